Source: an optimization exercise on an open RTL-to-GDS flow (aim: small area). Production flows keep margins and buffers that such runs may drop.
Only simulation tests tie the RTL to the original design; equivalence was not proved.
Runs are listed by start time; runs that overlapped did not see each other's results, and the first one shown may already differ from the original design.
Some runs may be left out. An edit can pass the tests and still lose a function that they never use.
Power and IR drop assume default switching activity.

==> design.v <==
`default_nettype none
package sketch_pkg;
        localparam int KMER_W = 98;
        localparam int TAP_W  = 80;
        localparam int ROW_W  = 64;
        localparam int CNT_W  = 2;
        localparam int SIG_W  = 32;
        localparam int POS_LSB = 90;
        localparam int POS_LIMIT = 212;
        typedef logic [KMER_W-1:0] kmer_t;
        typedef logic [TAP_W-1:0]  taps_t;
        typedef logic [7:0]        pos_t;
        typedef logic [ROW_W-1:0]  row_t;
        typedef logic [6:0]        row_addr_t;      
        typedef logic [4:0]        cnt_idx_t;       
        typedef logic [5:0]        bit_off_t;
        typedef logic [SIG_W-1:0]  sig_t;
        localparam row_addr_t ADDR_SEED = 7'b0101101;
        localparam cnt_idx_t  IDX_SEED1 = 5'b00101;
        localparam cnt_idx_t  IDX_SEED2 = 5'b11001;
        localparam cnt_idx_t  IDX_SEED3 = 5'b01101;
        localparam cnt_idx_t  IDX_SEED4 = 5'b01011;
        localparam logic [7*7-1:0] ADDR_TAPS = {7'd5, 7'd20, 7'd45, 7'd67, 7'd17, 7'd72, 7'd36};
        localparam logic [4*5*7-1:0] IDX_TAPS = {
                7'd15, 7'd51, 7'd25, 7'd50, 7'd31,
                7'd9,  7'd44, 7'd58, 7'd13, 7'd66,
                7'd40, 7'd24, 7'd55, 7'd20, 7'd60,
                7'd15, 7'd30, 7'd5,  7'd61, 7'd45
        };
endpackage
`default_nettype wire
`timescale 1ns/1ps
`default_nettype none
module kmer_hash (
        input  wire logic                  clk,
        input  wire logic                  reset,
        input  wire logic                  en_hash,
        input  wire sketch_pkg::taps_t     taps,
        output sketch_pkg::row_addr_t      hash_addr,
        output sketch_pkg::cnt_idx_t       hash_idx1,
        output sketch_pkg::cnt_idx_t       hash_idx2,
        output sketch_pkg::cnt_idx_t       hash_idx3,
        output sketch_pkg::cnt_idx_t       hash_idx4
);
        sketch_pkg::taps_t     mixed;
        sketch_pkg::row_addr_t next_addr;
        sketch_pkg::cnt_idx_t  next_idx [4];
        assign mixed = taps ^ {taps[sketch_pkg::TAP_W-2:0], 1'b0};
        always_comb begin
                for (int i = 0; i < 7; i++) begin
                        next_addr[6 - i] = mixed[sketch_pkg::ADDR_TAPS[(6 - i) * 7 +: 7]];
                end
        end
        always_comb begin
                for (int n = 0; n < 4; n++) begin
                        for (int i = 0; i < 5; i++) begin
                                next_idx[n][4 - i] = mixed[sketch_pkg::IDX_TAPS[(19 - 5 * n - i) * 7 +: 7]];
                        end
                end
        end
        always_ff @(posedge clk or negedge reset) begin
                if (!reset) begin
                        hash_addr <= sketch_pkg::ADDR_SEED;
                        hash_idx1 <= sketch_pkg::IDX_SEED1;
                        hash_idx2 <= sketch_pkg::IDX_SEED2;
                        hash_idx3 <= sketch_pkg::IDX_SEED3;
                        hash_idx4 <= sketch_pkg::IDX_SEED4;
                end else if (en_hash) begin
                        hash_addr <= next_addr;
                        hash_idx1 <= next_idx[0];
                        hash_idx2 <= next_idx[1];
                        hash_idx3 <= next_idx[2];
                        hash_idx4 <= next_idx[3];
                end
        end
endmodule
`default_nettype wire
`timescale 1ns/1ps
`default_nettype none
module row_capture (
        input  wire logic                  clk,
        input  wire logic                  reset,
        input  wire logic                  en_hash,
        input  wire logic                  read_add,
        input  wire logic                  get_row,
        input  wire sketch_pkg::pos_t      position,
        input  wire sketch_pkg::row_addr_t hash_addr,
        input  wire sketch_pkg::cnt_idx_t  hash_idx1,
        input  wire sketch_pkg::cnt_idx_t  hash_idx2,
        input  wire sketch_pkg::cnt_idx_t  hash_idx3,
        input  wire sketch_pkg::cnt_idx_t  hash_idx4,
        input  wire sketch_pkg::row_t      row_rd1,
        input  wire sketch_pkg::row_t      row_rd2,
        input  wire sketch_pkg::row_t      row_rd3,
        input  wire sketch_pkg::row_t      row_rd4,
        input  wire sketch_pkg::row_t      bucket_rd,
        output sketch_pkg::row_addr_t      row_addr,
        output sketch_pkg::row_addr_t      bucket_addr,
        output sketch_pkg::row_t           cap_row1,
        output sketch_pkg::row_t           cap_row2,
        output sketch_pkg::row_t           cap_row3,
        output sketch_pkg::row_t           cap_row4,
        output sketch_pkg::row_t           cap_bucket,
        output sketch_pkg::bit_off_t       bit_off1,
        output sketch_pkg::bit_off_t       bit_off2,
        output sketch_pkg::bit_off_t       bit_off3,
        output sketch_pkg::bit_off_t       bit_off4
);
        sketch_pkg::sig_t sig_q;
        always_ff @(posedge clk or negedge reset) begin
                if (!reset) begin
                        row_addr    <= '0;
                        bucket_addr <= '0;
                        sig_q       <= '0;
                end else begin
                        if (en_hash || read_add) begin
                                row_addr <= hash_addr;       
                        end
                        if (read_add) begin
                                bucket_addr <= position[7:1];    
                                sig_q <= sketch_pkg::sig_t'({hash_addr, hash_idx1, hash_idx2,
                                                             hash_idx3, hash_idx4});
                        end
                end
        end
        always_ff @(posedge clk or negedge reset) begin
                if (!reset) begin
                        cap_row1 <= '0;
                        cap_row2 <= '0;
                        cap_row3 <= '0;
                        cap_row4 <= '0;
                        bit_off1 <= '0;
                        bit_off2 <= '0;
                        bit_off3 <= '0;
                        bit_off4 <= '0;
                end else if (get_row) begin
                        cap_row1 <= row_rd1;
                        cap_row2 <= row_rd2;
                        cap_row3 <= row_rd3;
                        cap_row4 <= row_rd4;
                        bit_off1 <= {hash_idx1, 1'b0};   
                        bit_off2 <= {hash_idx2, 1'b0};
                        bit_off3 <= {hash_idx3, 1'b0};
                        bit_off4 <= {hash_idx4, 1'b0};
                end
        end
        always_ff @(posedge clk or negedge reset) begin
                if (!reset) begin
                        cap_bucket <= '0;
                end else if (get_row) begin
                        if (!position[0]) begin
                                cap_bucket <= {sig_q, bucket_rd[sketch_pkg::SIG_W-1:0]};
                        end else begin
                                cap_bucket <= {bucket_rd[sketch_pkg::ROW_W-1 -: sketch_pkg::SIG_W],
                                               sig_q};
                        end
                end
        end
endmodule
`default_nettype wire
`timescale 1ns/1ps
`default_nettype none
module counter_writeback (
        input  wire logic                  clk,
        input  wire logic                  reset,
        input  wire logic                  set_row,
        input  wire sketch_pkg::pos_t      position,
        input  wire sketch_pkg::row_t      cap_row1,
        input  wire sketch_pkg::row_t      cap_row2,
        input  wire sketch_pkg::row_t      cap_row3,
        input  wire sketch_pkg::row_t      cap_row4,
        input  wire sketch_pkg::row_t      cap_bucket,
        input  wire sketch_pkg::bit_off_t  bit_off1,
        input  wire sketch_pkg::bit_off_t  bit_off2,
        input  wire sketch_pkg::bit_off_t  bit_off3,
        input  wire sketch_pkg::bit_off_t  bit_off4,
        output sketch_pkg::row_t           row_wr1,
        output sketch_pkg::row_t           row_wr2,
        output sketch_pkg::row_t           row_wr3,
        output sketch_pkg::row_t           row_wr4,
        output sketch_pkg::row_t           bucket_wr
);
        logic wr_ok;
        function automatic sketch_pkg::row_t bump(input sketch_pkg::row_t orig,
                                                  input sketch_pkg::bit_off_t off);
                logic [sketch_pkg::CNT_W-1:0] cnt;
                sketch_pkg::row_t             res;
                cnt = orig[off +: sketch_pkg::CNT_W];
                if (cnt != '1) begin
                        cnt = cnt + 1'b1;
                end
                res = orig;
                res[off +: sketch_pkg::CNT_W] = cnt;     
                bump = res;
        endfunction
        assign wr_ok = set_row && (position < sketch_pkg::POS_LIMIT);
        always_ff @(posedge clk or negedge reset) begin
                if (!reset) begin
                        row_wr1   <= '0;
                        row_wr2   <= '0;
                        row_wr3   <= '0;
                        row_wr4   <= '0;
                        bucket_wr <= '0;
                end else if (wr_ok) begin
                        row_wr1   <= bump(cap_row1, bit_off1);
                        row_wr2   <= bump(cap_row2, bit_off2);
                        row_wr3   <= bump(cap_row3, bit_off3);
                        row_wr4   <= bump(cap_row4, bit_off4);
                        bucket_wr <= cap_bucket;         
                end
        end
endmodule
`default_nettype wire
`timescale 1ns/1ps
`default_nettype none
module sketch_top (
        input  wire logic                  clk,
        input  wire logic                  reset,
        input  wire logic                  en_hash,
        input  wire logic                  read_add,
        input  wire logic                  get_row,
        input  wire logic                  set_row,
        input  wire sketch_pkg::kmer_t     kmer,
        input  wire sketch_pkg::row_t      row_rd1,
        input  wire sketch_pkg::row_t      row_rd2,
        input  wire sketch_pkg::row_t      row_rd3,
        input  wire sketch_pkg::row_t      row_rd4,
        input  wire sketch_pkg::row_t      bucket_rd,
        output sketch_pkg::row_addr_t      row_addr,
        output sketch_pkg::row_addr_t      bucket_addr,
        output sketch_pkg::row_t           row_wr1,
        output sketch_pkg::row_t           row_wr2,
        output sketch_pkg::row_t           row_wr3,
        output sketch_pkg::row_t           row_wr4,
        output sketch_pkg::row_t           bucket_wr
);
        sketch_pkg::taps_t     taps;
        sketch_pkg::pos_t      position;
        sketch_pkg::row_addr_t hash_addr;
        sketch_pkg::cnt_idx_t  hash_idx1, hash_idx2, hash_idx3, hash_idx4;
        sketch_pkg::row_t      cap_row1, cap_row2, cap_row3, cap_row4;
        sketch_pkg::row_t      cap_bucket;
        sketch_pkg::bit_off_t  bit_off1, bit_off2, bit_off3, bit_off4;
        assign taps     = kmer[sketch_pkg::TAP_W-1:0];
        assign position = kmer[sketch_pkg::KMER_W-1:sketch_pkg::POS_LSB];
        kmer_hash u_hash (
                .clk       (clk),
                .reset     (reset),
                .en_hash   (en_hash),
                .taps      (taps),
                .hash_addr (hash_addr),
                .hash_idx1 (hash_idx1),
                .hash_idx2 (hash_idx2),
                .hash_idx3 (hash_idx3),
                .hash_idx4 (hash_idx4)
        );
        row_capture u_capture (
                .clk         (clk),
                .reset       (reset),
                .en_hash     (en_hash),
                .read_add    (read_add),
                .get_row     (get_row),
                .position    (position),
                .hash_addr   (hash_addr),
                .hash_idx1   (hash_idx1),
                .hash_idx2   (hash_idx2),
                .hash_idx3   (hash_idx3),
                .hash_idx4   (hash_idx4),
                .row_rd1     (row_rd1),
                .row_rd2     (row_rd2),
                .row_rd3     (row_rd3),
                .row_rd4     (row_rd4),
                .bucket_rd   (bucket_rd),
                .row_addr    (row_addr),
                .bucket_addr (bucket_addr),
                .cap_row1    (cap_row1),
                .cap_row2    (cap_row2),
                .cap_row3    (cap_row3),
                .cap_row4    (cap_row4),
                .cap_bucket  (cap_bucket),
                .bit_off1    (bit_off1),
                .bit_off2    (bit_off2),
                .bit_off3    (bit_off3),
                .bit_off4    (bit_off4)
        );
        counter_writeback u_writeback (
                .clk        (clk),
                .reset      (reset),
                .set_row    (set_row),
                .position   (position),
                .cap_row1   (cap_row1),
                .cap_row2   (cap_row2),
                .cap_row3   (cap_row3),
                .cap_row4   (cap_row4),
                .cap_bucket (cap_bucket),
                .bit_off1   (bit_off1),
                .bit_off2   (bit_off2),
                .bit_off3   (bit_off3),
                .bit_off4   (bit_off4),
                .row_wr1    (row_wr1),
                .row_wr2    (row_wr2),
                .row_wr3    (row_wr3),
                .row_wr4    (row_wr4),
                .bucket_wr  (bucket_wr)
        );
endmodule
`default_nettype wire
==> run.sh <==
#!/bin/bash
# synth_recipe.tcl (not shown) runs the flow's synth.tcl, then flattens the netlist and writes it again
# the make line also repeats each setting of config.mk as NAME=value (left out here)
make -C /OpenROAD-flow-scripts/flow DESIGN_CONFIG=/design/flow/config.mk WORK_HOME=/design/flow/orfs CLKGATE_MAP_FILE= SYNTH_SCRIPT=/design/flow/synth_recipe.tcl finish
==> config.mk <==
export PLATFORM = sky130hd
export DESIGN_NAME = sketch_top
export DESIGN_NICKNAME = sketch_top
export VERILOG_FILES = /design/flow/design.v
export SDC_FILE = /design/flow/constraint.sdc
export NUM_CORES = 4
export LEC_CHECK = 0
export CAP_MARGIN = 20
export CORE_MARGIN = 2
export CORE_UTILIZATION = 40
export SLEW_MARGIN = 20
==> constraint.sdc <==
create_clock -name core_clock -period 4.0 [get_ports {clk}]
set_input_delay 0.8000 -clock core_clock [delete_from_list [all_inputs] [get_ports {clk}]]
set_output_delay 0.8000 -clock core_clock [all_outputs]
set_load 0.01 [all_outputs]
==> results of run 1 <==
[worst min-delay path by stage]
stage | to | slack, ns
CTS | u_writeback.row_wr3[25] | 0.16
global route | u_writeback.row_wr2[40] | 0.16
floorplan | u_writeback.bucket_wr[0] | 0.44
global placement | u_writeback.bucket_wr[6] | 0.45
finish | u_writeback.row_wr2[40] | 0.14
detailed placement | u_writeback.bucket_wr[15] | 0.46
[area by class of cell]
type	count	area (sq um)
Antenna cell	17	42.5
Clock buffer	121	2420
Clock inverter	26	299
Fill cell	7028	37700
Inverter	22	82.6
Multi-Input combinational cell	1994	14300
Sequential cell	723	18100
Tap cell	1070	1340
Timing Repair Buffer	799	8050
[cells in the mapped netlist, types with 5 or more instances]
cell type  number
dfrtp_1       708
nand2_1       423
mux2_2        305
nand3_1       262
o211ai_1      209
clkbuf_1      173
nor2_1        119
a21oi_1       109
or2_2         100
mux4_2         80
mux2i_1        53
buf_2          37
o21ai_0        35
nand4_1        34
o22ai_1        29
xnor2_1        26
and3_1         23
nand4b_1       23
inv_1          20
a22oi_1        19
buf_1          19
o31ai_1        17
and2_1         15
dfstp_2        15
nand3b_1       13
nor3_1         13
ha_1           11
o311ai_0       10
nor2b_1         8
a211oi_1        6
nand2b_1        6
nor3b_1         5
nor4_1          5
o21a_1          5
[logic make-up (layout without fill, tap and decap cells)]
logic type	count (synthesis)	count (layout)
compound gates	452	452
xor+xnor	30	30
flops	723	723
buf+inv	253	968
mux	438	438
simple gates	1063	1063
fa+ha+maj	11	11
other cells	0	17
[power by group through the flow]
| stage | Combinational (mW) | Clock, mW | Sequential, mW |
|---|---|---|---|
| after global placement | 6.05 | 0 | 9.51 |
| after detailed placement | 6.13 | 0 | 9.53 |
| after global routing | 6.53 | 8.03 | 9.54 |
| after floorplan | 2.76 | 0 | 9.34 |
| after CTS | 6.15 | 7.73 | 9.42 |
| final | 6.14 | 7.62 | 9.42 |
[per-layer routing]
metal / vias up / share of wire, % / track usage, %
li1: 12000 / - / -
met1: 14000 / 40 / 36.0
met2: 1193 / 50 / 47.6
met3: 196 / 7.6 / 6.37
met4: 10 / 3.1 / 9.37
met5: - / 0.048 / 0
[registers in the layout (all words and copies together) (netlist names), 6 cells and up]
register,flops
u_writeback.row_wr3,64
u_capture.sig_q,25
u_writeback.bucket_wr,64
u_hash.hash_addr,6
u_capture.cap_bucket,64
u_capture.cap_row2,64
u_capture.bucket_addr,7
u_capture.cap_row4,64
u_writeback.row_wr4,64
u_capture.cap_row1,64
u_capture.row_addr,7
u_writeback.row_wr2,64
u_writeback.row_wr1,64
u_capture.cap_row3,64
[through the flow]
| stage | setup slack (ns) | hold WS (ns) | power, mW |
|---|---|---|---|
| final | 0.573 | 0.144 | 23.2 |
| after global routing | 0.382 | 0.156 | 24.1 |
| after CTS | 0.635 | 0.157 | 23.3 |
| after detailed placement | 0.482 | 0.457 | 15.7 |
| after global placement | 0.549 | 0.451 | 15.6 |
| after floorplan | 1.12 | 0.440 | 12.1 |
==> impl_metrics.tcl, run 1 <==
set metrics [dict create \
    routed-via-count 27400 \
    hold_viol_final 0 \
    post-route-drc-count 0 \
    yosys_most_used_dff "dfrtp_1" \
    worst_setup_path_start_kind "flop" \
    drive_gt1_share_pct 20.1 \
    clock_latency_ns 0.65 \
    fin_util_pct 54.2 \
    area_growth_pct 33.8 \
    drtIter0Drc 2328 \
    pwr-share-seq_pct 40.7 \
    grt_max_degree 204 \
    finalClockSkew_ns 0.0377 \
    rr_worst_depth 9 \
    wire_per_inst_um 25.9 \
    max_stage_delay_ns 0.58 \
    cp_slowest_cell "ha_1" \
    clkTransAtPathRegs_ns 0.06 \
    rsz0062_at_grt "false" \
    p_leak_nw 18.1 \
    initial_core_util_pct 40.5 \
    r2r_end "u_writeback.row_wr3[17]" \
    finalCritPeriodShare_pct 85.7 \
    cts-root-buf "clkbuf_16" \
    io_pins 758 \
    grt-ovfl-total 0 \
    synth_compound_area_share_pct 9.04 \
    yosys.area_share.simple_pct 15.2 \
    yosys.area.top_type "dfrtp_1" \
    layout_commonest_cell "dfrtp_1" \
    muxShareOfSynthArea_pct 17.3 \
    finalSetupTns_ns 0 \
    avgViaCountPerCell 5.75 \
    finalSetupViolCount 0 \
    rows 105 \
    placed_area_sq_um 41900 \
    nets 4057 \
    totalWireLength_mm 123 \
    critPathKind "reg -> reg" \
    core_sq_um 82400 \
    syn_area_per_cell_sq_um 11.2 \
    numCtsBuffers 82 \
    placed_cells 4608 \
    clock-sinks 723 \
    final_cell_mix "dfrtp_1 (707), clkdlybuf4s50_1 (702), nand2_1 (422)" \
    die_x_um 293 \
    yosysWarnings 4 \
    clock_path_buffers 3 \
    post_cts_buffers 0 \
    antenna_found_initial 22 \
    h-tree-depth 3 \
    combPwrFrac_pct 26.5 \
    dp_hpwl_mm 90.2 \
    hold_path_class "in -> async" \
    final_cell_area_sq_um 44600 \
    synthAdderAreaFrac_pct 0.412 \
    cp_data_required_time_ns 4.55 \
    drt_first_pass_iters 6 \
    crit_fanout 11 \
    postCtsHoldBufs 0 \
    p_int_mw 15.7 \
    switching_share_pct 32.2 \
    dieArea_sq_um 85700 \
    ys_top_cells_by_area "dfrtp_1 (53%), mux2_2 (10%), mux4_2 (5.4%)" \
    synth_comb_area_leader "multiplexers" \
    timing.fmax_mhz 292 \
    crit_family "simple AND/OR/NAND/NOR gates" \
    cp-startpoint "u_capture.bit_off3[2]" \
    place.gp.congestion 0.895 \
    synth-async-reset-ratio_pct 100 \
    switchingPower_mw 7.47 \
    period_needed_ns 3.43 \
    path_cells "clkinv_1, ha_1, nand2b_1, nor2_1, ha_1, and3_1, nand4b_1, or2_2, o211ai_1" \
    grt_pass1_wl_mm 183 \
    placement.io_buffers 707 \
    relSlewSlack_pct 23.3 \
    power_density_nw_per_um2 519 \
    tritoncts "built" \
    path_buf_inv 1 \
    ys_types 51 \
    cp_common_cell "ha_1" \
    power_frac_clock_pct 32.9 \
    worst_pin_slew_ns 1.15 \
    netlist_area_sq_um 33400 \
    reg2reg_from "u_capture.bit_off3[2]" \
    peakVddDrop_mv 0.347 \
    crit_cells 9 \
    end_kind "flop" \
    grt_usage_pct 28.3 \
    dieHeight_um 293 \
    fin_cells 4772 \
    maxCapViolations 0 \
    syn_inst 2970 \
    synthXorXnorAreaFrac_pct 0.787 \
    ant_nets 0 \
    critPathArrivalTime_ns 3.98 \
    outcome "complete, no violations" \
    syn_nets 3405 \
    grt_pass1_vias 27900 \
    cts_resized 0 \
    final-max-slew-violation-count 0 \
    endpoint "u_writeback.row_wr3[17]" \
    yosysSeqAreaShare_pct 54.3 \
    yosys_register_bits 723 \
    synth_top_area_share_pct 53.1 \
    timing.reg2reg.setup_slack_ns 0.57 \
    synth_edf_count 0 \
]
==> run 2, diff against run 1 <==
==> design.v (replaced) <==
`default_nettype none
package sketch_pkg;
        localparam int KMER_W = 98;
        localparam int TAP_W  = 80;
        localparam int ROW_W  = 64;
        localparam int CNT_W  = 2;
        localparam int SIG_W  = 32;
        localparam int POS_LSB = 90;
        localparam int POS_LIMIT = 212;
        typedef logic [KMER_W-1:0] kmer_t;
        typedef logic [TAP_W-1:0]  taps_t;
        typedef logic [7:0]        pos_t;
        typedef logic [ROW_W-1:0]  row_t;
        typedef logic [6:0]        row_addr_t;      
        typedef logic [4:0]        cnt_idx_t;       
        typedef logic [5:0]        bit_off_t;
        typedef logic [SIG_W-1:0]  sig_t;
        localparam row_addr_t ADDR_SEED = 7'b0101101;
        localparam cnt_idx_t  IDX_SEED1 = 5'b00101;
        localparam cnt_idx_t  IDX_SEED2 = 5'b11001;
        localparam cnt_idx_t  IDX_SEED3 = 5'b01101;
        localparam cnt_idx_t  IDX_SEED4 = 5'b01011;
        localparam logic [7*7-1:0] ADDR_TAPS = {7'd5, 7'd20, 7'd45, 7'd67, 7'd17, 7'd72, 7'd36};
        localparam logic [4*5*7-1:0] IDX_TAPS = {
                7'd15, 7'd51, 7'd25, 7'd50, 7'd31,
                7'd9,  7'd44, 7'd58, 7'd13, 7'd66,
                7'd40, 7'd24, 7'd55, 7'd20, 7'd60,
                7'd15, 7'd30, 7'd5,  7'd61, 7'd45
        };
endpackage
`default_nettype wire
`timescale 1ns/1ps
`default_nettype none
module sketch_top (
        input  wire logic                  clk,
        input  wire logic                  reset,
        input  wire logic                  en_hash,
        input  wire logic                  read_add,
        input  wire logic                  get_row,
        input  wire logic                  set_row,
        input  wire sketch_pkg::kmer_t     kmer,
        input  wire sketch_pkg::row_t      row_rd1,
        input  wire sketch_pkg::row_t      row_rd2,
        input  wire sketch_pkg::row_t      row_rd3,
        input  wire sketch_pkg::row_t      row_rd4,
        input  wire sketch_pkg::row_t      bucket_rd,
        output sketch_pkg::row_addr_t      row_addr,
        output sketch_pkg::row_addr_t      bucket_addr,
        output sketch_pkg::row_t           row_wr1,
        output sketch_pkg::row_t           row_wr2,
        output sketch_pkg::row_t           row_wr3,
        output sketch_pkg::row_t           row_wr4,
        output sketch_pkg::row_t           bucket_wr
);
        sketch_pkg::taps_t     taps;
        sketch_pkg::pos_t      position;
        sketch_pkg::taps_t     mixed;
        logic [26:0]           next_hash;
        logic [26:0]           hash_q, hash_d;
        logic [26:0]           sig_q, sig_d;
        logic                  sig_v;
        sketch_pkg::row_addr_t row_addr_d, bucket_addr_d;
        sketch_pkg::row_t      inc_row1, inc_row2, inc_row3, inc_row4, cap_bucket;
        sketch_pkg::row_t      inc1_d, inc2_d, inc3_d, inc4_d, cap_bucket_d;
        logic                  cap_v;
        sketch_pkg::row_t      wr1_d, wr2_d, wr3_d, wr4_d, bwr_d;
        assign taps     = kmer[sketch_pkg::TAP_W-1:0];
        assign position = kmer[sketch_pkg::KMER_W-1:sketch_pkg::POS_LSB];
        assign mixed = taps ^ {taps[sketch_pkg::TAP_W-2:0], 1'b0};
        always_comb begin
                for (int i = 0; i < 7; i++) begin
                        next_hash[26 - i] = mixed[sketch_pkg::ADDR_TAPS[(6 - i) * 7 +: 7]];
                end
                for (int n = 0; n < 4; n++) begin
                        for (int i = 0; i < 5; i++) begin
                                next_hash[19 - 5 * n - i] = mixed[sketch_pkg::IDX_TAPS[(19 - 5 * n - i) * 7 +: 7]];
                        end
                end
        end
        logic hash_ld, hash_hold, ra_ld, ra_hold, rd_ld, rd_hold;
        assign hash_ld   = en_hash;
        assign hash_hold = ~en_hash;
        assign ra_ld     = en_hash | read_add;
        assign ra_hold   = ~(en_hash | read_add);
        assign rd_ld     = read_add;
        assign rd_hold   = ~read_add;
        for (genvar i = 0; i < 27; i++) begin : g_hash
                and_or2 u_h (.a0(hash_ld), .b0(next_hash[i]), .a1(hash_hold), .b1(hash_q[i]), .y(hash_d[i]));
                and_or2 u_s (.a0(rd_ld), .b0(hash_q[i]), .a1(rd_hold), .b1(sig_q[i]), .y(sig_d[i]));
        end
        for (genvar i = 0; i < 7; i++) begin : g_addr
                and_or2 u_r (.a0(ra_ld), .b0(hash_q[20+i]), .a1(ra_hold), .b1(row_addr[i]), .y(row_addr_d[i]));
                and_or2 u_b (.a0(rd_ld), .b0(position[1+i]), .a1(rd_hold), .b1(bucket_addr[i]), .y(bucket_addr_d[i]));
        end
        always_ff @(posedge clk or negedge reset) begin
                if (!reset) begin
                        hash_q      <= {sketch_pkg::ADDR_SEED, sketch_pkg::IDX_SEED1, sketch_pkg::IDX_SEED2,
                                        sketch_pkg::IDX_SEED3, sketch_pkg::IDX_SEED4};
                        row_addr    <= '0;
                        bucket_addr <= '0;
                        sig_v       <= 1'b0;
                end else begin
                        hash_q      <= hash_d;
                        row_addr    <= row_addr_d;
                        bucket_addr <= bucket_addr_d;
                        sig_v       <= sig_v | read_add;
                end
        end
        always_ff @(posedge clk) begin
                sig_q <= sig_d;
        end
        logic [31:0] gsel1, gsel2, gsel3, gsel4;
        logic        cap_ld, cap_hold;
        assign cap_ld   = get_row;
        assign cap_hold = ~get_row;
        assign gsel1 = {31'b0, get_row} << hash_q[19:15];
        assign gsel2 = {31'b0, get_row} << hash_q[14:10];
        assign gsel3 = {31'b0, get_row} << hash_q[9:5];
        assign gsel4 = {31'b0, get_row} << hash_q[4:0];
        for (genvar i = 0; i < 32; i++) begin : g_cap
                cap_cnt u1 (.ld(cap_ld), .hold(cap_hold), .sel(gsel1[i]), .c(row_rd1[2*i +: 2]),
                            .q(inc_row1[2*i +: 2]), .d(inc1_d[2*i +: 2]));
                cap_cnt u2 (.ld(cap_ld), .hold(cap_hold), .sel(gsel2[i]), .c(row_rd2[2*i +: 2]),
                            .q(inc_row2[2*i +: 2]), .d(inc2_d[2*i +: 2]));
                cap_cnt u3 (.ld(cap_ld), .hold(cap_hold), .sel(gsel3[i]), .c(row_rd3[2*i +: 2]),
                            .q(inc_row3[2*i +: 2]), .d(inc3_d[2*i +: 2]));
                cap_cnt u4 (.ld(cap_ld), .hold(cap_hold), .sel(gsel4[i]), .c(row_rd4[2*i +: 2]),
                            .q(inc_row4[2*i +: 2]), .d(inc4_d[2*i +: 2]));
        end
        logic bk_rd_hi, bk_rd_lo, bk_sig_hi, bk_sig_lo;
        assign bk_rd_hi  = get_row & position[0];
        assign bk_rd_lo  = get_row & ~position[0];
        assign bk_sig_hi = get_row & ~position[0] & sig_v;
        assign bk_sig_lo = get_row & position[0] & sig_v;
        for (genvar i = 0; i < 32; i++) begin : g_bucket
                if (i < 27) begin : g_sig
                        and_or3 u_hi (.a0(bk_rd_hi), .b0(bucket_rd[32+i]), .a1(bk_sig_hi), .b1(sig_q[i]),
                                      .a2(cap_hold), .b2(cap_bucket[32+i]), .y(cap_bucket_d[32+i]));
                        and_or3 u_lo (.a0(bk_rd_lo), .b0(bucket_rd[i]), .a1(bk_sig_lo), .b1(sig_q[i]),
                                      .a2(cap_hold), .b2(cap_bucket[i]), .y(cap_bucket_d[i]));
                end else begin : g_zero
                        and_or2 u_hi (.a0(bk_rd_hi), .b0(bucket_rd[32+i]), .a1(cap_hold), .b1(cap_bucket[32+i]),
                                      .y(cap_bucket_d[32+i]));
                        and_or2 u_lo (.a0(bk_rd_lo), .b0(bucket_rd[i]), .a1(cap_hold), .b1(cap_bucket[i]),
                                      .y(cap_bucket_d[i]));
                end
        end
        always_ff @(posedge clk) begin
                inc_row1   <= inc1_d;
                inc_row2   <= inc2_d;
                inc_row3   <= inc3_d;
                inc_row4   <= inc4_d;
                cap_bucket <= cap_bucket_d;
        end
        always_ff @(posedge clk or negedge reset) begin
                if (!reset) begin
                        cap_v <= 1'b0;
                end else begin
                        cap_v <= cap_v | get_row;
                end
        end
        logic wr_ok, ld_cap, ld_init, wb_hold;
        assign wr_ok   = set_row && (position < sketch_pkg::POS_LIMIT);
        assign ld_cap  = wr_ok & cap_v;
        assign ld_init = wr_ok & ~cap_v;
        assign wb_hold = ~wr_ok;
        for (genvar i = 0; i < 64; i++) begin : g_wb
                if (i == 0) begin : g_one
                        and_or2_or u1 (.a0(ld_cap), .b0(inc_row1[i]), .a1(wb_hold), .b1(row_wr1[i]), .c(ld_init), .y(wr1_d[i]));
                        and_or2_or u2 (.a0(ld_cap), .b0(inc_row2[i]), .a1(wb_hold), .b1(row_wr2[i]), .c(ld_init), .y(wr2_d[i]));
                        and_or2_or u3 (.a0(ld_cap), .b0(inc_row3[i]), .a1(wb_hold), .b1(row_wr3[i]), .c(ld_init), .y(wr3_d[i]));
                        and_or2_or u4 (.a0(ld_cap), .b0(inc_row4[i]), .a1(wb_hold), .b1(row_wr4[i]), .c(ld_init), .y(wr4_d[i]));
                end else begin : g_cnt
                        and_or2 u1 (.a0(ld_cap), .b0(inc_row1[i]), .a1(wb_hold), .b1(row_wr1[i]), .y(wr1_d[i]));
                        and_or2 u2 (.a0(ld_cap), .b0(inc_row2[i]), .a1(wb_hold), .b1(row_wr2[i]), .y(wr2_d[i]));
                        and_or2 u3 (.a0(ld_cap), .b0(inc_row3[i]), .a1(wb_hold), .b1(row_wr3[i]), .y(wr3_d[i]));
                        and_or2 u4 (.a0(ld_cap), .b0(inc_row4[i]), .a1(wb_hold), .b1(row_wr4[i]), .y(wr4_d[i]));
                end
                and_or2 ub (.a0(ld_cap), .b0(cap_bucket[i]), .a1(wb_hold), .b1(bucket_wr[i]), .y(bwr_d[i]));
        end
        always_ff @(posedge clk or negedge reset) begin
                if (!reset) begin
                        row_wr1   <= '0;
                        row_wr2   <= '0;
                        row_wr3   <= '0;
                        row_wr4   <= '0;
                        bucket_wr <= '0;
                end else begin
                        row_wr1   <= wr1_d;
                        row_wr2   <= wr2_d;
                        row_wr3   <= wr3_d;
                        row_wr4   <= wr4_d;
                        bucket_wr <= bwr_d;
                end
        end
endmodule
module cap_cnt (
        input  wire logic       ld,
        input  wire logic       hold,
        input  wire logic       sel,
        input  wire logic [1:0] c,
        input  wire logic [1:0] q,
        output logic      [1:0] d
);
        assign d[1] = (ld & c[1]) | (sel & c[0]) | (hold & q[1]);
        assign d[0] = sel ? (c[1] | ~c[0]) : ((ld & c[0]) | (hold & q[0]));
endmodule
module and_or2 (
        input  wire logic a0,
        input  wire logic b0,
        input  wire logic a1,
        input  wire logic b1,
        output logic      y
);
        assign y = (a0 & b0) | (a1 & b1);
endmodule
module and_or3 (
        input  wire logic a0,
        input  wire logic b0,
        input  wire logic a1,
        input  wire logic b1,
        input  wire logic a2,
        input  wire logic b2,
        output logic      y
);
        assign y = (a0 & b0) | (a1 & b1) | (a2 & b2);
endmodule
module and_or2_or (
        input  wire logic a0,
        input  wire logic b0,
        input  wire logic a1,
        input  wire logic b1,
        input  wire logic c,
        output logic      y
);
        assign y = (a0 & b0) | (a1 & b1) | c;
endmodule
`default_nettype wire
--- a/config.mk
+++ b/config.mk
@@ -7,5 +7,6 @@
 export LEC_CHECK = 0
 export CAP_MARGIN = 20
 export CORE_MARGIN = 2
-export CORE_UTILIZATION = 40
+export CORE_UTILIZATION = 70
 export SLEW_MARGIN = 20
+export SYNTH_HIERARCHICAL = 1
==> run 2 against run 1 <==
The flow now stops in I/O pin placement. Synthesized cell count down 30%. Area after synthesis is 23% lower.
==> impl_metrics.tcl, run 2 <==
set metrics [dict create \
    die_x_um 196 \
    synth_most_common_cell "a22o_1" \
    rows 70 \
    synth-async-reset-ratio_pct 51.1 \
    synth_compound_area_share_pct 28.2 \
    ys_top_cells_by_area "dfrtp_1 (34%), dfxtp_1 (27%), a22o_1 (13%)" \
    initial_core_util_pct 70.6 \
    netlist_area_sq_um 25700 \
    synth_top_area_share_pct 33.8 \
    yosys_most_used_dff "dfrtp_1" \
    yosys_register_bits 710 \
    ys_types 36 \
    syn_inst 2089 \
    lastStage "I/O pin placement" \
    dieHeight_um 196 \
    ys_top_cells_by_count "a22o_1 (394), dfrtp_1 (348), dfxtp_1 (347)" \
    muxShareOfSynthArea_pct 0 \
    yosysSeqAreaShare_pct 62.4 \
    error "[ERROR PPL-0024] Number of IO pins (758) exceeds maximum number of available positions (702). Increase the die perimeter from 782.90um to 1030.88um." \
    outcome "did not finish" \
    synthAdderAreaFrac_pct 0 \
    synthXorXnorAreaFrac_pct 0.783 \
    yosys.area_share.simple_pct 3.77 \
    synth_comb_area_leader "compound AO/OA/AOI/OAI gates" \
    syn_area_per_cell_sq_um 12.3 \
    syn_nets 2513 \
    yosys.area.top_type "dfrtp_1" \
    synth_edf_count 0 \
    yosysWarnings 7 \
]
[run 2: cell count changes after synthesis, sizes merged, moves of 182 or more]
cell / delta
a222oi: +182
a22o: +394
dfrtp: -360
dfxtp: +347
inv: +294
mux2: -305
nand2: -417
nand3: -260
o211ai: -209
[run 2: modules after synthesis (local to each module, per instance)]
module	cell area [sq um]	flip-flops and latches	copies in the design
sketch_top	17300	710	1
cap_cnt	32.5	0	128
and_or3	13.8	0	54
and_or2_or	10.0	0	4
and_or2	8.76	0	394
[run 2: cell families after synthesis]
| family | count (synthesis) |
|---|---|
| xor+xnor | 23 |
| simple gates | 189 |
| compound gates | 840 |
| flops | 710 |
| buf+inv | 327 |
==> run 3, diff against run 2 <==
==> flow/run.sh (new file) <==
#!/bin/bash
# Standard layout, with the smallest buffer as the port buffer.
set -euo pipefail
export BUFFER_PORTS_ARGS="-buffer_cell sky130_fd_sc_hd__buf_1"
bash standard.sh > flow_make.log 2>&1
==> standard.sh (new file) <==
#!/bin/bash
# synth_recipe.tcl (not shown) runs the flow's synth.tcl, then flattens the netlist and writes it again
# the make line also repeats each setting of config.mk as NAME=value (left out here)
make -C /OpenROAD-flow-scripts/flow DESIGN_CONFIG=/design/flow/config.mk WORK_HOME=/design/flow/orfs CLKGATE_MAP_FILE= SYNTH_SCRIPT=/design/flow/synth_recipe.tcl "${@:-finish}"
--- a/config.mk
+++ b/config.mk
@@ -7,6 +7,6 @@
 export LEC_CHECK = 0
 export CAP_MARGIN = 20
 export CORE_MARGIN = 2
-export CORE_UTILIZATION = 70
+export CORE_UTILIZATION = 40
 export SLEW_MARGIN = 20
 export SYNTH_HIERARCHICAL = 1
removed: run.sh
==> run 3 against run 2 <==
The run now finishes clean. Area after synthesis did not move. Synthesized cell count did not move.
==> impl_metrics.tcl, run 3 <==
set metrics [dict create \
    outcome "complete, no violations" \
    cp_data_required_time_ns 4.53 \
    ys_top_cells_by_area "dfrtp_1 (34%), dfxtp_1 (27%), a22o_1 (13%)" \
    placed_cells 3672 \
    worst_pin_slew_ns 0.969 \
    place.gp.congestion 0.903 \
    grt_usage_pct 27.5 \
    cp_slowest_cell "a21bo_4" \
    h-tree-depth 3 \
    dp_hpwl_mm 65.3 \
    ant_nets 0 \
    worst_setup_path_start_kind "input port" \
    avgViaCountPerCell 6.06 \
    io_pins 758 \
    clock-sinks 710 \
    clock_latency_ns 0.62 \
    relSlewSlack_pct 35.4 \
    end_kind "flop" \
    multi_input_area_sq_um 8480 \
    rsz0062_at_grt "false" \
    finalSetupViolCount 0 \
    finalClockSkew_ns 0.0273 \
    final_cell_area_sq_um 32400 \
    rows 92 \
    ys_top_cells_by_count "a22o_1 (394), dfrtp_1 (348), dfxtp_1 (347)" \
    post-route-drc-count 0 \
    numCtsBuffers 76 \
    ys_types 36 \
    clkTransAtPathRegs_ns 0.06 \
    grt-ovfl-total 0 \
    power_frac_clock_pct 37.7 \
    final_cell_mix "buf_1 (703), a22o_1 (394), dfrtp_1 (348)" \
    final-max-slew-violation-count 0 \
    timing.reg2reg.setup_slack_ns 2.23 \
    critPathArrivalTime_ns 2.84 \
    dieHeight_um 258 \
    layout_commonest_cell "buf_1" \
    placed_area_sq_um 29900 \
    wire_per_inst_um 24.9 \
    post_cts_buffers 0 \
    drive_gt1_share_pct 6.88 \
    switching_share_pct 28.3 \
    cts_resized 0 \
    holdWs_ns 0.204 \
    ff_latch_area_sq_um 16000 \
    totalWireLength_mm 95.3 \
    grt_max_degree 145 \
    p_leak_nw 14.3 \
    fin_cells 3821 \
    switchingPower_mw 5.20 \
    core_sq_um 63300 \
    hold_viol_final 0 \
    syn_area_per_cell_sq_um 12.3 \
    yosys_most_used_dff "dfrtp_1" \
    placement.io_buffers 707 \
    path_cells "buf_1, o211a_1, a21bo_4, buf_12, a22o_1" \
    syn_nets 2513 \
    period_needed_ns 2.31 \
    max_stage_delay_ns 0.80 \
    yosysWarnings 7 \
    yosys_register_bits 710 \
    cts-root-buf "clkbuf_16" \
    initial_core_util_pct 40.6 \
    dieArea_sq_um 66400 \
    power_density_nw_per_um2 566 \
    nets 3328 \
    maxCapViolations 0 \
    critPathKind "in -> reg" \
    postCtsHoldBufs 0 \
    synth_top_area_share_pct 33.8 \
    drtIter0Drc 2876 \
    syn_inst 2089 \
    tritoncts "built" \
    finalCritPeriodShare_pct 57.8 \
    synth_most_common_cell "a22o_1" \
    fillCellCount 5771 \
    p_int_mw 13.2 \
    hold_path_class "in -> async" \
    drt_first_pass_iters 9 \
    timing.fmax_mhz 432 \
    yosys.area.top_type "dfrtp_1" \
    synth-async-reset-ratio_pct 51.1 \
    grt_pass1_wl_mm 142 \
    place_ws_ns 1.09 \
    netlist_area_sq_um 25700 \
    area_growth_pct 25.9 \
    peakVddDrop_mv 0.336 \
    grt_pass1_vias 23000 \
    routed-via-count 23100 \
    antenna_found_initial 15 \
    yosysSeqAreaShare_pct 62.4 \
    die_x_um 258 \
    combPwrFrac_pct 14.7 \
    synth_edf_count 0 \
    setup_ws_ns 1.69 \
    clock_path_buffers 3 \
    pwr-share-seq_pct 47.6 \
    crit_fanout 95 \
]
==> run 3: cell counts after synthesis <==
No cell type changed its count.
==> run 3: layout make-up <==
| class | count | area share, % |
|---|---|---|
| antenna | 8 | 0.0618 |
| clock buffer | 118 | 6.98 |
| clock inverter | 23 | 0.587 |
| inverter | 314 | 3.65 |
| multi-input combinational | 1052 | 26.2 |
| sequential | 710 | 49.5 |
| tap | 846 | 3.27 |
| timing repair buffer | 750 | 9.76 |
==> run 3: layer usage <==
metal  GRT usage (%)  routed length, um  vias to the layer above
li1                -                  -                     9993
met1            34.7              37400                    11800
met2            45.8              46400                     1140
met3            7.05               8420                      185
met4            9.70               2910                       18
met5               0                132                        -
==> run 3: worst paths after layout <==
check                          startpoint  cells after the start        endpoint
min in group core_clock     bucket_rd[59]                      2  cap_bucket[59]
setup / recovery                 kmer[95]                      5     row_wr4[31]
hold / removal                      reset                      1     row_wr1[50]
max in group asynchronous           reset                      3     row_wr2[22]
hold reg to reg            cap_bucket[28]                      1  cap_bucket[28]
setup reg to reg               hash_q[10]                      4    inc_row2[33]
==> run 3: kinds of logic (layout without fill, tap and decap cells) <==
family                 count (synthesis)  in the layout  share of synthesized area (%)
AND/OR/NAND/NOR                      189            189                           3.77
XOR/XNOR                              23             23                          0.783
buffers and inverters                327           1205                           4.84
other                                  0              8                              0
flip-flops                           710            710                           62.4
AO/OA/AOI/OAI                        840            840                           28.2
==> run 3: critical path: cells and delay by family <==
| family | cells | cell delay [ns] |
|---|---|---|
| AO/OA/AOI/OAI | 3 | 1.33 |
| buffers and inverters | 2 | 0.54 |
==> run 3: per-module statistics from Yosys (local to each module, per instance) <==
module      cells  cell area [sq um]  copies in the design  flops+latches
and_or2         1               8.76                   394              0
and_or2_or      1               10.0                     4              0
and_or3         2               13.8                    54              0
cap_cnt         5               32.5                   128              0
sketch_top    943              17300                     1            710
==> run 3: power groups by stage <==
stage          logic (mW)  clock network [mW]  registers, mW
6_report             2.70                6.91           8.73
5_1_grt              2.91                7.35           8.83
4_1_cts              2.70                7.04           8.72
3_5_place_dp         2.69                   0           8.84
3_3_place_gp         2.62                   0           8.80
2_1_floorplan        1.22                   0           8.91
==> run 3: per-stage QoR <==
step	total power, mW	utilization (%)	TNS (ns)
CTS	18.5	51.2	0
global placement	11.4	47.3	0
finish	18.3	51.2	0
floorplan	10.1	-	-797.28
detailed placement	11.5	47.3	0
global route	19.1	51.2	0
==> run 4, diff against run 3 <==
==> flow/run.sh (replaced) <==
#!/bin/bash
# Standard layout, with the smallest buffer as the port buffer and a clock
# tree of medium buffers without dummy loads.
set -euo pipefail
export BUFFER_PORTS_ARGS="-buffer_cell sky130_fd_sc_hd__buf_1"
export CTS_ARGS="-sink_clustering_enable -repair_clock_nets -dont_use_dummy_load -buf_list {sky130_fd_sc_hd__clkbuf_4 sky130_fd_sc_hd__clkbuf_8}"
bash standard.sh > flow_make.log 2>&1
==> run 4 against run 3 <==
Cell count fell by 0.58%. Core utilization decreased by 1.4 points. Global-route usage shrank 0.17 points. Worst hold slack worse by 0.12 ns. Combinational power about the same. Synthesized cell count unchanged. Power fell by 10%. Cell area down 2.7%. Clock-buffer cell count decreased by 5. Routed wire length down 0.68%. Register-to-register slack got worse by 0.04 ns. Critical path type unchanged.
==> impl_metrics.tcl, run 4 <==
set metrics [dict create \
    reg2reg_from "hash_q[10]" \
    relSlewSlack_pct 35.5 \
    use_met1_pct 34.2 \
    totalWireLength_mm 94.6 \
    final_cell_mix "buf_1 (703), a22o_1 (394), dfrtp_1 (348)" \
    finalClockSkew_ns 0.0589 \
    clock-sinks 710 \
    crit_fanout 62 \
    rows 92 \
    yosys.area.top_type "dfrtp_1" \
    post-route-drc-count 0 \
    dieHeight_um 258 \
    cp_data_required_time_ns 4.59 \
    yosysWarnings 7 \
    place_ws_ns 1.09 \
    ys_top_cells_by_area "dfrtp_1 (34%), dfxtp_1 (27%), a22o_1 (13%)" \
    drtIter0Drc 2940 \
    numCtsBuffers 113 \
    syn_inst 2089 \
    critPathKind "in -> reg" \
    core_sq_um 63300 \
    routed-via-count 23100 \
    synth-async-reset-ratio_pct 51.1 \
    postCtsHoldBufs 0 \
    yosys_most_used_dff "dfrtp_1" \
    maxCapViolations 0 \
    io_pins 758 \
    ant_nets 0 \
    use_met3_pct 7.68 \
    finalCritPeriodShare_pct 56.4 \
    tritoncts "built" \
    placed_cells 3672 \
    post_cts_buffers 0 \
    placed_area_sq_um 29900 \
    avgViaCountPerCell 6.09 \
    netlist_area_sq_um 25700 \
    dieArea_sq_um 66400 \
    grt_max_degree 145 \
    syn_area_per_cell_sq_um 12.3 \
    peakVddDrop_mv 0.269 \
    drive_gt1_share_pct 6.81 \
    ys_types 36 \
    hold_path_class "in -> async" \
    yosys_register_bits 710 \
    grt-ovfl-total 0 \
    period_needed_ns 2.26 \
    timing.fmax_mhz 443 \
    synth_edf_count 0 \
    worst_setup_path_start_kind "input port" \
    rsz0062_at_grt "false" \
    finalSetupViolCount 0 \
    nets 3365 \
    critPathArrivalTime_ns 2.85 \
    h-tree-depth 3 \
    cts_resized 0 \
    setup_ws_ns 1.74 \
    placement.io_buffers 707 \
    synth_top_area_share_pct 33.8 \
    gr-max-usage-layer "met2" \
    antenna_found_initial 15 \
    hold_viol_final 0 \
    wire_per_inst_um 24.9 \
    end_kind "flop" \
    area_growth_pct 22.5 \
    final_cell_area_sq_um 31500 \
    worst_pin_slew_ns 0.967 \
    grt_usage_pct 27.3 \
    cts-root-buf "clkbuf_8" \
    power_density_nw_per_um2 522 \
    fillCellCount 5866 \
    layout_commonest_cell "buf_1" \
    drt_first_pass_iters 8 \
    grt_pass1_wl_mm 141 \
    outcome "complete, no violations" \
    syn_nets 2513 \
    fin_cells 3799 \
    total_power_mw 16.5 \
    grt_pass1_vias 23100 \
    synth_most_common_cell "a22o_1" \
    cp-startpoint "kmer[95]" \
    dp_hpwl_mm 65.3 \
    die_x_um 258 \
    met2_usage_pct 44.8 \
    final-max-slew-violation-count 0 \
    clock_latency_ns 0.71 \
    clock_path_buffers 3 \
    clkTransAtPathRegs_ns 0.06 \
    finalSetupTns_ns 0 \
    yosysSeqAreaShare_pct 62.4 \
    initial_core_util_pct 40.6 \
    ys_top_cells_by_count "a22o_1 (394), dfrtp_1 (348), dfxtp_1 (347)" \
    p_leak_nw 13.9 \
    place.gp.congestion 0.903 \
]
run 4: cell counts after synthesis:
No cell type changed its count.
run 4: worst max-delay path: stages:
cell	delay [ns]
buf_1	0.12
o211a_1	0.32
a21bo_4	0.80
buf_4	0.53
a221o_1	0.22
run 4: layout make-up:
type                    instances  area (sq um)  share of cell area, %
flip-flops and latches        710         16000                   50.9
multi-input cells            1052          8480                   26.9
repair buffers                750          3160                   10.0
clock buffers                 113          1560                   4.93
inverters                     314          1180                   3.75
well taps                     846          1060                   3.36
diodes                         14          35.0                  0.111
run 4: cell families after synthesis:
group / Yosys count / synth area share (%)
XOR/XNOR: 23 / 0.783
flip-flops: 710 / 62.4
buffers and inverters: 327 / 4.84
AND/OR/NAND/NOR: 189 / 3.77
AO/OA/AOI/OAI: 840 / 28.2
run 4: worst paths after layout:
path | endpoint | slack, ns | cells past startpoint
setup / recovery | row_wr2[0] | 1.74 | 5
hold / removal | row_wr1[50] | 0.08 | 1
setup reg to reg | inc_row2[52] | 2.19 | 4
hold reg to reg | row_wr1[38] | 0.45 | 1
max in group asynchronous | row_wr2[52] | 2.83 | 3
min in group core_clock | cap_bucket[24] | 0.33 | 3
run 4: power breakdown:
part / switching, mW / leakage, nW / internal, mW
Combinational: 1.61 / 5.69 / 1.08
Sequential: 0.644 / 7.44 / 8.09
Clock: 2.56 / 0.813 / 2.47
run 4: per-stage QoR:
stage | hold WS, ns | utilization (%)
global route | 0.0517 | 49.8
detailed placement | 0.458 | 47.3
global placement | 0.452 | 47.3
CTS | 0.0342 | 49.7
floorplan | 0.440 | -
finish | 0.0828 | 49.8
run 4: modules after synthesis (local to each module, per instance):
module / cell area (sq um) / cells inside / flip-flops and latches
cap_cnt: 32.5 / 5 / 0
and_or2_or: 10.0 / 1 / 0
sketch_top: 17300 / 943 / 710
and_or2: 8.76 / 1 / 0
and_or3: 13.8 / 2 / 0
run 4: routing by layer:
metal	vias up	routed length [um]
met1	11700	36900
met4	16	3520
met3	214	8320
met2	1188	45700
met5	-	115
li1	10000	-
==> run 5, diff against run 4 <==
==> flow/run.sh (replaced) <==
#!/bin/bash
# The standard layout with two changes: the smallest buffer (buf_1) as
# the port buffer, and a clock tree of clkbuf_4 cells driving clusters of at
# most 10 flip-flops, without dummy loads. make's output goes to
# flow_make.log; each ORFS step keeps its own log under orfs/logs.
set -euo pipefail
export BUFFER_PORTS_ARGS="-buffer_cell sky130_fd_sc_hd__buf_1"
export CTS_ARGS="-sink_clustering_enable -repair_clock_nets -dont_use_dummy_load -buf_list {sky130_fd_sc_hd__clkbuf_4} -sink_clustering_size 10 -sink_clustering_max_diameter 50"
bash standard.sh > flow_make.log 2>&1
==> run 5 against run 4 <==
Critical path depth shrank 4. Combinational power barely moved. Largest power group unchanged. Highest routed layer unchanged. Routed wire length down 0.33%. Largest cell class unchanged. Die area unchanged. Global-route usage fell by 0.10 points. Critical path type is now reg -> out. Maximum frequency is 2.5% lower. Sequential power about the same. Synthesized cell count unchanged.
==> impl_metrics.tcl, run 5 <==
set metrics [dict create \
    outcome "complete, no violations" \
    holdPathEnd "cap_bucket[59]" \
    ant_nets 0 \
    switching_share_pct 31.1 \
    relSlewSlack_pct 35.1 \
    hold_path_class "in -> reg" \
    synth_edf_count 0 \
    clkTransAtPathRegs_ns 0.12 \
    switchingPower_mw 4.57 \
    clock_latency_ns 0.86 \
    finalCritPeriodShare_pct 57.8 \
    tritoncts "built" \
    grt_max_degree 145 \
    finalSetupTns_ns 0 \
    rows 92 \
    crit_family "flip-flops" \
    path_buf_inv 1 \
    h-tree-depth 3 \
    wire_per_inst_um 25.0 \
    maxCapViolations 0 \
    cp_slowest_cell "dfrtp_1" \
    syn_area_per_cell_sq_um 12.3 \
    peakVddDrop_mv 0.243 \
    grt_usage_pct 27.2 \
    fillCellCount 5982 \
    max_stage_delay_ns 0.39 \
    routed-via-count 23100 \
    synth_top_area_share_pct 33.8 \
    rsz0062_at_grt "false" \
    reg2reg_from "hash_q[10]" \
    cts-root-buf "clkbuf_4" \
    period_needed_ns 2.31 \
    p_leak_nw 13.5 \
    clock_path_buffers 3 \
    area_growth_pct 19.0 \
    yosysWarnings 7 \
    min_from "bucket_rd[59]" \
    hold_viol_final 0 \
    fin_util_pct 48.4 \
    critPathArrivalTime_ns 1.51 \
    setup_ws_ns 1.69 \
    ys_top_cells_by_area "dfrtp_1 (34%), dfxtp_1 (27%), a22o_1 (13%)" \
    grt_pass1_vias 22800 \
    io_pins 758 \
    synth_most_common_cell "a22o_1" \
    placement.io_buffers 707 \
    path_cells "buf_1" \
    grt-ovfl-total 0 \
    drtIter0Drc 2726 \
    final-max-slew-violation-count 0 \
    yosys.area.top_type "dfrtp_1" \
    drt_first_pass_iters 10 \
    die_x_um 258 \
    cp_data_required_time_ns 3.20 \
    worst_setup_path_start_kind "flop" \
    timing.fmax_mhz 432 \
    syn_nets 2513 \
    p_int_mw 10.1 \
    dieArea_sq_um 66400 \
    netlist_area_sq_um 25700 \
    dieHeight_um 258 \
    nets 3339 \
    holdPathStages 2 \
    combPwrFrac_pct 18.3 \
    antenna_found_initial 14 \
    synth-async-reset-ratio_pct 51.1 \
    yosysSeqAreaShare_pct 62.4 \
    ys_top_cells_by_count "a22o_1 (394), dfrtp_1 (348), dfxtp_1 (347)" \
    end_kind "output port" \
    power_frac_clock_pct 22.5 \
    final_cell_mix "buf_1 (703), a22o_1 (394), dfrtp_1 (348)" \
    post-route-drc-count 0 \
    pwr-share-seq_pct 59.2 \
    multi_input_area_sq_um 8480 \
    numCtsBuffers 86 \
    yosys_most_used_dff "dfrtp_1" \
    avgViaCountPerCell 6.13 \
    crit_fanout 2 \
    core_sq_um 63300 \
    finalClockSkew_ns 0.0789 \
    timing.reg2reg.setup_slack_ns 2.22 \
    place.gp.congestion 0.903 \
    cts_resized 0 \
    place_ws_ns 1.09 \
    ys_types 36 \
    ff_latch_area_sq_um 16000 \
    yosys_register_bits 710 \
    grt_pass1_wl_mm 141 \
    rr_worst_depth 4 \
    worst_pin_slew_ns 0.974 \
    drive_gt1_share_pct 5.94 \
    finalSetupViolCount 0 \
    total_power_mw 14.7 \
    totalWireLength_mm 94.3 \
    r2r_end "inc_row2[33]" \
    power_density_nw_per_um2 481 \
    initial_core_util_pct 40.6 \
    syn_inst 2089 \
    critPathKind "reg -> out" \
    layout_commonest_cell "buf_1" \
    clock-sinks 710 \
    dp_hpwl_mm 65.3 \
]
-- run 5: cell count changes in the layout (fill, tap and decap cells not counted) --
cell	before	now
diode_2	14	11
clkbuf_8	113	0
clkbuf_4	2	88
dlygate4sd3_1	0	1
-- run 5: per-module statistics from Yosys (local to each module, per instance) --
module | cell area, sq um | flops+latches | cells | times used
and_or2 | 8.76 | 0 | 1 | 394
and_or3 | 13.8 | 0 | 2 | 54
and_or2_or | 10.0 | 0 | 1 | 4
cap_cnt | 32.5 | 0 | 5 | 128
sketch_top | 17300 | 710 | 943 | 1
-- run 5: metrics by stage --
stage,std cells,instance area (sq um),hold WS (ns)
6_report,3770,30600,0.153
5_1_grt,3764,30600,0.0878
3_5_place_dp,3672,29900,0.458
4_1_cts,3759,30600,0.0352
3_3_place_gp,3672,29900,0.452
2_1_floorplan,2089,25800,0.440
-- run 5: timing repair --
item | in CTS | in global routing
hold buffers | 1 | 0
hold endpoints to repair | 22 | 0
setup buffers | 0 | 0
-- run 5: how the worst max path moves through the flow --
stage                   from  depth (start not counted)             to  slack, ns
5_1_grt          row_wr2[50]                          1    row_wr2[50]       1.57
4_1_cts        bucket_wr[45]                          1  bucket_wr[45]       1.60
3_3_place_gp        kmer[95]                          5     row_wr2[0]       1.13
3_5_place_dp        kmer[95]                          5     row_wr2[0]       1.09
2_1_floorplan        get_row                          6  cap_bucket[0]      -2.07
6_report       bucket_wr[45]                          1  bucket_wr[45]       1.69
-- run 5: cell families (layout without fill, tap and decap cells) --
family                    count (synthesis)  count (layout)  synth area share (%)
other                                     0              11                     0
xor gates and xnor gates                 23              23                 0.783
AOI/OAI and AO/OA                       840             840                  28.2
DFF                                     710             710                  62.4
buffers and inverters                   327            1151                  4.84
and+or+nand+nor                         189             189                  3.77
-- run 5: area by class of cell --
cell class / instances / share of cell area (%)
clock buffer: 86 / 2.11
inverter: 314 / 3.86
multi-input combinational: 1052 / 27.7
sequential: 710 / 52.4
tap: 846 / 3.46
timing repair buffer: 751 / 10.4
antenna: 11 / 0.0899
-- run 5: power groups by stage --
stage / registers (mW) / clock network, mW / logic, mW
final: 8.71 / 3.31 / 2.69
after global routing: 8.82 / 3.71 / 2.91
after CTS: 8.70 / 3.40 / 2.70
after detailed placement: 8.84 / 0 / 2.69
after global placement: 8.80 / 0 / 2.62
after floorplan: 8.91 / 0 / 1.22
-- run 5: metal layers --
layer  share of wire, %  track usage, %
met5              0.098               0
met4                3.3            10.5
met3                9.5            7.63
met2                 48            44.8
met1                 39            34.1
==> run 6, diff against run 5 <==
--- a/config.mk
+++ b/config.mk
@@ -5,8 +5,8 @@
 export SDC_FILE = /design/flow/constraint.sdc
 export NUM_CORES = 4
 export LEC_CHECK = 0
-export CAP_MARGIN = 20
+export CAP_MARGIN = 0
 export CORE_MARGIN = 2
 export CORE_UTILIZATION = 40
-export SLEW_MARGIN = 20
+export SLEW_MARGIN = 0
 export SYNTH_HIERARCHICAL = 1
==> run 6 against run 5 <==
Non-clock buffer count is the same. Die area stayed put. Register-to-register slack about the same. First-iteration DRC count stayed put. Core utilization is the same. Clock power barely moved. Sequential cell count did not move.
==> impl_metrics.tcl, run 6 <==
set metrics [dict create \
    outcome "complete, no violations" \
    worst_setup_path_start_kind "flop" \
    setup_ws_ns 1.69 \
    power_frac_clock_pct 22.5 \
    avgViaCountPerCell 6.13 \
    grt-ovfl-total 0 \
    fin_util_pct 48.4 \
    hold_viol_final 0 \
    ys_types 36 \
    yosys_register_bits 710 \
    place.gp.congestion 0.903 \
    drtIter0Drc 2726 \
    path_buf_inv 1 \
    yosys_most_used_dff "dfrtp_1" \
    rows 92 \
    clock_latency_ns 0.86 \
    r2r_end "inc_row2[33]" \
    numCtsBuffers 86 \
    totalWireLength_mm 94.3 \
    dieArea_sq_um 66400 \
    hold_path_class "in -> reg" \
    period_needed_ns 2.31 \
    placement.io_buffers 707 \
    area_growth_pct 19.0 \
    synth-async-reset-ratio_pct 51.1 \
    p_int_mw 10.1 \
    holdPathEnd "cap_bucket[59]" \
    placed_area_sq_um 29900 \
    grt_max_degree 145 \
    combPwrFrac_pct 18.3 \
    switching_share_pct 31.1 \
    grt_pass1_vias 22800 \
    multi_input_area_sq_um 8480 \
    antenna_found_initial 14 \
    finalSetupViolCount 0 \
    core_sq_um 63300 \
    pwr-share-seq_pct 59.2 \
    fillCellCount 5982 \
    timing.reg2reg.setup_slack_ns 2.22 \
    clkTransAtPathRegs_ns 0.12 \
    routed-via-count 23100 \
    ff_latch_area_sq_um 16000 \
    yosys.area.top_type "dfrtp_1" \
    peakVddDrop_mv 0.243 \
    rr_worst_depth 4 \
    drive_gt1_share_pct 5.94 \
    initial_core_util_pct 40.6 \
    final_cell_mix "buf_1 (703), a22o_1 (394), dfrtp_1 (348)" \
    clock-sinks 710 \
    power_density_nw_per_um2 481 \
    total_power_mw 14.7 \
    h-tree-depth 3 \
    ys_top_cells_by_count "a22o_1 (394), dfrtp_1 (348), dfxtp_1 (347)" \
    crit_fanout 2 \
    io_pins 758 \
    synth_most_common_cell "a22o_1" \
    place_ws_ns 1.09 \
    critPathKind "reg -> out" \
    syn_inst 2089 \
    p_leak_nw 13.5 \
    yosysWarnings 7 \
    critPathArrivalTime_ns 1.51 \
    ys_top_cells_by_area "dfrtp_1 (34%), dfxtp_1 (27%), a22o_1 (13%)" \
    syn_area_per_cell_sq_um 12.3 \
    synth_edf_count 0 \
    syn_nets 2513 \
    post-route-drc-count 0 \
    rsz0062_at_grt "false" \
    ant_nets 0 \
    dieHeight_um 258 \
    grt_pass1_wl_mm 141 \
    die_x_um 258 \
    max_stage_delay_ns 0.39 \
    clock_path_buffers 3 \
    yosysSeqAreaShare_pct 62.4 \
    synth_top_area_share_pct 33.8 \
    nets 3339 \
    wire_per_inst_um 25.0 \
    final-max-slew-violation-count 0 \
    cts-root-buf "clkbuf_4" \
    finalClockSkew_ns 0.0789 \
    switchingPower_mw 4.57 \
    crit_family "flip-flops" \
    layout_commonest_cell "buf_1" \
    tritoncts "built" \
    cp_data_required_time_ns 3.20 \
    reg2reg_from "hash_q[10]" \
    netlist_area_sq_um 25700 \
    maxCapViolations 0 \
    end_kind "output port" \
    holdPathStages 2 \
    relSlewSlack_pct 35.1 \
    final_cell_area_sq_um 30600 \
    worst_pin_slew_ns 0.974 \
    holdWs_ns 0.153 \
    drt_first_pass_iters 10 \
    min_from "bucket_rd[59]" \
    post_cts_buffers 0 \
    dp_hpwl_mm 65.3 \
    finalCritPeriodShare_pct 57.8 \
    path_cells "buf_1" \
    grt_usage_pct 27.2 \
    timing.fmax_mhz 432 \
    cp_slowest_cell "dfrtp_1" \
]
[run 6: cell counts after synthesis]
Identical to the previous run, type by type.
[run 6: final cells by class]
cell class / count / share of cell area [%]
well taps: 846 / 3.46
diodes: 11 / 0.0899
repair buffers: 751 / 10.4
flip-flops and latches: 710 / 52.4
multi-input cells: 1052 / 27.7
inverters: 314 / 3.86
clock buffers: 86 / 2.11
[run 6: worst max-delay path by stage]
| stage | startpoint | end | slack, ns | depth (start not counted) |
|---|---|---|---|---|
| 6_report | bucket_wr[45] | bucket_wr[45] | 1.69 | 1 |
| 5_1_grt | row_wr2[50] | row_wr2[50] | 1.57 | 1 |
| 2_1_floorplan | get_row | cap_bucket[0] | -2.07 | 6 |
| 3_3_place_gp | kmer[95] | row_wr2[0] | 1.13 | 5 |
| 4_1_cts | bucket_wr[45] | bucket_wr[45] | 1.60 | 1 |
| 3_5_place_dp | kmer[95] | row_wr2[0] | 1.09 | 5 |
[run 6: what timing repair did]
item / CTS / global route
resized for setup: 0 / 0
hold endpoints to repair: 22 / 0
hold buffers: 1 / 0
[run 6: per-stage QoR]
| step | instances | setup TNS [ns] |
|---|---|---|
| after CTS | 3759 | 0 |
| after global routing | 3764 | 0 |
| final | 3770 | 0 |
| after global placement | 3672 | 0 |
| after floorplan | 2089 | -797.28 |
| after detailed placement | 3672 | 0 |
[run 6: logic make-up (layout without fill, tap and decap cells)]
family | Yosys count | in the layout | synth area share, %
and+or+nand+nor | 189 | 189 | 3.77
buffers and inverters | 327 | 1151 | 4.84
other | 0 | 11 | 0
DFF | 710 | 710 | 62.4
AOI/OAI and AO/OA | 840 | 840 | 28.2
xor gates and xnor gates | 23 | 23 | 0.783
[run 6: modules after synthesis (local to each module, per instance)]
module | flops+latches | copies in the design
and_or2 | 0 | 394
and_or2_or | 0 | 4
and_or3 | 0 | 54
cap_cnt | 0 | 128
sketch_top | 710 | 1
[run 6: routing by layer]
metal  share of wire, %  vias up  GRT usage (%)  routed length, um
li1                   -     9977              -                  -
met1                 39    11600           34.1              36600
met2                 48     1284           44.8              45500
met3                9.5      194           7.63               8940
met4                3.3       14           10.5               3160
met5              0.098        -              0                 92
[run 6: power groups by stage]
stage	Clock (mW)	Sequential [mW]	Combinational, mW
2_1_floorplan	0	8.91	1.22
3_3_place_gp	0	8.80	2.62
3_5_place_dp	0	8.84	2.69
4_1_cts	3.40	8.70	2.70
5_1_grt	3.71	8.82	2.91
6_report	3.31	8.71	2.69
==> run 7, diff against run 6 <==
--- a/design.v
+++ b/design.v
@@ -84,9 +84,30 @@
         assign ra_hold   = ~(en_hash | read_add);
         assign rd_ld     = read_add;
         assign rd_hold   = ~read_add;
+        localparam logic [26:0] HASH_SEED = {sketch_pkg::ADDR_SEED, sketch_pkg::IDX_SEED1,
+                                             sketch_pkg::IDX_SEED2, sketch_pkg::IDX_SEED3,
+                                             sketch_pkg::IDX_SEED4};
         for (genvar i = 0; i < 27; i++) begin : g_hash
-                and_or2 u_h (.a0(hash_ld), .b0(next_hash[i]), .a1(hash_hold), .b1(hash_q[i]), .y(hash_d[i]));
-                and_or2 u_s (.a0(rd_ld), .b0(hash_q[i]), .a1(rd_hold), .b1(sig_q[i]), .y(sig_d[i]));
+                if (i == 4) begin : g_dup
+                        assign hash_q[i] = hash_q[19];
+                        assign sig_q[i]  = sig_q[19];
+                end else if (i == 2) begin : g_dup
+                        assign hash_q[i] = hash_q[26];
+                        assign sig_q[i]  = sig_q[26];
+                end else begin : g_reg
+                        and_or2 u_h (.a0(hash_ld), .b0(next_hash[i]), .a1(hash_hold), .b1(hash_q[i]), .y(hash_d[i]));
+                        and_or2 u_s (.a0(rd_ld), .b0(hash_q[i]), .a1(rd_hold), .b1(sig_q[i]), .y(sig_d[i]));
+                        always_ff @(posedge clk or negedge reset) begin
+                                if (!reset) begin
+                                        hash_q[i] <= HASH_SEED[i];
+                                end else begin
+                                        hash_q[i] <= hash_d[i];
+                                end
+                        end
+                        always_ff @(posedge clk) begin
+                                sig_q[i] <= sig_d[i];
+                        end
+                end
         end
         for (genvar i = 0; i < 7; i++) begin : g_addr
                 and_or2 u_r (.a0(ra_ld), .b0(hash_q[20+i]), .a1(ra_hold), .b1(row_addr[i]), .y(row_addr_d[i]));
@@ -94,20 +115,14 @@
         end
         always_ff @(posedge clk or negedge reset) begin
                 if (!reset) begin
-                        hash_q      <= {sketch_pkg::ADDR_SEED, sketch_pkg::IDX_SEED1, sketch_pkg::IDX_SEED2,
-                                        sketch_pkg::IDX_SEED3, sketch_pkg::IDX_SEED4};
                         row_addr    <= '0;
                         bucket_addr <= '0;
                         sig_v       <= 1'b0;
                 end else begin
-                        hash_q      <= hash_d;
                         row_addr    <= row_addr_d;
                         bucket_addr <= bucket_addr_d;
                         sig_v       <= sig_v | read_add;
                 end
-        end
-        always_ff @(posedge clk) begin
-                sig_q <= sig_d;
         end
         logic [31:0] gsel1, gsel2, gsel3, gsel4;
         logic        cap_ld, cap_hold;
--- a/config.mk
+++ b/config.mk
@@ -5,8 +5,8 @@
 export SDC_FILE = /design/flow/constraint.sdc
 export NUM_CORES = 4
 export LEC_CHECK = 0
-export CAP_MARGIN = 0
+export CAP_MARGIN = 20
 export CORE_MARGIN = 2
 export CORE_UTILIZATION = 40
-export SLEW_MARGIN = 0
+export SLEW_MARGIN = 20
 export SYNTH_HIERARCHICAL = 1
==> run 7 against run 6 <==
Critical path depth unchanged. Sequential cell count decreased by 4. Setup slack got worse by 0.097 ns. Area after synthesis decreased by 0.46%. Power decreased by 0.64%. Maximum frequency decreased by 4.0%. Via count decreased by 1.9%. Worst hold slack got worse by 0.015 ns. Cell count about the same. First-iteration DRC count decreased by 3.0%. Still clean on timing, DRC and antenna.
==> impl_metrics.tcl, run 7 <==
set metrics [dict create \
    outcome "complete, no violations" \
    peakVddDrop_mv 0.274 \
    switchingPower_mw 4.54 \
    synth_most_common_cell "a22o_1" \
    placed_area_sq_um 29800 \
    synth_compound_area_share_pct 28.2 \
    final-max-slew-violation-count 0 \
    nets 3327 \
    drt_first_pass_iters 10 \
    p_int_mw 10.1 \
    post-route-drc-count 0 \
    post_cts_buffers 0 \
    yosysSeqAreaShare_pct 62.3 \
    synth_top_area_share_pct 33.8 \
    area_growth_pct 19.1 \
    synth-async-reset-ratio_pct 51.1 \
    grt-ovfl-total 0 \
    yosys_most_used_dff "dfrtp_1" \
    drtIter0Drc 2644 \
    netlist_area_sq_um 25600 \
    critPathArrivalTime_ns 1.61 \
    crit_fanout 2 \
    power_density_nw_per_um2 479 \
    clock-sinks 706 \
    path_buf_inv 1 \
    finalClockSkew_ns 0.118 \
    postCtsHoldBufs 1 \
    fin_util_pct 48.3 \
    max_stage_delay_ns 0.41 \
    p_leak_nw 13.5 \
    dieArea_sq_um 66100 \
    syn_inst 2088 \
    die_x_um 257 \
    timing.fmax_mhz 415 \
    muxShareOfSynthArea_pct 0 \
    clock_path_buffers 3 \
    fillCellCount 5894 \
    finalSetupViolCount 0 \
    finalSetupTns_ns 0 \
    tritoncts "built" \
    rsz0062_at_grt "false" \
    grt_max_degree 163 \
    yosys.area_share.simple_pct 3.81 \
    synthXorXnorAreaFrac_pct 0.787 \
    placement.io_buffers 707 \
    place.gp.congestion 0.870 \
    layout_commonest_cell "buf_1" \
    end_kind "output port" \
    yosysWarnings 11 \
    switching_share_pct 31.1 \
    core_sq_um 63200 \
    pwr-share-seq_pct 59.3 \
    grt_usage_pct 27.1 \
    rows 92 \
    dp_hpwl_mm 64.8 \
    routed-via-count 22700 \
    yosys.area.top_type "dfrtp_1" \
    hold_path_class "in -> reg" \
    antenna_found_initial 18 \
    period_needed_ns 2.41 \
    critPathKind "reg -> out" \
    final_cell_mix "buf_1 (703), a22o_1 (390), dfrtp_1 (346)" \
    relSlewSlack_pct 34.4 \
    ys_top_cells_by_area "dfrtp_1 (34%), dfxtp_1 (27%), a22o_1 (13%)" \
    syn_nets 2512 \
    hold_viol_final 0 \
    final_cell_area_sq_um 30500 \
    worst_setup_path_start_kind "flop" \
    cts-root-buf "clkbuf_4" \
    initial_core_util_pct 40.5 \
    syn_area_per_cell_sq_um 12.3 \
    finalCritPeriodShare_pct 60.3 \
    cts_resized 0 \
    clock_latency_ns 0.89 \
    power_frac_clock_pct 22.4 \
    ys_types 30 \
    avgViaCountPerCell 6.02 \
    cp_slowest_cell "dfrtp_1" \
    cp_data_required_time_ns 3.20 \
    wire_per_inst_um 24.7 \
    path_cells "buf_1" \
    h-tree-depth 3 \
    totalWireLength_mm 93.2 \
    combPwrFrac_pct 18.3 \
    synthAdderAreaFrac_pct 0 \
    grt_pass1_wl_mm 138 \
    clkTransAtPathRegs_ns 0.11 \
    drive_gt1_share_pct 5.48 \
    crit_family "flip-flops" \
    synth_comb_area_leader "compound AO/OA/AOI/OAI gates" \
    worst_pin_slew_ns 0.983 \
    yosys_register_bits 706 \
    dieHeight_um 257 \
    ant_nets 0 \
    synth_edf_count 0 \
    ys_top_cells_by_count "a22o_1 (390), dfrtp_1 (346), dfxtp_1 (345)" \
    maxCapViolations 0 \
    numCtsBuffers 85 \
    io_pins 758 \
    grt_pass1_vias 22500 \
]
## run 7: layout make-up
cell class	instances	area (sq um)	share of cell area, %
Tap cell	846	1060	3.47
Inverter	315	1190	3.89
Sequential cell	706	16000	52.3
Timing Repair Buffer	744	3170	10.4
Clock buffer	85	638	2.09
Antenna cell	21	52.6	0.172
Multi-Input combinational cell	1051	8450	27.7
## run 7: Yosys stat by module (local to each module, per instance)
module      times used  flip-flops and latches
and_or2            390                       0
and_or2_or           4                       0
and_or3             54                       0
sketch_top           1                     706
cap_cnt            128                       0
## run 7: power by group through the flow
stage	clock (mW)	combinational, mW	sequential (mW)
floorplan	0	1.22	8.86
global placement	0	2.62	8.76
detailed placement	0	2.69	8.80
CTS	3.38	2.69	8.66
global route	3.64	2.90	8.78
finish	3.27	2.68	8.67
## run 7: cells by family (layout without fill, tap and decap cells)
group,count (synthesis),in the layout
DFF,706,706
buffers and inverters,331,1144
other,0,21
xor gates and xnor gates,23,23
and+or+nand+nor,192,192
AOI/OAI and AO/OA,836,836
## run 7: metrics by stage
step | hold WS [ns] | power [mW] | setup slack (ns) | instances
after detailed placement | 0.464 | 11.5 | 1.07 | 3661
after global placement | 0.452 | 11.4 | 1.04 | 3661
after global routing | 0.0487 | 15.3 | 1.51 | 3761
after floorplan | 0.440 | 10.1 | -2.06 | 2088
after CTS | 0.0455 | 14.7 | 1.51 | 3747
final | 0.138 | 14.6 | 1.59 | 3768
## run 7: worst paths after layout
path / start / to / slack (ns) / cells past startpoint
worst max-delay path: row_wr3[24] / row_wr3[24] / 1.59 / 1
max in group asynchronous: reset / row_wr2[16] / 2.41 / 4
worst min register to register: inc_row3[38] / row_wr3[38] / 0.42 / 1
min in group asynchronous: reset / row_wr4[63] / 0.49 / 2
worst min-delay path: kmer[91] / bucket_addr[0] / 0.14 / 2
worst max register to register: hash_q[19] / inc_row1[0] / 1.84 / 4
## run 7: per-layer routing
layer	vias to the layer above	part of all wire [%]	track usage (%)
li1	9953	-	-
met3	194	9.0	8.21
met1	11500	39	32.9
met5	-	0.084	0
met2	1048	48	44.5
met4	12	4.1	11.7
==> run 8, diff against run 7 <==
==> flow/run.sh (replaced) <==
#!/bin/bash
# The standard synthesis, then its standard layout with three changes:
# the smallest buffer (buf_1) as the port buffer; a clock tree of clkbuf_4
# cells driving clusters of at most 10 flip-flops, without dummy loads; and
# no buffers larger than buf_4 for the repair of high-fanout nets. make's
# output goes to synth_make.log and flow_make.log; each ORFS step keeps its
# own log under orfs/logs.
set -euo pipefail
bash standard.sh synth > synth_make.log 2>&1
export BUFFER_PORTS_ARGS="-buffer_cell sky130_fd_sc_hd__buf_1"
export CTS_ARGS="-sink_clustering_enable -repair_clock_nets -dont_use_dummy_load -buf_list {sky130_fd_sc_hd__clkbuf_4} -sink_clustering_size 10 -sink_clustering_max_diameter 50"
export DONT_USE_CELLS="sky130_fd_sc_hd__buf_6 sky130_fd_sc_hd__buf_8 sky130_fd_sc_hd__buf_12 sky130_fd_sc_hd__buf_16 sky130_fd_sc_hd__bufbuf_8 sky130_fd_sc_hd__bufbuf_16 sky130_fd_sc_hd__clkbuf_8 sky130_fd_sc_hd__clkbuf_16 sky130_fd_sc_hd__clkdlybuf4s15_1 sky130_fd_sc_hd__clkdlybuf4s15_2 sky130_fd_sc_hd__clkdlybuf4s18_1 sky130_fd_sc_hd__clkdlybuf4s18_2 sky130_fd_sc_hd__clkdlybuf4s25_1 sky130_fd_sc_hd__clkdlybuf4s25_2 sky130_fd_sc_hd__clkdlybuf4s50_1 sky130_fd_sc_hd__clkdlybuf4s50_2"
bash standard.sh > flow_make.log 2>&1
==> run 8 against run 7 <==
Still clean on timing, DRC and antenna. Global-route usage did not move. First-iteration DRC count did not move. Combinational power barely moved. Core utilization did not move. Cell count did not move. Register-to-register slack barely moved. Maximum frequency did not move.
==> impl_metrics.tcl, run 8 <==
set metrics [dict create \
    path_cells "buf_1" \
    antenna_found_initial 18 \
    nets 3327 \
    post_cts_buffers 0 \
    place.gp.congestion 0.870 \
    drive_gt1_share_pct 5.48 \
    netlist_area_sq_um 25600 \
    cp_slowest_cell "dfrtp_1" \
    rsz0062_at_grt "false" \
    grt_pass1_vias 22500 \
    final_cell_mix "buf_1 (703), a22o_1 (390), dfrtp_1 (346)" \
    relSlewSlack_pct 34.4 \
    area_growth_pct 19.1 \
    hold_path_class "in -> reg" \
    maxCapViolations 0 \
    numCtsBuffers 85 \
    post-route-drc-count 0 \
    fin_cells 3768 \
    fillCellCount 5894 \
    peakVddDrop_mv 0.274 \
    fin_util_pct 48.3 \
    h-tree-depth 3 \
    grt_max_degree 163 \
    synth_most_common_cell "a22o_1" \
    clkTransAtPathRegs_ns 0.11 \
    yosys_most_used_dff "dfrtp_1" \
    reg2reg_from "hash_q[19]" \
    dp_hpwl_mm 64.8 \
    max_stage_delay_ns 0.41 \
    avgViaCountPerCell 6.02 \
    synth_edf_count 0 \
    crit_fanout 2 \
    hold_viol_final 0 \
    worst_pin_slew_ns 0.983 \
    clock_path_buffers 3 \
    finalSetupViolCount 0 \
    syn_inst 2088 \
    routed-via-count 22700 \
    drt_first_pass_iters 10 \
    initial_core_util_pct 40.5 \
    dieArea_sq_um 66100 \
    layout_commonest_cell "buf_1" \
    finalCritPeriodShare_pct 60.3 \
    holdPathStages 2 \
    synth_top_area_share_pct 33.8 \
    clock-sinks 706 \
    totalWireLength_mm 93.2 \
    cp_data_required_time_ns 3.20 \
    synth-async-reset-ratio_pct 51.1 \
    rr_worst_depth 4 \
    critPathArrivalTime_ns 1.61 \
    core_sq_um 63200 \
    ys_types 30 \
    critPathKind "reg -> out" \
    die_x_um 257 \
    end_kind "output port" \
    r2r_end "inc_row1[0]" \
    io_pins 758 \
    cts-root-buf "clkbuf_4" \
    grt-ovfl-total 0 \
    holdPathEnd "bucket_addr[0]" \
    holdWs_ns 0.138 \
    ant_nets 0 \
    yosysSeqAreaShare_pct 62.3 \
    wire_per_inst_um 24.7 \
    tritoncts "built" \
    worst_setup_path_start_kind "flop" \
    timing.reg2reg.setup_slack_ns 1.84 \
    drtIter0Drc 2644 \
    ys_top_cells_by_count "a22o_1 (390), dfrtp_1 (346), dfxtp_1 (345)" \
    min_from "kmer[91]" \
    yosysWarnings 11 \
    ys_top_cells_by_area "dfrtp_1 (34%), dfxtp_1 (27%), a22o_1 (13%)" \
    crit_family "flip-flops" \
    total_power_mw 14.6 \
    final-max-slew-violation-count 0 \
    finalSetupTns_ns 0 \
    period_needed_ns 2.41 \
    grt_usage_pct 27.1 \
    p_leak_nw 13.5 \
    placed_cells 3661 \
    syn_area_per_cell_sq_um 12.3 \
    finalClockSkew_ns 0.118 \
    timing.fmax_mhz 415 \
    yosys.area.top_type "dfrtp_1" \
    clock_latency_ns 0.89 \
    grt_pass1_wl_mm 138 \
    rows 92 \
    placement.io_buffers 707 \
    syn_nets 2512 \
    outcome "complete, no violations" \
    yosys_register_bits 706 \
    path_buf_inv 1 \
    power_density_nw_per_um2 479 \
    dieHeight_um 257 \
]
-- run 8: cell counts in the layout (fill, tap and decap cells not counted) --
Identical to the previous run, type by type.
-- run 8: how the worst max path moves through the flow --
stage | from | slack (ns) | depth (start not counted) | end
finish | row_wr3[24] | 1.59 | 1 | row_wr3[24]
global route | row_wr3[24] | 1.51 | 1 | row_wr3[24]
CTS | row_wr3[24] | 1.51 | 1 | row_wr3[24]
detailed placement | get_row | 1.07 | 6 | inc_row3[0]
global placement | get_row | 1.04 | 6 | inc_row3[0]
floorplan | get_row | -2.06 | 6 | cap_bucket[0]
-- run 8: report_power, final --
part           internal [mW]  switching, mW  total [mW]
registers               8.03          0.644        8.67
logic                   1.08           1.60        2.68
clock network          0.977           2.29        3.27
-- run 8: kinds of logic (layout without fill, tap and decap cells) --
logic type / Yosys count / after routing / share of synthesized area [%]
AOI/OAI and AO/OA: 836 / 836 / 28.2
DFF: 706 / 706 / 62.3
buffers and inverters: 331 / 1144 / 4.87
and+or+nand+nor: 192 / 192 / 3.81
xor gates and xnor gates: 23 / 23 / 0.787
other: 0 / 21 / 0
-- run 8: through the flow --
stage	area, sq um	setup slack (ns)
after floorplan	25600	-2.06
after global placement	29800	1.04
after detailed placement	29800	1.07
after CTS	30500	1.51
after global routing	30500	1.51
final	30500	1.59
-- run 8: layout make-up --
class | count | area [sq um] | area share, %
flip-flops and latches | 706 | 16000 | 52.3
multi-input cells | 1051 | 8450 | 27.7
repair buffers | 744 | 3170 | 10.4
inverters | 315 | 1190 | 3.89
clock buffers | 85 | 638 | 2.09
well taps | 846 | 1060 | 3.47
diodes | 21 | 52.6 | 0.172
-- run 8: repair_timing --
| action | CTS | global route |
|---|---|---|
| gates resized for setup | 0 | 0 |
| hold endpoints to repair | 32 | 0 |
| hold buffers | 1 | 0 |
-- run 8: per-layer routing --
| metal | track usage [%] | up-vias | wire (um) | share of wire, % |
|---|---|---|---|---|
| met1 | 32.9 | 11500 | 36200 | 39 |
| met2 | 44.5 | 1048 | 44800 | 48 |
| li1 | - | 9953 | - | - |
| met4 | 11.7 | 12 | 3810 | 4.1 |
| met3 | 8.21 | 194 | 8350 | 9.0 |
| met5 | 0 | - | 78 | 0.084 |
-- run 8: Yosys stat by module (local to each module, per instance) --
module	times used	cells inside	cell area [sq um]
and_or2_or	4	1	10.0
cap_cnt	128	5	32.5
and_or3	54	2	13.8
sketch_top	1	946	17200
and_or2	390	1	8.76
==> run 9, diff against run 8 <==
==> flow/run.sh (replaced) <==
#!/bin/bash
# The standard synthesis, then its standard layout with three changes:
# the smallest buffer (buf_1) as the port buffer; a clock tree of clkbuf_4
# cells driving clusters of at most 10 flip-flops, without dummy loads; and
# no buffer larger than buf_4 for the repair of high-fanout nets. make's
# output goes to synth_make.log and flow_make.log; each ORFS step keeps its
# own log under orfs/logs.
set -euo pipefail
bash standard.sh synth > synth_make.log 2>&1
export BUFFER_PORTS_ARGS="-buffer_cell sky130_fd_sc_hd__buf_1"
export CTS_ARGS="-sink_clustering_enable -repair_clock_nets -dont_use_dummy_load -buf_list {sky130_fd_sc_hd__clkbuf_4} -sink_clustering_size 10 -sink_clustering_max_diameter 50"
# The platform's don't-use cells, plus the large buffers
platform_dont_use=$(sed -n '/^export DONT_USE_CELLS/,/^#/p' "$FLOW_HOME/platforms/sky130hd/config.mk" \
  | grep -o 'sky130_fd_sc_hd__[A-Za-z0-9_]*' | tr '\n' ' ')
big_buffers="sky130_fd_sc_hd__buf_6 sky130_fd_sc_hd__buf_8 sky130_fd_sc_hd__buf_12 sky130_fd_sc_hd__buf_16"
big_buffers+=" sky130_fd_sc_hd__bufbuf_8 sky130_fd_sc_hd__bufbuf_16"
big_buffers+=" sky130_fd_sc_hd__clkdlybuf4s15_1 sky130_fd_sc_hd__clkdlybuf4s15_2 sky130_fd_sc_hd__clkdlybuf4s18_1 sky130_fd_sc_hd__clkdlybuf4s18_2"
big_buffers+=" sky130_fd_sc_hd__clkdlybuf4s25_1 sky130_fd_sc_hd__clkdlybuf4s25_2 sky130_fd_sc_hd__clkdlybuf4s50_1 sky130_fd_sc_hd__clkdlybuf4s50_2"
echo "DONT_USE_CELLS=$platform_dont_use $big_buffers" > dont_use.txt
bash standard.sh finish "DONT_USE_CELLS=$platform_dont_use $big_buffers" > flow_make.log 2>&1
==> run 9 against run 8 <==
Still clean on timing, DRC and antenna. Clock skew up 0.024 ns. Sequential cell count unchanged. Global-route usage up 0.41 points. Register-to-register slack better by 0.03 ns. Worst hold slack better by 0.017 ns. Maximum frequency up 2.4%. First-iteration DRC count up 7.9%. Sequential share of layout area up 0.20 points. Clock power about the same. Clock-buffer cell count up 1. Cell count up 0.80%. Largest cell class unchanged.
==> impl_metrics.tcl, run 9 <==
set metrics [dict create \
    outcome "complete, no violations" \
    rows 92 \
    finalClockSkew_ns 0.142 \
    clkTransAtPathRegs_ns 0.11 \
    synth_edf_count 0 \
    area_growth_pct 18.7 \
    cp_data_required_time_ns 3.20 \
    fin_util_pct 48.1 \
    routed-via-count 23000 \
    max_stage_delay_ns 0.37 \
    layout_commonest_cell "buf_1" \
    antenna_found_initial 27 \
    cp_slowest_cell "dfrtp_1" \
    end_kind "output port" \
    netlist_area_sq_um 25600 \
    holdPathStages 3 \
    period_needed_ns 2.35 \
    h-tree-depth 3 \
    ys_top_cells_by_area "dfrtp_1 (34%), dfxtp_1 (27%), a22o_1 (13%)" \
    avgViaCountPerCell 6.06 \
    core_sq_um 63200 \
    dieArea_sq_um 66100 \
    crit_fanout 2 \
    yosys_register_bits 706 \
    power_frac_clock_pct 22.5 \
    clock_latency_ns 0.86 \
    yosysSeqAreaShare_pct 62.3 \
    drt_first_pass_iters 10 \
    wire_per_inst_um 24.9 \
    synth-async-reset-ratio_pct 51.1 \
    worst_pin_slew_ns 1.08 \
    syn_nets 2512 \
    dp_hpwl_mm 67.1 \
    timing.reg2reg.setup_slack_ns 1.87 \
    io_pins 758 \
    p_leak_nw 13.5 \
    rsz0062_at_grt "false" \
    die_x_um 257 \
    ys_types 30 \
    power_density_nw_per_um2 481 \
    ant_nets 0 \
    total_power_mw 14.6 \
    combPwrFrac_pct 18.1 \
    final-max-slew-violation-count 0 \
    relSlewSlack_pct 27.5 \
    hold_viol_final 0 \
    initial_core_util_pct 40.5 \
    switching_share_pct 31.2 \
    placement.io_buffers 707 \
    wl_met3_mm 8.85 \
    path_cells "buf_1" \
    worst_setup_path_start_kind "flop" \
    path_buf_inv 1 \
    yosysWarnings 11 \
    numCtsBuffers 86 \
    pwr-share-seq_pct 59.4 \
    synth_top_area_share_pct 33.8 \
    placed_cells 3689 \
    nets 3356 \
    grt_pass1_vias 22500 \
    dr_wl_met2_mm 45.7 \
    crit_family "flip-flops" \
    syn_inst 2088 \
    ys_top_cells_by_count "a22o_1 (390), dfrtp_1 (346), dfxtp_1 (345)" \
    finalSetupTns_ns 0 \
    grt-ovfl-total 0 \
    top_layer_used "met5" \
    place.gp.congestion 0.867 \
    grt_max_degree 73 \
    crit_cells 1 \
    synth_most_common_cell "a22o_1" \
    drive_gt1_share_pct 6.08 \
    totalWireLength_mm 94.5 \
    drtIter0Drc 2854 \
    drt-met1-wl_mm 36.5 \
    p_int_mw 10.1 \
    maxCapViolations 0 \
    fin_cells 3798 \
    tritoncts "built" \
    grt_pass1_wl_mm 141 \
    critPathArrivalTime_ns 1.55 \
    grt_usage_pct 27.5 \
    rr_worst_depth 4 \
    finalSetupViolCount 0 \
    syn_area_per_cell_sq_um 12.3 \
    yosys_most_used_dff "dfrtp_1" \
    final_cell_mix "buf_1 (712), a22o_1 (390), dfrtp_1 (346)" \
    hold_path_class "in -> reg" \
    clock-sinks 706 \
    setup_ws_ns 1.65 \
    peakVddDrop_mv 0.289 \
    yosys.area.top_type "dfrtp_1" \
    clock_path_buffers 3 \
    finalCritPeriodShare_pct 58.9 \
    dieHeight_um 257 \
    critPathKind "reg -> out" \
    timing.fmax_mhz 425 \
    cts-root-buf "clkbuf_4" \
    post-route-drc-count 0 \
    switchingPower_mw 4.57 \
    place_ws_ns 0.922 \
]
run 9: cell counts after synthesis:
No cell type changed its count.
run 9: cells by family after synthesis:
| kind of cell | share of synthesized area, % |
|---|---|
| AOI/OAI and AO/OA | 28.2 |
| buffers and inverters | 4.87 |
| DFF | 62.3 |
| xor gates and xnor gates | 0.787 |
| and+or+nand+nor | 3.81 |
run 9: per-module statistics from Yosys (local to each module, per instance):
module      cells  copies in the design  cell area (sq um)  flip-flops and latches
and_or3         2                    54               13.8                       0
cap_cnt         5                   128               32.5                       0
and_or2_or      1                     4               10.0                       0
sketch_top    946                     1              17200                     706
and_or2         1                   390               8.76                       0
run 9: worst min-delay path, cell delays in order:
cell and delay, ns:
buf_1 0.08, inv_1 0.05, a31oi_1 0.06
run 9: repair_timing:
item,CTS,global route
hold endpoints to repair,19,0
hold buffers,1,0
setup buffers,0,0
gates resized for setup,0,0
run 9: layout make-up:
class,count,area [sq um]
Inverter,315,1190
Timing Repair Buffer,772,3050
Tap cell,846,1060
Antenna cell,22,55.1
Fill cell,5946,32800
Sequential cell,706,16000
Clock buffer,86,646
Multi-Input combinational cell,1051,8450
run 9: stage by stage:
step | instance area, sq um | hold WS, ns
2_1_floorplan | 25600 | 0.440
3_3_place_gp | 29700 | 0.453
3_5_place_dp | 29700 | 0.453
4_1_cts | 30300 | 0.0552
5_1_grt | 30400 | 0.0504
6_report | 30400 | 0.155
run 9: final timing paths:
kind	from	end
setup / recovery	row_wr4[15]	row_wr4[15]
hold / removal	row_rd3[51]	inc_row3[50]
setup reg to reg	hash_q[19]	inc_row1[2]
hold reg to reg	cap_bucket[22]	bucket_wr[22]
max in group asynchronous	reset	row_wr4[10]
min in group asynchronous	reset	row_wr4[39]
run 9: power by group through the flow:
stage | Sequential [mW] | Combinational, mW | Clock [mW]
floorplan | 8.86 | 1.22 | 0
global placement | 8.79 | 2.58 | 0
detailed placement | 8.83 | 2.65 | 0
CTS | 8.69 | 2.65 | 3.40
global route | 8.80 | 2.87 | 3.68
finish | 8.70 | 2.65 | 3.29
run 9: routing by layer:
| metal | up-vias | global-route usage (%) |
|---|---|---|
| met5 | - | 0 |
| met4 | 28 | 10.2 |
| met3 | 216 | 8.00 |
| met2 | 1216 | 45.3 |
| met1 | 11500 | 34.2 |
| li1 | 10000 | - |
==> run 10, diff against run 9 <==
--- a/config.mk
+++ b/config.mk
@@ -8,5 +8,6 @@
 export CAP_MARGIN = 20
 export CORE_MARGIN = 2
 export CORE_UTILIZATION = 40
+export PLACE_DENSITY = 0.8
 export SLEW_MARGIN = 20
 export SYNTH_HIERARCHICAL = 1
==> run 10 against run 9 <==
Area after synthesis unchanged. Cell area about the same. Core utilization about the same. Combinational power down 2%. Maximum frequency down 0.20%. Setup slack worse by 0.0046 ns. Cell count about the same. Routed wire length down 7.9%. Largest cell class unchanged.
==> impl_metrics.tcl, run 10 <==
set metrics [dict create \
    outcome "complete, no violations" \
    cp_data_required_time_ns 3.20 \
    peakVddDrop_mv 0.319 \
    crit_fanout 2 \
    finalClockSkew_ns 0.136 \
    synth_comb_area_leader "compound AO/OA/AOI/OAI gates" \
    yosys_register_bits 706 \
    yosys_most_used_dff "dfrtp_1" \
    end_kind "output port" \
    setup_ws_ns 1.64 \
    grt_pass1_wl_mm 130 \
    final-max-slew-violation-count 0 \
    post-route-drc-count 0 \
    dieHeight_um 257 \
    totalWireLength_mm 87.0 \
    yosys.area_share.simple_pct 3.81 \
    rsz0062_at_grt "false" \
    final_cell_area_sq_um 30400 \
    initial_core_util_pct 40.5 \
    synth_top_area_share_pct 33.8 \
    fin_util_pct 48.1 \
    drt_first_pass_iters 10 \
    wire_per_inst_um 22.9 \
    ys_types 30 \
    drive_gt1_share_pct 5.81 \
    place.gp.congestion 0.883 \
    ys_top_cells_by_count "a22o_1 (390), dfrtp_1 (346), dfxtp_1 (345)" \
    placement.io_buffers 707 \
    syn_inst 2088 \
    tritoncts "built" \
    synthAdderAreaFrac_pct 0 \
    syn_area_per_cell_sq_um 12.3 \
    path_buf_inv 1 \
    place_ws_ns 0.943 \
    period_needed_ns 2.36 \
    maxCapViolations 0 \
    cts_resized 0 \
    avgViaCountPerCell 6.05 \
    core_sq_um 63200 \
    synth_edf_count 0 \
    dp_hpwl_mm 62.2 \
    h-tree-depth 3 \
    synth_most_common_cell "a22o_1" \
    synthXorXnorAreaFrac_pct 0.787 \
    power_density_nw_per_um2 477 \
    antenna_found_initial 4 \
    finalSetupTns_ns 0 \
    numCtsBuffers 84 \
    grt_pass1_vias 22500 \
    area_growth_pct 18.6 \
    placed_area_sq_um 29700 \
    layout_commonest_cell "buf_1" \
    path_cells "buf_1" \
    yosys.area.top_type "dfrtp_1" \
    yosysWarnings 11 \
    ys_top_cells_by_area "dfrtp_1 (34%), dfxtp_1 (27%), a22o_1 (13%)" \
    timing.fmax_mhz 424 \
    hold_path_class "in -> reg" \
    hold_viol_final 0 \
    p_leak_nw 13.4 \
    fillCellCount 5761 \
    rows 92 \
    placed_cells 3704 \
    worst_pin_slew_ns 1.17 \
    nets 3369 \
    final_cell_mix "buf_1 (733), a22o_1 (390), dfrtp_1 (346)" \
    io_pins 758 \
    grt_max_degree 83 \
    multi_input_area_sq_um 8450 \
    worst_setup_path_start_kind "flop" \
    cp_slowest_cell "dfrtp_1" \
    yosysSeqAreaShare_pct 62.3 \
    critPathKind "reg -> out" \
    muxShareOfSynthArea_pct 0 \
    crit_family "flip-flops" \
    fin_cells 3796 \
    critPathArrivalTime_ns 1.56 \
    netlist_area_sq_um 25600 \
    clkTransAtPathRegs_ns 0.11 \
    grt_usage_pct 25.2 \
    max_stage_delay_ns 0.47 \
    grt-ovfl-total 0 \
    drtIter0Drc 3226 \
    relSlewSlack_pct 21.9 \
    finalSetupViolCount 0 \
    clock_latency_ns 0.89 \
    syn_nets 2512 \
    ant_nets 0 \
    dieArea_sq_um 66100 \
    ff_latch_area_sq_um 16000 \
    clock_path_buffers 3 \
    finalCritPeriodShare_pct 59.0 \
    synth-async-reset-ratio_pct 51.1 \
    clock-sinks 706 \
    die_x_um 257 \
    routed-via-count 23000 \
    cts-root-buf "clkbuf_4" \
    synth_compound_area_share_pct 28.2 \
]
run 10: cell types whose count changed in the layout (fill, tap and decap cells not counted), sizes merged:
cell    before  now
buf        767  782
clkbuf      90   88
clkinv       1    0
diode       22    7
inv        313  314
run 10: layout make-up:
cell class	count	share of cell area (%)
tap	846	3.48
inverter	315	3.91
antenna	7	0.0577
timing repair buffer	787	10.1
clock buffer	84	2.08
multi-input combinational	1051	27.8
sequential	706	52.5
run 10: cells by family after synthesis:
family,count (synthesis)
XOR/XNOR,23
flip-flops,706
AO/OA/AOI/OAI,836
AND/OR/NAND/NOR,192
buffers and inverters,331
run 10: routing by layer:
layer	part of all wire (%)	up-vias	global-route usage, %
met5	0.014	-	0
met3	9.3	252	6.22
li1	-	10000	-
met4	5.1	2	12.6
met1	38	11300	30.3
met2	48	1365	42.1
run 10: timing repair:
action                                 CTS  global route
endpoints found under the hold margin   10             0
hold buffers                             1             0
setup buffers                            0             0
run 10: per-module statistics from Yosys, one instance, submodules excluded:
module	times used	area, sq um	flops+latches
cap_cnt	128	32.5	0
sketch_top	1	17200	706
and_or3	54	13.8	0
and_or2_or	4	10.0	0
and_or2	390	8.76	0
run 10: power by group:
part | switching (mW) | internal [mW] | total [mW] | leakage, nW
combinational | 1.54 | 1.06 | 2.59 | 5.66
sequential | 0.674 | 8.03 | 8.70 | 7.40
clock | 2.22 | 0.966 | 3.18 | 0.387
run 10: final timing paths:
| check | from | endpoint | slack [ns] | cells past startpoint |
|---|---|---|---|---|
| setup / recovery | row_wr3[54] | row_wr3[54] | 1.64 | 1 |
| hold / removal | row_rd2[49] | inc_row2[48] | 0.14 | 3 |
| setup reg to reg | hash_q[19] | inc_row1[16] | 1.85 | 4 |
| hold reg to reg | cap_bucket[44] | bucket_wr[44] | 0.42 | 1 |
| max in group asynchronous | reset | row_wr4[25] | 2.01 | 3 |
| min in group asynchronous | reset | row_wr2[58] | 0.62 | 2 |
run 10: metrics by stage:
step | hold slack (ns) | total power, mW
6_report | 0.143 | 14.5
5_1_grt | 0.0250 | 15.1
4_1_cts | 0.0220 | 14.5
3_5_place_dp | 0.463 | 11.4
3_3_place_gp | 0.453 | 11.3
2_1_floorplan | 0.440 | 10.1
==> run 11, diff against run 10 <==
--- a/config.mk
+++ b/config.mk
@@ -8,6 +8,6 @@
 export CAP_MARGIN = 20
 export CORE_MARGIN = 2
 export CORE_UTILIZATION = 40
-export PLACE_DENSITY = 0.8
+export GPL_TIMING_DRIVEN = 0
 export SLEW_MARGIN = 20
 export SYNTH_HIERARCHICAL = 1
==> run 11 against run 10 <==
Combinational power increased by 4%. Core utilization rose by 0.20 points. First-iteration DRC count is 17% lower. Critical endpoint is now inc_row1[2]. Clock-buffer cell count increased by 4. Routed wire length is 8.2% higher. Largest power group unchanged.
==> impl_metrics.tcl, run 11 <==
set metrics [dict create \
    outcome "complete, no violations" \
    critPathKind "in -> reg" \
    yosys.area.top_type "dfrtp_1" \
    ant_nets 0 \
    place.gp.congestion 0.873 \
    yosysWarnings 11 \
    clkTransAtPathRegs_ns 0.11 \
    layout_commonest_cell "buf_1" \
    worst_pin_slew_ns 0.944 \
    fin_util_pct 48.3 \
    worst_setup_path_start_kind "input port" \
    rows 92 \
    cp_slowest_cell "or4b_2" \
    period_needed_ns 3.79 \
    post-route-drc-count 0 \
    cts-root-buf "clkbuf_4" \
    max_stage_delay_ns 0.71 \
    drt-met1-wl_mm 36.7 \
    rsz0062_at_grt "false" \
    routed-via-count 22900 \
    p_leak_nw 13.5 \
    top_layer_used "met5" \
    total_power_mw 14.7 \
    core_sq_um 63200 \
    synth_edf_count 0 \
    finalCritPeriodShare_pct 94.7 \
    avgViaCountPerCell 6.03 \
    yosys_most_used_dff "dfrtp_1" \
    drt_first_pass_iters 7 \
    critPathArrivalTime_ns 4.55 \
    dr_wl_met2_mm 44.9 \
    dp_hpwl_mm 68.5 \
    placement.io_buffers 707 \
    drtIter0Drc 2674 \
    power_density_nw_per_um2 481 \
    fin_cells 3799 \
    initial_core_util_pct 40.5 \
    clock-sinks 706 \
    cp_data_required_time_ns 4.76 \
    syn_inst 2088 \
    final_cell_mix "buf_1 (703), a22o_1 (390), dfrtp_1 (346)" \
    finalSetupViolCount 0 \
    placed_cells 3696 \
    ys_top_cells_by_area "dfrtp_1 (34%), dfxtp_1 (27%), a22o_1 (13%)" \
    multi_input_area_sq_um 8450 \
    grt-ovfl-total 0 \
    totalWireLength_mm 94.2 \
    synth_most_common_cell "a22o_1" \
    yosysSeqAreaShare_pct 62.3 \
    drive_gt1_share_pct 6.26 \
    syn_nets 2512 \
    ff_latch_area_sq_um 16000 \
    place_ws_ns -0.574 \
    yosys_register_bits 706 \
    dieArea_sq_um 66100 \
    synth-async-reset-ratio_pct 51.1 \
    die_x_um 257 \
    ys_types 30 \
    peakVddDrop_mv 0.240 \
    wl_met3_mm 8.31 \
    nets 3365 \
    hold_viol_final 0 \
    clock_latency_ns 0.89 \
    setup_ws_ns 0.211 \
    cts_resized 0 \
    grt_max_degree 58 \
    wire_per_inst_um 24.8 \
    syn_area_per_cell_sq_um 12.3 \
    holdWs_ns 0.151 \
    maxCapViolations 0 \
    hold_path_class "in -> reg" \
    tritoncts "built" \
    finalClockSkew_ns 0.140 \
    numCtsBuffers 88 \
    ys_top_cells_by_count "a22o_1 (390), dfrtp_1 (346), dfxtp_1 (345)" \
    final-max-slew-violation-count 0 \
    end_kind "flop" \
    io_pins 758 \
    netlist_area_sq_um 25600 \
    dieHeight_um 257 \
    timing.fmax_mhz 264 \
    area_growth_pct 19.1 \
    crit_fanout 41 \
    relSlewSlack_pct 36.6 \
    grt_pass1_wl_mm 141 \
    antenna_found_initial 17 \
    cp_common_cell "buf_4" \
    grt_usage_pct 27.4 \
    synth_top_area_share_pct 33.8 \
    grt_pass1_vias 22800 \
    clock_path_buffers 3 \
    h-tree-depth 3 \
    fillCellCount 5999 \
    path_cells "buf_2, buf_4, buf_4, buf_4, buf_4, or4b_2, nor2_1, a221oi_1, a31oi_1" \
]
-- run 11: changes by cell type in the layout (fill, tap and decap cells not counted) --
cell / before / now
diode_2: 7 / 14
buf_4: 16 / 56
buf_2: 33 / 6
clkbuf_2: 2 / 0
clkbuf_1: 0 / 13
buf_1: 733 / 703
clkbuf_4: 86 / 88
-- run 11: final timing paths --
| kind | from | to | slack (ns) | cells past startpoint |
|---|---|---|---|---|
| worst max-delay path | get_row | inc_row1[2] | 0.21 | 9 |
| worst min-delay path | bucket_rd[27] | cap_bucket[27] | 0.15 | 2 |
| worst max register to register | cap_v | bucket_wr[31] | 1.02 | 7 |
| worst min register to register | cap_bucket[14] | bucket_wr[14] | 0.35 | 1 |
| max in group asynchronous | reset | hash_q[14] | 1.08 | 7 |
| min in group asynchronous | reset | row_wr4[52] | 0.33 | 2 |
-- run 11: cell type report --
type / count / area share (%)
flip-flops and latches: 706 / 52.3
clock buffers: 88 / 2.17
well taps: 846 / 3.47
inverters: 315 / 3.89
multi-input cells: 1051 / 27.7
plain buffers: 16 / 0.226
diodes: 14 / 0.115
repair buffers: 763 / 10.1
-- run 11: Yosys stat by module (local to each module, per instance) --
module | cells inside | area (sq um) | flops+latches
cap_cnt | 5 | 32.5 | 0
sketch_top | 946 | 17200 | 706
and_or2_or | 1 | 10.0 | 0
and_or2 | 1 | 8.76 | 0
and_or3 | 2 | 13.8 | 0
-- run 11: cell families (layout without fill, tap and decap cells) --
| group | Yosys count | count (layout) | share of synthesized area (%) |
|---|---|---|---|
| simple gates | 192 | 192 | 3.81 |
| buf+inv | 331 | 1182 | 4.87 |
| flops | 706 | 706 | 62.3 |
| compound gates | 836 | 836 | 28.2 |
| other cells | 0 | 14 | 0 |
| xor+xnor | 23 | 23 | 0.787 |
-- run 11: critical path, delay by kind of cell --
kind / cells / cell delay, ns
buffers and inverters: 5 / 2.48
AOI/OAI and AO/OA: 2 / 0.24
and+or+nand+nor: 2 / 0.95
-- run 11: power breakdown --
part           leakage [nW]  internal, mW  switching, mW  total, mW
Combinational          5.71          1.07           1.62       2.69
Sequential             7.40          8.03          0.632       8.66
Clock                 0.405          1.01           2.31       3.32
-- run 11: metrics by stage --
step / setup TNS, ns / instance area, sq um
2_1_floorplan: -813.82 / 25600
3_3_place_gp: - / 29300
3_5_place_dp: -19.47 / 29800
4_1_cts: 0 / 30500
5_1_grt: 0 / 30500
6_report: 0 / 30500
-- run 11: routing by layer --
layer	vias to the layer above	global-route usage, %
met3	226	7.52
met5	-	0
met4	10	13.1
met1	11500	33.6
li1	10000	-
met2	1118	44.7
-- run 11: what timing repair did --
item | 4_1_cts | 5_1_grt
hold buffers | 1 | 0
hold endpoints to repair | 9 | 0
setup buffers | 0 | 0

afterwards: timing with drivers on the ports:
In the flow no input, the clock included, has a driving cell. The finished layouts below were timed again as built, in two steps.
Step 1 sets driving cells, clkbuf_16 on the clock port and buf_2 on the other inputs (assumed; they add their load-dependent delay and slew).
Step 2 times the ports against the registers' clock, not the clock port: input delays grow and output delays shrink by t, the midpoint of the rising clock arrivals with the driver on.
Three values: no drivers, after step 1, after step 2; two values: the first two.
| run | t (ns) | slack for setup (ns) | hold WS [ns] | clock arrival spread, ns | worst data-port slew with drivers (ns) |
|---|---|---|---|---|---|
| run 1 | 0.695 | 0.573 / 0.573 / 0.259 | 0.144 / 0.139 / 0.466 | 0.039 / 0.039 | 0.13 |
| run 3 | 0.670 | 1.687 / 1.724 / 1.054 | 0.204 / 0.165 / 0.473 | 0.034 / 0.034 | 0.12 |
| run 4 | 0.733 | 1.743 / 1.771 / 1.038 | 0.083 / 0.052 / 0.447 | 0.061 / 0.062 | 0.12 |
| run 5 | 0.887 | 1.686 / 1.625 / 1.044 | 0.153 / 0.125 / 0.458 | 0.081 / 0.081 | 0.12 |
| run 6 | 0.887 | 1.686 / 1.625 / 1.044 | 0.153 / 0.125 / 0.458 | 0.081 / 0.081 | 0.12 |
| run 7 | 0.890 | 1.590 / 1.531 / 1.051 | 0.138 / 0.122 / 0.421 | 0.124 / 0.123 | 0.13 |
| run 8 | 0.890 | 1.590 / 1.531 / 1.051 | 0.138 / 0.122 / 0.421 | 0.124 / 0.123 | 0.13 |
| run 9 | 0.853 | 1.645 / 1.588 / 0.904 | 0.155 / 0.120 / 0.441 | 0.159 / 0.159 | 0.14 |
| run 10 | 0.855 | 1.641 / 1.586 / 0.844 | 0.143 / 0.110 / 0.423 | 0.181 / 0.181 | 0.10 |
| run 11 | 0.873 | 0.211 / 0.245 / -0.628 | 0.151 / 0.123 / 0.351 | 0.143 / 0.143 | 0.13 |
Met with ideal ports but missed after step 2: setup timing in run 11. For run 11, which loses most, drivers alone change the setup slack by +0.034 ns; drivers and shift together by -0.839 ns.
